This design comes from an exercise in tuning for small area on the open sky130 flow, not from production work. Function was checked by simulation only, so behaviour that the tests miss may differ from the original. Runs are listed by start time; runs that overlapped did not see each other's results, and the first one shown may already differ from the original design. Not every run is shown, and edits may drop behaviour that the tests do not exercise. Power is estimated from default activity; no workload was simulated.

<file path="flow/design.v">
module register_file #(
    parameter int WIDTH = 32,
    parameter int ADDR  = 5
) (
    input  logic             clk,
    input  logic             reset,
    input  logic             RegWr,
    input  logic [ADDR-1:0]  Rw,
    input  logic [ADDR-1:0]  Ra,
    input  logic [ADDR-1:0]  Rb,
    input  logic [WIDTH-1:0] busW,
    output logic [WIDTH-1:0] busA,
    output logic [WIDTH-1:0] busB
);
    localparam int DEPTH = 2 ** ADDR;
    logic [WIDTH-1:0] regs [1:DEPTH-1];
    always_ff @(posedge clk or posedge reset) begin
        if (reset) begin
            for (int i = 1; i < DEPTH; i++) begin
                regs[i] <= '0;
            end
        end else if (RegWr && (Rw != '0)) begin
            regs[Rw] <= busW;
        end
    end
    always_comb begin
        busA = '0;
        busB = '0;
        if (Ra != '0) busA = regs[Ra];
        if (Rb != '0) busB = regs[Rb];
    end
endmodule
</file>
<file path="flow/run.sh">
#!/bin/bash
# synth_recipe.tcl (not shown) runs the flow's synth.tcl, then flattens the netlist and writes it again
# the make line also repeats each setting of config.mk as NAME=value (left out here)
make -C /OpenROAD-flow-scripts/flow DESIGN_CONFIG=/design/flow/config.mk WORK_HOME=/design/flow/orfs CLKGATE_MAP_FILE= SYNTH_SCRIPT=/design/flow/synth_recipe.tcl finish
</file>
<file path="flow/config.mk">
export PLATFORM = sky130hd
export DESIGN_NAME = register_file
export DESIGN_NICKNAME = register_file
export VERILOG_FILES = /design/flow/design.v
export SDC_FILE = /design/flow/constraint.sdc
export NUM_CORES = 4
export LEC_CHECK = 0
export CAP_MARGIN = 20
export CORE_MARGIN = 2
export CORE_UTILIZATION = 35
export SETUP_SLACK_MARGIN = 0.4
export SLEW_MARGIN = 20
</file>
<file path="flow/constraint.sdc">
create_clock -name core_clock -period 6.0 [get_ports {clk}]
set_input_delay 1.2000 -clock core_clock [delete_from_list [all_inputs] [get_ports {clk}]]
set_output_delay 1.2000 -clock core_clock [all_outputs]
set_load 0.01 [all_outputs]
</file>
==> results of run 1 <==
## cells in the final DEF, fill, tap and decap left out, types with 12 or more instances in the layout
cell type / instances
dfrtp_1: 992
mux2_1: 22
a22oi_1: 623
mux2_2: 977
nand4_1: 118
a2111oi_2: 38
clkinv_2: 17
bufinv_16: 17
a2111oi_0: 44
a222oi_1: 17
buf_4: 284
dlymetal6s2s_1: 21
nand2_1: 62
a2111oi_1: 36
and2_4: 27
and3_1: 377
or4_4: 18
nand3_1: 166
buf_6: 13
nand2_2: 12
clkdlybuf4s50_1: 76
clkbuf_16: 113
buf_12: 56
clkbuf_8: 20
nor2_4: 20
and2_2: 20
or4_1: 42
diode_2: 14
clkbuf_1: 18
## cell type report
type,count,area (µm²)
antenna,14,35.03
clock buffer,151,3171
clock inverter,52,764.5
fill,13560,82790
inverter,3,15.01
multi-input combinational,2786,24410
sequential,992,24820
tap,1903,2381
timing repair buffer,468,4564
## metrics by stage
| stage | cell area, µm² | power (mW) |
|---|---|---|
| 5_1_grt | 60140 | 20.32 |
| 6_report | 60170 | 19.80 |
| 4_1_cts | 59660 | 19.64 |
| 2_1_floorplan | 50250 | 10.62 |
| 3_3_place_gp | 55280 | 12.13 |
| 3_5_place_dp | 55310 | 12.21 |
## logic make-up (layout without fill, tap and decap cells)
family | after synthesis | count (layout)
multiplexers | 1007 | 1007
flip-flops | 992 | 992
AND/OR/NAND/NOR | 957 | 959
AO/OA/AOI/OAI | 820 | 820
buffers and inverters | 471 | 674
other | 0 | 14
## power by group through the flow
stage	combinational, mW	clock (mW)	sequential, mW
2_1_floorplan	1.81	0	8.81
3_3_place_gp	2.74	0	9.39
5_1_grt	3.06	7.77	9.49
3_5_place_dp	2.81	0	9.40
4_1_cts	2.86	7.49	9.30
6_report	2.91	7.46	9.43
## layer usage
metal | GRT usage (%) | wire length [µm] | up-vias | share of wire, %
met4 | 22.43 | 19850 | 28 | 7.1
met1 | 48.28 | 106400 | 23180 | 38
met3 | 13.52 | 38750 | 1135 | 14
met5 | 0 | 207 | - | 0.074
met2 | 51.64 | 112900 | 4047 | 41
li1 | - | - | 16650 | -
## worst max-delay path by stage
stage,endpoint,slack [ps],depth (start not counted)
after floorplan,regs[10][0]$_DFFE_PP0P_,-8870,1
after global placement,busA[18],-250,10
after detailed placement,busB[16],-80,10
after CTS,busB[16],290,10
after global routing,busB[11],250,11
final,busB[29],310,12
## what timing repair did
item | 4_1_cts | 5_1_grt
setup buffers | 14 | 11
setup endpoints to repair | 64 | 56
gates resized for setup | 111 | 106
cloned | 2 | 0
hold buffers | 0 | 0
hold endpoints to repair | 0 | 0
pin swaps | 5 | 6
==> impl_results.md, run 1 <==
- Status: finished clean
- Primary FF master, synth: dfrtp_1
- Layout Cells excl Fill: 6,369
- Slew Viols, Final: 0
- Post-DP HPWL: 174.9 mm
- Die width: 382.9 µm
- Fin. Hold Viols: 0
- Compound-Gate Fraction of Synth Area: 12.81%
- Root buffer cell: clkbuf_16
- DP Worst Slack: -79.67 ps
- Crit Path Class: input pin to output port
- Area leader, netlist: dfrtp_1
- Fin util: 42.09%
- Vias in the first global route: 42,760
- DRC violation count after routing: 0
- Largest Register: regs
- Wire per inst: 43.66 µm
- Flip-flop count of the largest register after layout: 992
- HP Start: regs[23][26]$_DFFE_PP0P_
- Worst-path maximum fanout: 30
- Yosys reg bits: 992
- Yosys cell types: 52
- RR Endpoint: regs[28][24]$_DFFE_PP0P_
- CTS buffer count: 109
- Hold Crit Endpoint: regs[23][26]$_DFFE_PP0P_
- Max_cap viols: 0
- Top Ports: 114
- Crit Reg-Reg Startpoint: regs[28][24]$_DFFE_PP0P_
- Global-route wire length before repair: 373.7 mm
- RD Place Congestion: 0.9866
- Final ANT Viol Nets: 0
- Seq pwr share: 47.6%
- Crit path buffers/inverters: 7
- Switching power: 5.874 mW
- Mean post-synth cell area: 11.83 µm²
- Arrival time worst endpoint: 4490 ps
- Total track usage: 36.91%
- Mapped Area: 50,240 µm²
- IO Port Bufs: 113
- Final setup fails: 0
- WP data required: 4800 ps
- Post-Route WL: 278.1 mm
- Max VDD drop: 0.0002353 V
- Crit-path cells: clkdlybuf4s50_1, buf_12, buf_16, nand3_2, buf_4, nor2_4, buf_6, buf_4, a22oi_1, nand3_1, or4_1, clkdlybuf4s50_1
- Clock Skew: 0 ps
- Lkg Pwr: 27.61 nW
- Final #Nets: 4,410
- Adder-cell share of the synthesized area: 0%
- H-tree depth: 3
- Setup TNS: 0 ps
- Fin crit share: 94.82%
- Total power per unit cell area: 329.2 nW/µm²
- Fraction of registers with async set/reset: 100.0%
- Clk pwr share: 37.7%
- DRT iter0 DRCs: 8,393
- Internal power: 13.93 mW
- Dominant cell by count in the synthesized netlist: dfrtp_1
- Critical Path Max Stage Delay: 560 ps
- Largest family of logic cells by synthesized area: multiplexers
- Syn Inst Count: 4,247
- Total core area: 143,000 µm²
- Syn Nets: 4,297
- Largest regs: regs: 992 flops
- Max-Slew Margin vs Limit: 20.87%
- CTS Sinks: 992
- XOR/XNOR Fraction of Synth Area: 0%
- Tightest Pin Transition: 1187 ps
- Initial antenna violation count: 33
- Startpoint types: input pin
- Share of cells above drive strength 1: 38.59%
- Skew-Pair Late Insertion Delay: 740 ps
- Site Rows: 139
- Via count: 45,040
- Logic pwr share: 14.7%
- Post-synth top area share: 49.41%
- Post-route setup slack: 310.8 ps
- Critical Path End Type: output port
- HP Class: flip-flop to flip-flop
- Final hold slack: 520.7 ps
- Most instantiated cells after synthesis: 992 x dfrtp_1, 977 x mux2_2, 630 x a22oi_1
- Area Growth Syn to Fin: 19.75%
- Fin crit period: 5689 ps
- Worst-path clk slew: 60 ps
- Post-synth EDFFs: 0
- Delay-heaviest family, CP: buffers and inverters
- Post-synthesis mux area share: 22.55%
- Part of the Yosys area used for sequential elements: 49.41%
- Die area: 146,600 µm²
- Die Height: 382.9 µm
- Largest net degree at the start of global routing: 148
- Placed cells: 6,123
- Worst reg-to-reg setup slack: 5080 ps
- Drt first pass iters: 8
- Synth warn: 2
- Clock Path Buffers: 3
- Hold path depth: 1
- GRT overflow: 0
- Crit path launch: Rb[1]
- Post-synthesis simple-gate area fraction: 11.31%
- Max Clk Rate: 0.1758 GHz
- Vias per Instance: 7.071
- Initial Util: 35.14%
- Synth area leaders: dfrtp_1 49%, mux2_2 22%, a22oi_1 9.4%
- Switching Share: 29.66%
- RSZ-0062 raised after global routing: true
- Worst r2r path cells: 1
- CTS tree: built
- Slowest cell on crit path: clkdlybuf4s50_1
==> run 2: changes to the inputs <==
==> flow/design.v (replaced) <==
module register_file #(
    parameter int WIDTH = 32,
    parameter int ADDR  = 5
) (
    input  logic             clk,
    input  logic             reset,
    input  logic             RegWr,
    input  logic [ADDR-1:0]  Rw,
    input  logic [ADDR-1:0]  Ra,
    input  logic [ADDR-1:0]  Rb,
    input  logic [WIDTH-1:0] busW,
    output logic [WIDTH-1:0] busA,
    output logic [WIDTH-1:0] busB
);
    localparam int DEPTH = 2 ** ADDR;
    localparam int NG    = (DEPTH - 1) / 3;    
    logic [WIDTH-1:0] regs [1:DEPTH-1];
    logic [DEPTH-1:1] valid;
    logic [DEPTH-1:1] we, wen;
    always_comb begin
        for (int i = 1; i < DEPTH; i++) begin
            we[i]  = RegWr && (Rw == ADDR'(i));
            wen[i] = !we[i];
        end
    end
    always_ff @(posedge clk or posedge reset) begin
        if (reset) valid <= '0;
        else       valid <= valid | we;
    end
    for (genvar i = 1; i < DEPTH; i++) begin : g_row
        logic [WIDTH-1:0] d;
        for (genvar b = 0; b < WIDTH; b++) begin : g_bit
            rf_ao22 u_hold (.a1(regs[i][b]), .a2(wen[i]), .b1(busW[b]), .b2(we[i]), .y(d[b]));
        end
        always_ff @(posedge clk) regs[i] <= d;
    end
    logic [DEPTH-1:1] selA, selB;
    always_comb begin
        for (int i = 1; i < DEPTH; i++) begin
            selA[i] = valid[i] && (Ra == ADDR'(i));
            selB[i] = valid[i] && (Rb == ADDR'(i));
        end
    end
    for (genvar b = 0; b < WIDTH; b++) begin : g_rd
        logic [DEPTH-1:1] c;
        for (genvar i = 1; i < DEPTH; i++) begin : g_c
            assign c[i] = regs[i][b];
        end
        rf_read #(.N(DEPTH - 1)) u_a (.sel(selA), .d(c), .y(busA[b]));
        rf_read #(.N(DEPTH - 1)) u_b (.sel(selB), .d(c), .y(busB[b]));
    end
endmodule
module rf_read #(
    parameter int N = 31
) (
    input  logic [N:1] sel,
    input  logic [N:1] d,
    output logic       y
);
    logic [10:0] t;
    for (genvar g = 0; g < 10; g++) begin : g_aoi
        rf_aoi222 u (.a1(sel[3*g+1]), .a2(d[3*g+1]),
                     .b1(sel[3*g+2]), .b2(d[3*g+2]),
                     .c1(sel[3*g+3]), .c2(d[3*g+3]), .y(t[g]));
    end
    rf_nand2 u_last (.a(sel[31]), .b(d[31]), .y(t[10]));
    logic [2:0] p;
    rf_nand4 u_n0 (.a(t[0]), .b(t[1]), .c(t[2]), .d(t[3]), .y(p[0]));
    rf_nand4 u_n1 (.a(t[4]), .b(t[5]), .c(t[6]), .d(t[7]), .y(p[1]));
    rf_nand3 u_n2 (.a(t[8]), .b(t[9]), .c(t[10]), .y(p[2]));
    rf_or3   u_o  (.a(p[0]), .b(p[1]), .c(p[2]), .y(y));
endmodule
module rf_ao22 (input logic a1, a2, b1, b2, output logic y);
    assign y = (a1 & a2) | (b1 & b2);
endmodule
module rf_aoi222 (input logic a1, a2, b1, b2, c1, c2, output logic y);
    assign y = !((a1 & a2) | (b1 & b2) | (c1 & c2));
endmodule
module rf_nand2 (input logic a, b, output logic y);
    assign y = !(a & b);
endmodule
module rf_nand3 (input logic a, b, c, output logic y);
    assign y = !(a & b & c);
endmodule
module rf_nand4 (input logic a, b, c, d, output logic y);
    assign y = !(a & b & c & d);
endmodule
module rf_or3 (input logic a, b, c, output logic y);
    assign y = a | b | c;
endmodule
--- a/flow/config.mk
+++ b/flow/config.mk
@@ -8,5 +8,5 @@
 export CAP_MARGIN = 20
 export CORE_MARGIN = 2
-export CORE_UTILIZATION = 35
-export SETUP_SLACK_MARGIN = 0.4
+export CORE_UTILIZATION = 55
 export SLEW_MARGIN = 20
+export SYNTH_HIERARCHICAL = 1
==> impl_results.md, run 2 <==
- Status: complete, but fails checks (was finished clean)
- SO Faults: setup timing
- Site Rows: 97 (was 139)
- IO Port Bufs: 113 (unchanged)
- Most instantiated cells after synthesis: 992 x a22o_1, 992 x dfxtp_1, 640 x a222oi_1 (was 992 x dfrtp_1, 977 x mux2_2, 630 x a22oi_1)
- Layout Cells excl Fill: 4,593 (was 6,369)
- DRC violation count after routing: 0 (unchanged)
- Post-synth top area share: 51.06% (was 49.41%)
- WP data required: 4800 ps (about the same)
- Crit Path Class: input pin to output port (unchanged)
- Worst reg-to-reg setup slack: 5290 ps (was 5080 ps)
- CTS Sinks: 1,023 (was 992)
- Arrival time worst endpoint: 4890 ps (was 4490 ps)
- HP Class: flip-flop to flip-flop (unchanged)
- Tightest Pin Transition: 1333 ps (was 1187 ps)
- Fin. Hold Viols: 0 (unchanged)
- Commonest non-fill, non-tap cells in the layout: 992 x a22o_1, 992 x dfxtp_1, 640 x a222oi_1 (was 992 x dfrtp_1, 977 x mux2_2, 623 x a22oi_1)
- Mapped Area: 38,890 µm² (was 50,240 µm²)
- Vias in the first global route: 38,440 (was 42,760)
- Share of cells above drive strength 1: 10.83% (was 38.59%)
- Met2 Routed Length: 72.65 mm (was 112.9 mm)
- Fraction of registers with async set/reset: 3.030% (was 100.0%)
- Max Clk Rate: 0.1643 GHz (was 0.1758 GHz)
- Total power per unit cell area: 395.2 nW/µm² (was 329.2 nW/µm²)
- Final #Nets: 3,614 (was 4,410)
- Top Ports: 114 (unchanged)
- Worst-path clk slew: 60 ps (about the same)
- Initial antenna violation count: 11 (was 33)
- Startpoint types: input pin (unchanged)
- Fin crit share: 101.5% (was 94.82%)
- Tot Pwr: 18.40 mW (was 19.80 mW)
- Syn Inst Count: 3,210 (was 4,247)
- Critical Path Max Stage Delay: 690 ps (was 560 ps)
- Synth warn: 9 (was 2)
- CTS tree: built (unchanged)
- Placed inst area: 42,850 µm² (was 55,310 µm²)
- Crit-path cells: clkdlybuf4s50_1, and2_1, and3_1, buf_4, a222oi_1, nand4_1, or3_1, clkdlybuf4s50_1 (was clkdlybuf4s50_1, buf_12, buf_16, nand3_2, buf_4, nor2_4, buf_6, buf_4, a22oi_1, nand3_1, or4_1, clkdlybuf4s50_1)
- Fin crit period: 6088 ps (was 5689 ps)
- Finished Cell Area: 46,550 µm² (was 60,170 µm²)
- Clk pwr share: 36.5% (was 37.7%)
- Switching Share: 26.55% (was 29.66%)
- Clock Skew: 0 ps (unchanged)
- M1 WL: 62.84 mm (was 106.4 mm)
- GRT overflow: 0 (unchanged)
- H-tree depth: 3 (unchanged)
- Vias per Instance: 8.685 (was 7.071)
- Total track usage: 47.47% (was 36.91%)
- RD Place Congestion: 0.9443 (was 0.9866)
- Slew Viols, Final: 0 (unchanged)
- Yosys cell types: 34 (was 52)
- CTS buffer count: 103 (was 109)
- Slowest cell on crit path: nand4_1 (was clkdlybuf4s50_1)
- Largest regs: regs: 992 flops, valid: 31 flops (was regs: 992 flops)
- Filler Cell Count: 5,331 (was 13,560)
- Die Height: 269.9 µm (was 382.9 µm)
- DRT iter0 DRCs: 10,240 (was 8,393)
- Max_cap viols: 0 (unchanged)
- Final setup fails: 3 (was 0)
- Root buffer cell: clkbuf_16 (unchanged)
- Via count: 39,890 (was 45,040)
- Clock Path Buffers: 3 (unchanged)
- Seq pwr share: 50.5% (was 47.6%)
- Switching power: 4.884 mW (was 5.874 mW)
- Setup TNS: -201.0 ps (was 0 ps)
- Primary FF master, synth: dfxtp_1 (was dfrtp_1)
- Die width: 269.9 µm (was 382.9 µm)
- Flip-flop count of the largest register after layout: 992 (unchanged)
- Max Used Layer: met5 (unchanged)
- Post-synth EDFFs: 0 (unchanged)
- Global-route wire length before repair: 258.9 mm (was 373.7 mm)
- Routed wl met3: 30.99 mm (was 38.75 mm)
- Final ANT Viol Nets: 0 (unchanged)
- Post-Route WL: 182.7 mm (was 278.1 mm)
- Total core area: 70,030 µm² (was 143,000 µm²)
- Worst-path maximum fanout: 32 (was 30)
- Internal power: 13.51 mW (was 13.93 mW)
- Critical Path End Type: output port (unchanged)
- Placed cells: 4,393 (was 6,123)
- Skew-Pair Late Insertion Delay: 660 ps (was 740 ps)
- Die area: 72,860 µm² (was 146,600 µm²)
- Multi-input logic area: 18,430 µm² (was 24,410 µm²)
- Synth area leaders: dfxtp_1 51%, a22o_1 22%, a222oi_1 16% (was dfrtp_1 49%, mux2_2 22%, a22oi_1 9.4%)
- Part of the Yosys area used for sequential elements: 53.06% (was 49.41%)
- Largest Register: regs (unchanged)
- # hold bufs at CTS: 0 (unchanged)
- Post-DP HPWL: 102.5 mm (was 174.9 mm)
- Register cell area after layout: 20,630 µm² (was 24,820 µm²)
- Max-Slew Margin vs Limit: 10.95% (was 20.87%)
- Largest net degree at the start of global routing: 33 (was 148)
- Post-route setup slack: -87.68 ps (was 310.8 ps)
- Area Growth Syn to Fin: 19.69% (was 19.75%)
- Drt first pass iters: 15 (was 8)
- Lkg Pwr: 17.85 nW (was 27.61 nW)
- Fin util: 66.47% (was 42.09%)
- Yosys reg bits: 1,023 (was 992)
- Mean post-synth cell area: 12.12 µm² (was 11.83 µm²)
- Max VDD drop: 0.0002866 V (was 0.0002353 V)
- RSZ-0062 raised after global routing: false (was true)
- Wire per inst: 39.77 µm (was 43.66 µm)
- Syn Nets: 3,260 (was 4,297)
- Initial Util: 55.54% (was 35.14%)
- Crit-path most repeated cell: clkdlybuf4s50_1
- Logic pwr share: 13.0% (was 14.7%)
- Area leader, netlist: dfxtp_1 (was dfrtp_1)
[run 2: changes by cell type in the layout (fill, tap and decap cells not counted), moves of 42 or more]
cell | before | now
and3_1 | 377 | 38
or3_1 | 2 | 64
a22oi_1 | 623 | 0
buf_4 | 284 | 127
nand3_1 | 166 | 68
a2111oi_0 | 44 | 0
dfxtp_1 | 0 | 992
a22o_1 | 9 | 992
or4_1 | 42 | 0
a222oi_1 | 17 | 640
mux2_2 | 977 | 0
dfrtp_1 | 992 | 31
[run 2: kinds of logic (layout without fill, tap and decap cells)]
logic type | after synthesis | count (layout) | share of synthesized area, %
other | 0 | 5 | 0
and+or+nand+nor | 499 | 499 | 7.213
AOI/OAI and AO/OA | 1663 | 1663 | 39.41
DFF | 1023 | 1023 | 53.06
buffers and inverters | 25 | 463 | 0.3217
[run 2: area by class of cell]
type / count / share of cell area, %
sequential: 1023 / 44.33
multi-input combinational: 2162 / 39.58
clock buffer: 150 / 6.639
timing repair buffer: 273 / 5.951
tap: 940 / 2.527
clock inverter: 39 / 0.9407
antenna: 5 / 0.02688
inverter: 1 / 0.008063
[run 2: worst paths after layout]
kind | start | to | depth (start not counted)
min in group asynchronous | reset | valid[3]$_DFF_PP0_ | 3
max | Rb[2] | busB[25] | 8
max reg2reg | regs[7][24]$_DFF_P_ | regs[7][24]$_DFF_P_ | 1
min reg2reg | valid[19]$_DFF_PP0_ | valid[19]$_DFF_PP0_ | 1
min | valid[19]$_DFF_PP0_ | valid[19]$_DFF_PP0_ | 1
max in group asynchronous | reset | valid[8]$_DFF_PP0_ | 3
[run 2: per-module statistics from Yosys (local to each module, per instance), excerpt]
| module | copies in the design | cell area, µm² | cells inside |
|---|---|---|---|
| rf_nand4 | 128 | 6.256 | 1 |
| rf_or3 | 64 | 6.256 | 1 |
| register_file | 1 | 22040 | 1258 |
| rf_nand3 | 64 | 5.005 | 1 |
| rf_nand2 | 64 | 3.754 | 1 |
| rf_ao22 | 992 | 8.758 | 1 |
| rf_aoi222 | 640 | 10.01 | 1 |
[run 2: metrics by stage]
step | worst slack [ps] | hold WS, ps
detailed placement | 268.2 | 454.2
global placement | 248.1 | 450.5
CTS | 225.2 | 467.8
floorplan | 548.8 | 433.2
finish | -87.68 | 467.8
global route | 34.49 | 485.8
[run 2: what timing repair did]
item / 4_1_cts / 5_1_grt
setup buffers: 0 / 0
resized for setup: 0 / 2
setup endpoints to repair: 0 / 2
[run 2: critical path, delay by kind of cell]
family / cells / cell delay (ps)
compound gates: 1 / 480
buf+inv: 3 / 1370
simple gates: 4 / 1810
[run 2: metal layers]
| metal | up-vias | global-route usage [%] |
|---|---|---|
| li1 | 15580 | - |
| met1 | 19260 | 58.87 |
| met2 | 4034 | 65.86 |
| met3 | 1016 | 18.93 |
| met4 | 4 | 35.98 |
| met5 | - | 0 |
[run 2: power by group through the flow]
stage | sequential (mW) | clock, mW | combinational [mW]
after floorplan | 9.03 | 0 | 1.58
after global placement | 9.22 | 0 | 2.23
after detailed placement | 9.33 | 0 | 2.32
after CTS | 9.21 | 6.69 | 2.33
after global routing | 9.41 | 7.00 | 2.50
final | 9.28 | 6.72 | 2.40
==> run 3: changes to the inputs <==
==> flow/flow/run.sh (new file) <==
#!/bin/bash
# The standard layout (standard.sh, which runs ORFS and writes out/final.def)
# with three changes: the port buffers are the smallest buffer, clock tree
# synthesis inserts no dummy loads, and after global routing the resizer
# downsizes gates on paths with positive slack.
set -uo pipefail
export BUFFER_PORTS_ARGS="-buffer_cell sky130_fd_sc_hd__buf_1"
export CTS_ARGS="-sink_clustering_enable -repair_clock_nets -dont_use_dummy_load"
export RECOVER_POWER=100
bash standard.sh finish > standard_make.log 2>&1
==> flow/standard.sh (new file) <==
#!/bin/bash
# synth_recipe.tcl (not shown) runs the flow's synth.tcl, then flattens the netlist and writes it again
# the make line also repeats each setting of config.mk as NAME=value (left out here)
make -C /OpenROAD-flow-scripts/flow DESIGN_CONFIG=/design/flow/config.mk WORK_HOME=/design/flow/orfs CLKGATE_MAP_FILE= SYNTH_SCRIPT=/design/flow/synth_recipe.tcl "${@:-finish}"
--- a/flow/config.mk
+++ b/flow/config.mk
@@ -8,5 +8,5 @@
 export CAP_MARGIN = 20
 export CORE_MARGIN = 2
-export CORE_UTILIZATION = 55
+export CORE_UTILIZATION = 45
 export SLEW_MARGIN = 20
 export SYNTH_HIERARCHICAL = 1
removed: flow/run.sh
==> impl_results.md, run 3 <==
- Status: complete, but fails checks (unchanged)
- SO Faults: capacitance limit, slew limit (was setup timing)
- Flip-flop count of the largest register after layout: 992 (unchanged)
- Max Clk Rate: 0.1730 GHz (was 0.1643 GHz)
- Fin util: 52.37% (was 66.47%)
- Die Height: 298.0 µm (was 269.9 µm)
- GRT overflow: 0 (unchanged)
- Clock Skew: 0 ps (unchanged)
- Hold path depth: 1 (unchanged)
- Largest net degree at the start of global routing: 33 (unchanged)
- Mean post-synth cell area: 12.12 µm² (unchanged)
- Final ANT Viol Nets: 0 (unchanged)
- Max-Slew Margin vs Limit: -133.2% (was 10.95%)
- Post-synth top area share: 51.06% (unchanged)
- H-tree depth: 3 (unchanged)
- Vias in the first global route: 38,660 (was 38,440)
- Commonest non-fill, non-tap cells in the layout: 992 x a22o_1, 992 x dfxtp_1, 640 x a222oi_1 (unchanged)
- Initial antenna violation count: 9 (was 11)
- Most instantiated cells after synthesis: 992 x a22o_1, 992 x dfxtp_1, 640 x a222oi_1 (unchanged)
- Switching power: 4.650 mW (was 4.884 mW)
- Via count: 40,010 (was 39,890)
- Setup TNS: 0 ps (was -201.0 ps)
- CTS buffer count: 106 (was 103)
- Fin crit share: 96.33% (was 101.5%)
- WP data required: 4800 ps (about the same)
- Clk pwr share: 32.8% (was 36.5%)
- DRC violation count after routing: 0 (unchanged)
- Vias per Instance: 8.465 (was 8.685)
- Initial Util: 45.53% (was 55.54%)
- Post-Route WL: 193.3 mm (was 182.7 mm)
- Filler Cell Count: 7,482 (was 5,331)
- Worst-path maximum fanout: 26 (was 32)
- Largest family of logic cells by synthesized area: compound AO/OA/AOI/OAI gates (unchanged)
- Finished Cell Area: 44,730 µm² (was 46,550 µm²)
- RR Endpoint: regs[12][21]$_DFF_P_ (was regs[7][24]$_DFF_P_)
- Compound-Gate Fraction of Synth Area: 39.41% (unchanged)
- Worst reg-to-reg setup slack: 5280 ps (was 5290 ps)
- Startpoint types: input pin (unchanged)
- Clock Path Buffers: 3 (unchanged)
- Post-synthesis mux area share: 0% (unchanged)
- Drt first pass iters: 14 (was 15)
- Max_cap viols: 37 (was 0)
- Post-synthesis simple-gate area fraction: 7.213% (unchanged)
- Yosys reg bits: 1,023 (unchanged)
- Placed inst area: 42,320 µm² (was 42,850 µm²)
- HP Class: flip-flop to flip-flop (unchanged)
- Total track usage: 41.15% (was 47.47%)
- Fraction of registers with async set/reset: 3.030% (unchanged)
- Switching Share: 27.04% (was 26.55%)
- # hold bufs at CTS: 0 (unchanged)
- Arrival time worst endpoint: 4580 ps (was 4890 ps)
- Postcts setup bufs: 0 (unchanged)
- Synth area leaders: dfxtp_1 51%, a22o_1 22%, a222oi_1 16% (unchanged)
- RSZ-0062 raised after global routing: false (unchanged)
- Post-synth EDFFs: 0 (unchanged)
- Max VDD drop: 0.0002918 V (was 0.0002866 V)
- Wire per inst: 40.90 µm (was 39.77 µm)
- Crit Path Class: input pin to output port (unchanged)
- Crit Reg-Reg Startpoint: regs[12][21]$_DFF_P_ (was regs[7][24]$_DFF_P_)
- Syn Inst Count: 3,210 (unchanged)
- Critical Path End Type: output port (unchanged)
- Total core area: 85,410 µm² (was 70,030 µm²)
- Tot Pwr: 17.19 mW (was 18.40 mW)
- Logic pwr share: 13.2% (was 13.0%)
- Primary FF master, synth: dfxtp_1 (unchanged)
- Total power per unit cell area: 384.3 nW/µm² (was 395.2 nW/µm²)
- Global-route wire length before repair: 270.7 mm (was 258.9 mm)
- CTS Sinks: 1,023 (unchanged)
- Worst r2r path cells: 1 (unchanged)
- Seq pwr share: 54.0% (was 50.5%)
- Fin. Hold Viols: 0 (unchanged)
- IO Port Bufs: 113 (unchanged)
- Lkg Pwr: 16.97 nW (was 17.85 nW)
- Part of the Yosys area used for sequential elements: 53.06% (unchanged)
- CTS tree: built (unchanged)
- Share of cells above drive strength 1: 7.937% (was 10.83%)
- Slew Viols, Final: 969 (was 0)
- Adder-cell share of the synthesized area: 0% (unchanged)
- Syn Nets: 3,260 (unchanged)
- Final #Nets: 3,630 (was 3,614)
- Synth warn: 9 (unchanged)
- Yosys cell types: 34 (unchanged)
- Internal power: 12.54 mW (was 13.51 mW)
- Worst-path clk slew: 50 ps (was 60 ps)
- Area leader, netlist: dfxtp_1 (unchanged)
- Site Rows: 107 (was 97)
- HP Start: valid[31]$_DFF_PP0_ (was valid[19]$_DFF_PP0_)
- RD Place Congestion: 0.9329 (was 0.9443)
- Largest regs: regs: 992 flops, valid: 31 flops (unchanged)
- Die width: 298.0 µm (was 269.9 µm)
- Mapped Area: 38,890 µm² (unchanged)
- Root buffer cell: clkbuf_16 (unchanged)
- Post-DP HPWL: 110.6 mm (was 102.5 mm)
- Hold Crit Endpoint: valid[31]$_DFF_PP0_ (was valid[19]$_DFF_PP0_)
- Final setup fails: 0 (was 3)
- XOR/XNOR Fraction of Synth Area: 0% (unchanged)
- Die area: 88,800 µm² (was 72,860 µm²)
- Post-CTS sizing: 0 (unchanged)
- Skew-Pair Late Insertion Delay: 660 ps (about the same)
- Fin crit period: 5780 ps (was 6088 ps)
- Largest Register: regs (unchanged)
- DRT iter0 DRCs: 9,875 (was 10,240)
- Tightest Pin Transition: 3485 ps (was 1333 ps)
- Top Ports: 114 (unchanged)
- Area Growth Syn to Fin: 15.02% (was 19.69%)
[run 3: cell counts after synthesis]
Identical to the previous run, type by type.
[run 3: worst max-delay path, stage by stage]
cell and delay [ps]:
clkbuf_1 230, and3b_1 260, and3_1 320, clkbuf_2 640, a222oi_1 560, nand4_1 560, or3_1 620, buf_1 170
[run 3: power groups by stage]
stage	combinational [mW]	clock (mW)	sequential, mW
floorplan	1.58	0	9.03
global placement	2.12	0	9.23
detailed placement	2.21	0	9.33
CTS	2.21	5.63	9.21
global route	2.37	5.89	9.41
finish	2.27	5.64	9.28
[run 3: cell families (layout without fill, tap and decap cells)]
| family | after synthesis | after routing |
|---|---|---|
| other | 0 | 4 |
| buffers and inverters | 25 | 393 |
| AO/OA/AOI/OAI | 1663 | 1663 |
| AND/OR/NAND/NOR | 499 | 499 |
| flip-flops | 1023 | 1023 |
[run 3: how the worst max path moves through the flow]
| stage | start | to | cells past startpoint |
|---|---|---|---|
| finish | Rb[4] | busB[23] | 8 |
| global route | Rb[4] | busB[23] | 8 |
| CTS | Ra[1] | busA[31] | 8 |
| detailed placement | Ra[1] | busA[31] | 8 |
| global placement | Ra[1] | busA[31] | 8 |
| floorplan | Ra[1] | busA[0] | 5 |
[run 3: layer usage]
layer / up-vias / GRT usage, % / routed length [µm]
met4: 19 / 29.40 / 16120
met1: 19620 / 52.37 / 69080
li1: 15530 / - / -
met2: 3898 / 57.60 / 77740
met5: - / 1.623 / 286
met3: 943 / 14.36 / 30080
[run 3: stage by stage]
step                      worst slack (ps)  instances  hold slack [ps]
after floorplan                      548.8       3210            433.2
after global placement               763.3       4606            445.2
after detailed placement             735.8       4612            450.3
after CTS                            726.0       4718            461.6
after global routing                 254.6       4722            493.2
final                                220.2       4726            463.2
[run 3: area by class of cell]
type	instances	area (µm²)	area share, %
diodes	4	10.01	0.02238
multi-input cells	2162	18280	40.86
well taps	1144	1431	3.200
clock buffers	106	2653	5.930
inverters	1	3.754	0.008391
repair buffers	286	1724	3.854
flip-flops and latches	1023	20630	46.13
[run 3: Yosys stat by module, one instance, submodules excluded, excerpt]
| module | times used | flip-flops and latches | cells |
|---|---|---|---|
| rf_or3 | 64 | 0 | 1 |
| rf_nand2 | 64 | 0 | 1 |
| rf_nand3 | 64 | 0 | 1 |
| rf_ao22 | 992 | 0 | 1 |
| rf_nand4 | 128 | 0 | 1 |
| register_file | 1 | 1023 | 1258 |
| rf_aoi222 | 640 | 0 | 1 |
==> run 4: changes to the inputs <==
==> flow/flow/run.sh (replaced) <==
#!/bin/bash
# The standard layout (standard.sh, which runs ORFS and writes out/final.def)
# with these changes: the port buffers are the smallest buffer; clock tree
# synthesis uses clkbuf_8 for clusters of at most 12 flip-flops within 60 um
# and inserts no dummy loads; after global routing the resizer downsizes gates
# on paths with positive slack. ORFS writes each step's log under orfs/logs/.
set -uo pipefail
export BUFFER_PORTS_ARGS="-buffer_cell sky130_fd_sc_hd__buf_1"
export CTS_ARGS="-sink_clustering_enable -repair_clock_nets -dont_use_dummy_load -buf_list sky130_fd_sc_hd__clkbuf_8 -sink_clustering_size 12 -sink_clustering_max_diameter 60"
export RECOVER_POWER=100
bash standard.sh finish > standard_make.log 2>&1
--- a/flow/config.mk
+++ b/flow/config.mk
@@ -9,4 +9,5 @@
 export CORE_MARGIN = 2
 export CORE_UTILIZATION = 45
+export PLACE_DENSITY = 0.55
 export SLEW_MARGIN = 20
 export SYNTH_HIERARCHICAL = 1
==> impl_results.md, run 4 <==
- Post-Route WL: 201.6 mm (was 193.3 mm)
- Setup TNS: 0 ps (unchanged)
- Largest net degree at the start of global routing: 33 (unchanged)
- CTS buffer count: 101 (was 106)
- Most instantiated cells after synthesis: 992 x a22o_1, 992 x dfxtp_1, 640 x a222oi_1 (unchanged)
- Mean post-synth cell area: 12.12 µm² (unchanged)
- Total core area: 85,410 µm² (unchanged)
- Slew Viols, Final: 973 (was 969)
- Crit-path cells: clkbuf_1, nor3b_1, and3_2, clkbuf_1, a222oi_1, nand4_1, or3_1, buf_1 (was clkbuf_1, and3b_1, and3_1, clkbuf_2, a222oi_1, nand4_1, or3_1, buf_1)
- Commonest non-fill, non-tap cells in the layout: 992 x a22o_1, 992 x dfxtp_1, 640 x a222oi_1 (unchanged)
- Max Clk Rate: 0.1767 GHz (was 0.1730 GHz)
- Arrival time worst endpoint: 4460 ps (was 4580 ps)
- Worst-path clk slew: 60 ps (was 50 ps)
- Die area: 88,800 µm² (unchanged)
- Max VDD drop: 0.0002073 V (was 0.0002918 V)
- Total power per unit cell area: 355.4 nW/µm² (was 384.3 nW/µm²)
- Synth warn: 9 (unchanged)
- Tightest Pin Transition: 3363 ps (was 3485 ps)
- Fin crit period: 5661 ps (was 5780 ps)
- Status: complete, but fails checks (unchanged)
- HP Class: flip-flop to flip-flop (unchanged)
- Seq pwr share: 60.1% (was 54.0%)
- Clock Path Buffers: 3 (unchanged)
- Post-DP HPWL: 112.8 mm (was 110.6 mm)
- Synth area leaders: dfxtp_1 51%, a22o_1 22%, a222oi_1 16% (unchanged)
- Wire per inst: 42.92 µm (was 40.90 µm)
- Mapped Area: 38,890 µm² (unchanged)
- Yosys cell types: 34 (unchanged)
- Crit-path most repeated cell: clkbuf_1
- Max_cap viols: 39 (was 37)
- Max-Slew Margin vs Limit: -125.0% (was -133.2%)
- Switching power: 4.492 mW (was 4.650 mW)
- Delay-heaviest family, CP: simple AND/OR/NAND/NOR gates (unchanged)
- Logic pwr share: 14.8% (was 13.2%)
- Startpoint types: input pin (unchanged)
- Via count: 39,880 (was 40,010)
- Lkg Pwr: 16.31 nW (was 16.97 nW)
- GRT overflow: 0 (unchanged)
- Final #Nets: 3,599 (was 3,630)
- Post-CTS sizing: 0 (unchanged)
- Yosys reg bits: 1,023 (unchanged)
- Die Height: 298.0 µm (unchanged)
- Syn Inst Count: 3,210 (unchanged)
- Finished Cell Area: 43,430 µm² (was 44,730 µm²)
- WP data required: 4800 ps (about the same)
- Largest regs: regs: 992 flops, valid: 31 flops (unchanged)
- Worst-path maximum fanout: 18 (was 26)
- Post-synth EDFFs: 0 (unchanged)
- Site Rows: 107 (unchanged)
- Final hold slack: 466.5 ps (was 463.2 ps)
- Initial Util: 45.53% (unchanged)
- Fin. Hold Viols: 0 (unchanged)
- Area leader, netlist: dfxtp_1 (unchanged)
- Placed inst area: 42,200 µm² (was 42,320 µm²)
- Area Growth Syn to Fin: 11.66% (was 15.02%)
- Share of cells above drive strength 1: 8.824% (was 7.937%)
- Flip-flop count of the largest register after layout: 992 (unchanged)
- Die width: 298.0 µm (unchanged)
- H-tree depth: 3 (unchanged)
- Fin crit share: 94.35% (was 96.33%)
- Clk pwr share: 25.2% (was 32.8%)
- Total track usage: 42.94% (was 41.15%)
- IO Port Bufs: 113 (unchanged)
- Critical Path Max Stage Delay: 890 ps (was 640 ps)
- Clock Skew: 0 ps (unchanged)
- CTS Sinks: 1,023 (unchanged)
- Part of the Yosys area used for sequential elements: 53.06% (unchanged)
- Skew-Pair Late Insertion Delay: 740 ps (was 660 ps)
- RD Place Congestion: 0.9370 (was 0.9329)
- Initial antenna violation count: 10 (was 9)
- Primary FF master, synth: dfxtp_1 (unchanged)
- Final setup fails: 0 (unchanged)
- Global-route wire length before repair: 279.1 mm (was 270.7 mm)
- Filler Cell Count: 7,692 (was 7,482)
- Internal power: 10.94 mW (was 12.54 mW)
- Syn Nets: 3,260 (unchanged)
- CTS tree: built (unchanged)
- Post-synth top area share: 51.06% (unchanged)
- Crit Path Class: input pin to output port (unchanged)
- Root buffer cell: clkbuf_8 (was clkbuf_16)
- Crit path buffers/inverters: 3 (unchanged)
- Slowest cell on crit path: and3_2 (was clkbuf_2)
- Drt first pass iters: 13 (was 14)
- Vias in the first global route: 38,380 (was 38,660)
- DRC violation count after routing: 0 (unchanged)
- Fraction of registers with async set/reset: 3.030% (unchanged)
- DRT iter0 DRCs: 9,005 (was 9,875)
- Final ANT Viol Nets: 0 (unchanged)
- Fin util: 50.84% (was 52.37%)
- Vias per Instance: 8.491 (was 8.465)
- Critical Path End Type: output port (unchanged)
- Top Ports: 114 (unchanged)
- Largest Register: regs (unchanged)
- Switching Share: 29.10% (was 27.04%)
- # hold bufs at CTS: 0 (unchanged)
- RSZ-0062 raised after global routing: false (unchanged)
- SO Faults: capacitance limit, slew limit (unchanged)
- Postcts setup bufs: 0 (unchanged)
## run 4: final cells by class
type	count	area, µm²	area share, %
multi-input cells	2162	18360	42.28
repair buffers	260	1592	3.665
inverters	1	3.754	0.008643
well taps	1144	1431	3.296
clock buffers	101	1390	3.201
diodes	6	15.01	0.03457
flip-flops and latches	1023	20630	47.52
## run 4: through the flow
| stage | instances | total power, mW | setup slack [ps] |
|---|---|---|---|
| detailed placement | 4587 | 11.56 | 677.9 |
| global placement | 4581 | 11.40 | 712.4 |
| floorplan | 3210 | 10.61 | 548.8 |
| CTS | 4688 | 15.31 | 694.6 |
| global route | 4693 | 15.91 | 302.0 |
| finish | 4697 | 15.44 | 339.2 |
## run 4: kinds of logic (layout without fill, tap and decap cells)
group	Yosys count	in the layout	share of synthesized area, %
buffers and inverters	25	362	0.3217
and+or+nand+nor	499	499	7.213
AOI/OAI and AO/OA	1663	1663	39.41
other	0	6	0
DFF	1023	1023	53.06
## run 4: routing by layer
| layer | up-vias | track usage [%] | wire [µm] |
|---|---|---|---|
| met5 | - | 0.4870 | 126 |
| li1 | 15440 | - | - |
| met2 | 3802 | 60.88 | 82270 |
| met1 | 19730 | 54.92 | 74020 |
| met3 | 902 | 13.18 | 28660 |
| met4 | 14 | 31.41 | 16530 |
## run 4: modules after synthesis, one instance, submodules excluded, a selection
module	cells inside	copies in the design	area (µm²)
rf_nand3	1	64	5.005
rf_or3	1	64	6.256
rf_nand4	1	128	6.256
register_file	1258	1	22040
rf_aoi222	1	640	10.01
rf_ao22	1	992	8.758
rf_nand2	1	64	3.754
## run 4: worst paths after layout
check,from,end,slack (ps),cells after the start
min in group asynchronous,reset,valid[29]$_DFF_PP0_,1190,3
worst max-delay path,Ra[1],busA[28],340,8
worst min-delay path,valid[31]$_DFF_PP0_,valid[31]$_DFF_PP0_,470,1
worst min register to register,valid[31]$_DFF_PP0_,valid[31]$_DFF_PP0_,470,1
max in group asynchronous,reset,valid[17]$_DFF_PP0_,3650,3
worst max register to register,regs[26][4]$_DFF_P_,regs[26][4]$_DFF_P_,5280,1
## run 4: power groups by stage
stage	Combinational [mW]	Sequential (mW)	Clock, mW
global placement	2.14	9.26	0
finish	2.28	9.27	3.88
floorplan	1.58	9.03	0
global route	2.38	9.40	4.12
CTS	2.23	9.20	3.89
detailed placement	2.22	9.34	0
==> run 5: changes to the inputs <==
==> flow/flow/run.sh (replaced) <==
#!/bin/bash
# The standard layout (standard.sh, which runs ORFS and writes out/final.def)
# with two changes: the port buffers are the smallest buffer, and clock tree
# synthesis uses clkbuf_8 for clusters of at most 12 flip-flops within 60 um
# and inserts no dummy loads. ORFS writes each step's log under orfs/logs/;
# make's own output goes to standard_make.log.
set -uo pipefail
export BUFFER_PORTS_ARGS="-buffer_cell sky130_fd_sc_hd__buf_1"
export CTS_ARGS="-sink_clustering_enable -repair_clock_nets -dont_use_dummy_load -buf_list sky130_fd_sc_hd__clkbuf_8 -sink_clustering_size 12 -sink_clustering_max_diameter 60"
bash standard.sh finish > standard_make.log 2>&1
--- a/flow/config.mk
+++ b/flow/config.mk
@@ -9,5 +9,4 @@
 export CORE_MARGIN = 2
 export CORE_UTILIZATION = 45
-export PLACE_DENSITY = 0.55
 export SLEW_MARGIN = 20
 export SYNTH_HIERARCHICAL = 1
==> impl_results.md, run 5 <==
- Status: finished clean (was complete, but fails checks)
- Compound-Gate Fraction of Synth Area: 39.41% (unchanged)
- Filler Cell Count: 7,537 (was 7,692)
- Lkg Pwr: 16.54 nW (was 16.31 nW)
- Post-Route WL: 193.0 mm (was 201.6 mm)
- Clock Path Buffers: 3 (unchanged)
- Slowest cell on crit path: or3_1 (was and3_2)
- Total core area: 85,410 µm² (unchanged)
- Postcts setup bufs: 0 (unchanged)
- Total power per unit cell area: 350.0 nW/µm² (was 355.4 nW/µm²)
- Most instantiated cells after synthesis: 992 x a22o_1, 992 x dfxtp_1, 640 x a222oi_1 (unchanged)
- Mapped Area: 38,890 µm² (unchanged)
- GRT overflow: 0 (unchanged)
- Yosys reg bits: 1,023 (unchanged)
- Via count: 39,800 (was 39,880)
- # hold bufs at CTS: 0 (unchanged)
- Largest family of logic cells by synthesized area: compound AO/OA/AOI/OAI gates (unchanged)
- Die width: 298.0 µm (unchanged)
- Final ANT Viol Nets: 0 (unchanged)
- CTS Sinks: 1,023 (unchanged)
- Largest net degree at the start of global routing: 33 (unchanged)
- Max Clk Rate: 0.1731 GHz (was 0.1767 GHz)
- Crit path launch: Ra[1] (unchanged)
- Worst-path maximum fanout: 19 (was 18)
- Most Crowded Layer GR: met2 (unchanged)
- Post-synth EDFFs: 0 (unchanged)
- Synth area leaders: dfxtp_1 51%, a22o_1 22%, a222oi_1 16% (unchanged)
- Post-CTS sizing: 0 (unchanged)
- Critical Path End Type: output port (unchanged)
- Post-synthesis mux area share: 0% (unchanged)
- Total track usage: 41.11% (was 42.94%)
- Worst-path clk slew: 70 ps (was 60 ps)
- Critical Path Max Stage Delay: 630 ps (was 890 ps)
- Root buffer cell: clkbuf_8 (unchanged)
- Max_cap viols: 0 (was 39)
- Tightest Pin Transition: 1277 ps (was 3363 ps)
- Met2 Track Usage GR: 58.08% (was 60.88%)
- XOR/XNOR Fraction of Synth Area: 0% (unchanged)
- RD Place Congestion: 0.9329 (was 0.9370)
- Max-Slew Margin vs Limit: 14.84% (was -125.0%)
- DRT iter0 DRCs: 9,272 (was 9,005)
- H-tree depth: 3 (unchanged)
- Tot Pwr: 15.33 mW (was 15.44 mW)
- Slew Viols, Final: 0 (was 973)
- Post-route setup slack: 222.6 ps (was 339.2 ps)
- Placed inst area: 42,320 µm² (was 42,200 µm²)
- Crit-path cells: buf_1, nor3b_1, and3_1, buf_4, a222oi_1, nand4_1, or3_1, buf_1 (was clkbuf_1, nor3b_1, and3_2, clkbuf_1, a222oi_1, nand4_1, or3_1, buf_1)
- Primary FF master, synth: dfxtp_1 (unchanged)
- Startpoint types: input pin (unchanged)
- Finished Cell Area: 43,790 µm² (was 43,430 µm²)
- Crit Path Class: input pin to output port (unchanged)
- RSZ-0062 raised after global routing: false (unchanged)
- Met1 usage: 52.30% (was 54.92%)
- Final setup fails: 0 (unchanged)
- Vias in the first global route: 38,590 (was 38,380)
- Largest regs: regs: 992 flops, valid: 31 flops (unchanged)
- Fin crit share: 96.29% (was 94.35%)
- DRC violation count after routing: 0 (unchanged)
- Fin crit period: 5777 ps (was 5661 ps)
- Initial Util: 45.53% (unchanged)
- Yosys cell types: 34 (unchanged)
- Part of the Yosys area used for sequential elements: 53.06% (unchanged)
- Synth warn: 9 (unchanged)
- Initial antenna violation count: 8 (was 10)
- Wire per inst: 40.88 µm (was 42.92 µm)
- Area leader, netlist: dfxtp_1 (unchanged)
- Post-synth top area share: 51.06% (unchanged)
- Post-synthesis simple-gate area fraction: 7.213% (unchanged)
- Crit Reg-Reg Startpoint: valid[14]$_DFF_PP0_ (was regs[26][4]$_DFF_P_)
- Syn Nets: 3,260 (unchanged)
- Skew-Pair Late Insertion Delay: 760 ps (was 740 ps)
- Site Rows: 107 (unchanged)
- Syn Inst Count: 3,210 (unchanged)
- Max VDD drop: 0.0001985 V (was 0.0002073 V)
- Setup TNS: 0 ps (unchanged)
- Top Ports: 114 (unchanged)
- CTS tree: built (unchanged)
- Largest Register: regs (unchanged)
- Crit-path most repeated cell: buf_1 (was clkbuf_1)
- Fin. Hold Viols: 0 (unchanged)
- Global-route wire length before repair: 270.5 mm (was 279.1 mm)
- Die area: 88,800 µm² (unchanged)
- Vias per Instance: 8.430 (was 8.491)
- Fraction of registers with async set/reset: 3.030% (unchanged)
- HP Class: flip-flop to flip-flop (unchanged)
- Final #Nets: 3,622 (was 3,599)
- CTS buffer count: 98 (was 101)
- Met3 usage: 14.45% (was 13.18%)
- Post-DP HPWL: 110.6 mm (was 112.8 mm)
- HP Start: valid[31]$_DFF_PP0_ (unchanged)
- Clock Skew: 0 ps (unchanged)
- Adder-cell share of the synthesized area: 0% (unchanged)
- WP data required: 4800 ps (about the same)
- Die Height: 298.0 µm (unchanged)
- Share of cells above drive strength 1: 9.356% (was 8.824%)
- Mean post-synth cell area: 12.12 µm² (unchanged)
- Drt first pass iters: 15 (was 13)
- DP Worst Slack: 735.8 ps (was 677.9 ps)
- IO Port Bufs: 113 (unchanged)
- Commonest non-fill, non-tap cells in the layout: 992 x a22o_1, 992 x dfxtp_1, 640 x a222oi_1 (unchanged)
- Flip-flop count of the largest register after layout: 992 (unchanged)
- Arrival time worst endpoint: 4580 ps (was 4460 ps)
- Area Growth Syn to Fin: 12.59% (was 11.66%)
run 5: final timing paths:
| kind | endpoint | slack (ps) | depth (start not counted) |
|---|---|---|---|
| worst max-delay path | busA[23] | 220 | 8 |
| worst min-delay path | valid[31]$_DFF_PP0_ | 460 | 1 |
| worst min register to register | valid[31]$_DFF_PP0_ | 460 | 1 |
| worst max register to register | valid[14]$_DFF_PP0_ | 5290 | 1 |
| min in group asynchronous | valid[18]$_DFF_PP0_ | 600 | 3 |
| max in group asynchronous | valid[23]$_DFF_PP0_ | 5060 | 3 |
run 5: metal layers:
metal / vias up / wire length [µm]
met4: 8 / 14640
met2: 3885 / 78860
met3: 859 / 30560
li1: 15500 / -
met5: - / 147
met1: 19550 / 68790
run 5: kinds of logic after synthesis:
logic type / count (synthesis)
AOI/OAI and AO/OA: 1663
DFF: 1023
and+or+nand+nor: 499
buffers and inverters: 25
run 5: area by class of cell:
| class | count | area, µm² | share of cell area [%] |
|---|---|---|---|
| inverter | 1 | 3.754 | 0.008572 |
| multi-input combinational | 2162 | 18420 | 42.07 |
| sequential | 1023 | 20630 | 47.12 |
| timing repair buffer | 286 | 1932 | 4.412 |
| tap | 1144 | 1431 | 3.269 |
| clock buffer | 98 | 1349 | 3.080 |
| antenna | 7 | 17.52 | 0.04000 |
run 5: stage by stage:
stage / hold slack, ps / util (%) / cells
2_1_floorplan: 433.2 / - / 3210
3_3_place_gp: 445.2 / 49.37 / 4606
3_5_place_dp: 450.3 / 49.55 / 4612
4_1_cts: 465.2 / 51.13 / 4710
5_1_grt: 498.5 / 51.25 / 4715
6_report: 464.9 / 51.27 / 4721
run 5: power by group:
group          switching, mW  internal [mW]  leakage (nW)
Sequential              1.12           8.15          8.61
Clock                   2.33           1.45         0.705
Combinational          0.968           1.30          7.22
run 5: worst max-delay path, delay by kind of cell:
family | cells | cell delay, ps
and+or+nand+nor | 4 | 2050
buffers and inverters | 3 | 990
AOI/OAI and AO/OA | 1 | 290
run 5: modules after synthesis (local to each module, per instance), excerpt:
module | cells | cell area [µm²] | times used
rf_aoi222 | 1 | 10.01 | 640
rf_nand3 | 1 | 5.005 | 64
rf_nand2 | 1 | 3.754 | 64
rf_ao22 | 1 | 8.758 | 992
rf_nand4 | 1 | 6.256 | 128
register_file | 1258 | 22040 | 1
rf_or3 | 1 | 6.256 | 64
==> run 6: changes to the inputs <==
==> flow/flow/run.sh (replaced) <==
#!/bin/bash
# The standard layout (standard.sh, which runs ORFS and writes out/final.def)
# with two changes: the port buffers are the smallest buffer, and clock tree
# synthesis uses clkbuf_8 for clusters of at most 14 flip-flops within 70 um
# and inserts no dummy loads. ORFS writes each step's log under orfs/logs/;
# make's own output goes to standard_make.log.
set -uo pipefail
export BUFFER_PORTS_ARGS="-buffer_cell sky130_fd_sc_hd__buf_1"
export CTS_ARGS="-sink_clustering_enable -repair_clock_nets -dont_use_dummy_load -buf_list sky130_fd_sc_hd__clkbuf_8 -sink_clustering_size 14 -sink_clustering_max_diameter 70"
bash standard.sh finish > standard_make.log 2>&1
--- a/flow/config.mk
+++ b/flow/config.mk
@@ -8,5 +8,5 @@
 export CAP_MARGIN = 20
 export CORE_MARGIN = 2
-export CORE_UTILIZATION = 45
+export CORE_UTILIZATION = 55
 export SLEW_MARGIN = 20
 export SYNTH_HIERARCHICAL = 1
==> impl_results.md, run 6 <==
- Status: finished clean (unchanged)
- Global-route wire length before repair: 262.6 mm (was 270.5 mm)
- Slew Viols, Final: 0 (unchanged)
- Register cell area after layout: 20,630 µm² (unchanged)
- Setup TNS: 0 ps (unchanged)
- Total track usage: 48.39% (was 41.11%)
- H-tree depth: 3 (unchanged)
- Top Ports: 114 (unchanged)
- Initial antenna violation count: 5 (was 8)
- RSZ-0062 raised after global routing: false (unchanged)
- Postcts setup bufs: 0 (unchanged)
- Largest Register: regs (unchanged)
- Finished Cell Area: 43,290 µm² (was 43,790 µm²)
- Post-Route WL: 186.7 mm (was 193.0 mm)
- RD Place Congestion: 0.9775 (was 0.9329)
- Die width: 269.9 µm (was 298.0 µm)
- Lkg Pwr: 16.38 nW (was 16.54 nW)
- Arrival time worst endpoint: 4500 ps (was 4580 ps)
- Fin. Hold Viols: 0 (unchanged)
- Area leader, netlist: dfxtp_1 (unchanged)
- Placed inst area: 41,910 µm² (was 42,320 µm²)
- CTS tree: built (unchanged)
- Mapped Area: 38,890 µm² (unchanged)
- DRT iter0 DRCs: 10,220 (was 9,272)
- Share of cells above drive strength 1: 8.883% (was 9.356%)
- Worst-path clk slew: 70 ps (about the same)
- Final ANT Viol Nets: 0 (unchanged)
- Synth warn: 9 (unchanged)
- Die Height: 269.9 µm (was 298.0 µm)
- Max VDD drop: 0.0002430 V (was 0.0001985 V)
- Area Growth Syn to Fin: 11.30% (was 12.59%)
- Yosys reg bits: 1,023 (unchanged)
- Worst-path maximum fanout: 32 (was 19)
- Tightest Pin Transition: 1356 ps (was 1277 ps)
- Syn Inst Count: 3,210 (unchanged)
- Fin crit share: 95.04% (was 96.29%)
- HP Class: flip-flop to flip-flop (unchanged)
- Part of the Yosys area used for sequential elements: 53.06% (unchanged)
- Total power per unit cell area: 347.4 nW/µm² (was 350.0 nW/µm²)
- Critical Path End Type: output port (unchanged)
- Wire per inst: 41.56 µm (was 40.88 µm)
- GRT overflow: 0 (unchanged)
- Fin crit period: 5702 ps (was 5777 ps)
- CTS Sinks: 1,023 (unchanged)
- Post-synth EDFFs: 0 (unchanged)
- Multi-input logic area: 18,430 µm² (was 18,420 µm²)
- Clock Skew: 0 ps (unchanged)
- Syn Nets: 3,260 (unchanged)
- CTS buffer count: 83 (was 98)
- Commonest non-fill, non-tap cells in the layout: 992 x a22o_1, 992 x dfxtp_1, 640 x a222oi_1 (unchanged)
- Post-DP HPWL: 104.1 mm (was 110.6 mm)
- Flip-flop count of the largest register after layout: 992 (unchanged)
- Filler Cell Count: 5,752 (was 7,537)
- Clock Path Buffers: 3 (unchanged)
- Primary FF master, synth: dfxtp_1 (unchanged)
- Drt first pass iters: 14 (was 15)
- Post-synth top area share: 51.06% (unchanged)
- IO Port Bufs: 113 (unchanged)
- Mean post-synth cell area: 12.12 µm² (unchanged)
- Via count: 39,860 (was 39,800)
- Most instantiated cells after synthesis: 992 x a22o_1, 992 x dfxtp_1, 640 x a222oi_1 (unchanged)
- Vias in the first global route: 38,660 (was 38,590)
- # hold bufs at CTS: 0 (unchanged)
- Largest net degree at the start of global routing: 33 (unchanged)
- DRC violation count after routing: 0 (unchanged)
- Site Rows: 97 (was 107)
- Post-CTS sizing: 0 (unchanged)
- Max Clk Rate: 0.1754 GHz (was 0.1731 GHz)
- Vias per Instance: 8.871 (was 8.430)
- Die area: 72,860 µm² (was 88,800 µm²)
- Max-Slew Margin vs Limit: 9.394% (was 14.84%)
- Final setup fails: 0 (unchanged)
- Synth area leaders: dfxtp_1 51%, a22o_1 22%, a222oi_1 16% (unchanged)
- Skew-Pair Late Insertion Delay: 730 ps (was 760 ps)
- Crit Path Class: input pin to output port (unchanged)
- Max_cap viols: 0 (unchanged)
- Root buffer cell: clkbuf_8 (unchanged)
- Final #Nets: 3,598 (was 3,622)
- Startpoint types: input pin (unchanged)
- Largest regs: regs: 992 flops, valid: 31 flops (unchanged)
- WP data required: 4800 ps (about the same)
- Initial Util: 55.54% (was 45.53%)
- Fraction of registers with async set/reset: 3.030% (unchanged)
- Yosys cell types: 34 (unchanged)
- Total core area: 70,030 µm² (was 85,410 µm²)
[run 6: cell counts after synthesis]
No cell type changed its count.
[run 6: final timing paths]
| check | startpoint | endpoint | slack, ps | cells past startpoint |
|---|---|---|---|---|
| setup / recovery | Ra[1] | busA[6] | 300 | 8 |
| hold / removal | valid[23]$_DFF_PP0_ | valid[23]$_DFF_PP0_ | 470 | 1 |
| setup reg to reg | valid[25]$_DFF_PP0_ | valid[25]$_DFF_PP0_ | 5280 | 1 |
| hold reg to reg | valid[23]$_DFF_PP0_ | valid[23]$_DFF_PP0_ | 470 | 1 |
| max in group asynchronous | reset | valid[15]$_DFF_PP0_ | 5020 | 3 |
| min in group asynchronous | reset | valid[9]$_DFF_PP0_ | 600 | 3 |
[run 6: cell type report]
type	count	share of cell area (%)
antenna	7	0.04047
sequential	1023	47.67
timing repair buffer	277	4.356
tap	940	2.717
multi-input combinational	2162	42.57
inverter	1	0.008671
clock buffer	83	2.639
[run 6: logic make-up (layout without fill, tap and decap cells)]
group           count (synthesis)  in the layout  share of synthesized area (%)
simple gates                  499            499                          7.213
compound gates               1663           1663                          39.41
buf+inv                        25            361                         0.3217
flops                        1023           1023                          53.06
other cells                     0              7                              0
[run 6: per-module statistics from Yosys, one instance, submodules excluded, excerpt]
module	cells	area, µm²	copies in the design	flip-flops and latches
rf_aoi222	1	10.01	640	0
rf_nand2	1	3.754	64	0
rf_or3	1	6.256	64	0
rf_nand4	1	6.256	128	0
rf_nand3	1	5.005	64	0
register_file	1258	22040	1	1023
rf_ao22	1	8.758	992	0
[run 6: worst max-delay path, cell delays in order]
cell,delay (ps)
buf_1,380
nor3b_1,220
and3_1,240
buf_4,320
a222oi_1,490
nand4_1,790
or3_1,670
buf_1,150
[run 6: report_power, final]
part           switching, mW  total (mW)  internal, mW
clock                   2.28        3.52          1.24
combinational          0.970        2.27          1.30
sequential              1.10        9.25          8.15
[run 6: metrics by stage]
stage	utilization, %	instances	hold WS (ps)	total power, mW	setup WS [ps]
5_1_grt	61.80	4488	473.6	15.48	228.5
3_5_place_dp	59.85	4395	448.8	11.52	687.2
6_report	61.81	4493	468.8	15.04	297.7
2_1_floorplan	-	3210	433.2	10.61	548.8
3_3_place_gp	59.74	4392	443.0	11.32	709.3
4_1_cts	61.48	4478	468.5	14.85	684.9
[run 6: layer usage]
metal	up-vias	GRT usage (%)	part of all wire (%)	routed length [µm]
li1	15430	-	-	-
met1	19250	59.91	34	64280
met2	4167	67.68	40	74070
met3	1007	18.37	17	30980
met4	4	37.13	9.3	17280
met5	-	0.7237	0.064	120
==> run 7: changes to the inputs <==
--- a/flow/config.mk
+++ b/flow/config.mk
@@ -6,7 +6,7 @@
 export NUM_CORES = 4
 export LEC_CHECK = 0
-export CAP_MARGIN = 20
+export CAP_MARGIN = 10
 export CORE_MARGIN = 2
 export CORE_UTILIZATION = 55
-export SLEW_MARGIN = 20
+export SLEW_MARGIN = 10
 export SYNTH_HIERARCHICAL = 1
==> impl_results.md, run 7 <==
- Status: finished clean (unchanged)
- Postcts setup bufs: 0 (unchanged)
- Share of cells above drive strength 1: 8.543% (was 8.883%)
- Part of the Yosys area used for sequential elements: 53.06% (unchanged)
- Final setup fails: 0 (unchanged)
- H-tree depth: 3 (unchanged)
- Vias in the first global route: 38,660 (about the same)
- Clock Path Buffers: 3 (unchanged)
- Critical Path Max Stage Delay: 670 ps (was 790 ps)
- Flip-flop count of the largest register after layout: 992 (unchanged)
- Worst reg-to-reg setup slack: 5290 ps (was 5280 ps)
- Post-DP HPWL: 103.6 mm (was 104.1 mm)
- Max Clk Rate: 0.1810 GHz (was 0.1754 GHz)
- Fraction of registers with async set/reset: 3.030% (unchanged)
- RSZ-0062 raised after global routing: false (unchanged)
- Max_cap viols: 0 (unchanged)
- Yosys cell types: 34 (unchanged)
- Arrival time worst endpoint: 4330 ps (was 4500 ps)
- Crit path buffers/inverters: 3 (unchanged)
- CTS buffer count: 83 (unchanged)
- Total track usage: 48.33% (was 48.39%)
- Global-route wire length before repair: 262.8 mm (was 262.6 mm)
- Top Ports: 114 (unchanged)
- Skew-Pair Late Insertion Delay: 730 ps (about the same)
- Final ANT Viol Nets: 0 (unchanged)
- Vias per Instance: 8.931 (was 8.871)
- Startpoint types: input pin (unchanged)
- Primary FF master, synth: dfxtp_1 (unchanged)
- Commonest non-fill, non-tap cells in the layout: 992 x a22o_1, 992 x dfxtp_1, 640 x a222oi_1 (unchanged)
- Slew Viols, Final: 0 (unchanged)
- Wire per inst: 41.59 µm (was 41.56 µm)
- Worst-path clk slew: 90 ps (was 70 ps)
- Crit-path cells: buf_1, nor3_1, and3_1, buf_4, a222oi_1, nand4_1, or3_1, buf_1 (was buf_1, nor3b_1, and3_1, buf_4, a222oi_1, nand4_1, or3_1, buf_1)
- Largest Register: regs (unchanged)
- DRT iter0 DRCs: 9,976 (was 10,220)
- Tightest Pin Transition: 1379 ps (was 1356 ps)
- GRT overflow: 0 (unchanged)
- Worst-path maximum fanout: 20 (was 32)
- Synth warn: 9 (unchanged)
- Root buffer cell: clkbuf_8 (unchanged)
- Crit Path Class: input pin to output port (unchanged)
- Yosys reg bits: 1,023 (unchanged)
- Delay-heaviest family, CP: simple AND/OR/NAND/NOR gates (unchanged)
- WP data required: 4800 ps (about the same)
- DRC violation count after routing: 0 (unchanged)
- Die area: 72,860 µm² (unchanged)
- Lkg Pwr: 16.27 nW (was 16.38 nW)
- Fin. Hold Viols: 0 (unchanged)
- Clock Skew: 0 ps (unchanged)
- Post-synth EDFFs: 0 (unchanged)
- Post-Route WL: 186.3 mm (was 186.7 mm)
- CTS tree: built (unchanged)
- Mapped Area: 38,890 µm² (unchanged)
- HP Class: flip-flop to flip-flop (unchanged)
- RD Place Congestion: 0.9775 (unchanged)
- Area Growth Syn to Fin: 10.54% (was 11.30%)
- Crit-path most repeated cell: buf_1 (unchanged)
- IO Port Bufs: 113 (unchanged)
- Largest net degree at the start of global routing: 33 (unchanged)
- Fin crit period: 5526 ps (was 5702 ps)
- Max-Slew Margin vs Limit: 7.859% (was 9.394%)
- Mean post-synth cell area: 12.12 µm² (unchanged)
- Syn Nets: 3,260 (unchanged)
- Placed cells: 4,392 (was 4,395)
- Site Rows: 97 (unchanged)
- Die width: 269.9 µm (unchanged)
- # hold bufs at CTS: 0 (unchanged)
- Initial antenna violation count: 6 (was 5)
- Total core area: 70,030 µm² (unchanged)
- Max VDD drop: 0.0002566 V (was 0.0002430 V)
- Syn Inst Count: 3,210 (unchanged)
- Synth area leaders: dfxtp_1 51%, a22o_1 22%, a222oi_1 16% (unchanged)
- Post-CTS sizing: 0 (unchanged)
- Die Height: 269.9 µm (unchanged)
- Fin crit share: 92.10% (was 95.04%)
- Most instantiated cells after synthesis: 992 x a22o_1, 992 x dfxtp_1, 640 x a222oi_1 (unchanged)
- Setup TNS: 0 ps (unchanged)
- Area leader, netlist: dfxtp_1 (unchanged)
- Total power per unit cell area: 349.7 nW/µm² (was 347.4 nW/µm²)
- Initial Util: 55.54% (unchanged)
- Critical Path End Type: output port (unchanged)
- Final #Nets: 3,587 (was 3,598)
- Via count: 40,000 (was 39,860)
- Layout Cells excl Fill: 4,479 (was 4,493)
- CTS Sinks: 1,023 (unchanged)
- Slowest cell on crit path: and3_1 (was nand4_1)
- Largest regs: regs: 992 flops, valid: 31 flops (unchanged)
- Drt first pass iters: 15 (was 14)
- Post-synth top area share: 51.06% (unchanged)
==> run 7: cell types whose count changed in the layout (fill, tap and decap cells not counted) <==
| cell | delta |
|---|---|
| buf_16 | -9 |
| diode_2 | -3 |
| and3_2 | -2 |
| and3_1 | +2 |
| buf_12 | -2 |
==> run 7: cell type report <==
type | instances | area [µm²]
antenna | 4 | 10.01
clock buffer | 83 | 1142
fill | 5766 | 27040
inverter | 1 | 3.754
multi-input combinational | 2162 | 18430
sequential | 1023 | 20630
tap | 940 | 1176
timing repair buffer | 266 | 1598
==> run 7: kinds of logic (layout without fill, tap and decap cells) <==
group | Yosys count | after routing | synth area share [%]
AO/OA/AOI/OAI | 1663 | 1663 | 39.41
flip-flops | 1023 | 1023 | 53.06
AND/OR/NAND/NOR | 499 | 499 | 7.213
buffers and inverters | 25 | 350 | 0.3217
other | 0 | 4 | 0
==> run 7: Yosys stat by module, one instance, submodules excluded, a selection <==
module	times used	cell area [µm²]
register_file	1	22040
rf_aoi222	640	10.01
rf_ao22	992	8.758
rf_nand4	128	6.256
rf_or3	64	6.256
rf_nand3	64	5.005
rf_nand2	64	3.754
==> run 7: power breakdown <==
group | total, mW | switching, mW | internal, mW | leakage (nW)
clock network | 3.52 | 2.28 | 1.24 | 0.597
logic | 2.27 | 0.969 | 1.30 | 7.06
registers | 9.25 | 1.10 | 8.15 | 8.61
==> run 7: per-stage QoR <==
step	hold WS, ps	power (mW)	instance area, µm²	setup slack [ps]	util, %
after floorplan	433.2	10.61	38890	548.8	-
after global placement	443.0	11.32	41840	709.3	59.74
after detailed placement	448.8	11.52	41840	700.0	59.74
after CTS	469.1	14.86	42980	695.4	61.38
after global routing	479.4	15.47	42990	540.9	61.38
final	471.9	15.04	42990	474.1	61.39
==> run 7: worst paths after layout <==
check                                    start                  end  cells after the start
max                                      Ra[1]              busA[7]                      8
min                        valid[20]$_DFF_PP0_  valid[20]$_DFF_PP0_                      1
max reg2reg                 regs[6][8]$_DFF_P_   regs[6][8]$_DFF_P_                      1
min reg2reg                valid[20]$_DFF_PP0_  valid[20]$_DFF_PP0_                      1
max in group asynchronous                reset  valid[26]$_DFF_PP0_                      3
min in group asynchronous                reset  valid[20]$_DFF_PP0_                      3
==> run 7: routing by layer <==
metal	wire length [µm]	up-vias	share of wire (%)	GRT usage, %
met5	39	-	0.021	0.3289
met2	74110	4242	40	67.48
met1	63470	19240	34	59.74
met3	31450	1098	17	18.55
met4	17200	6	9.2	37.34
li1	-	15420	-	-
==> run 8: changes to the inputs <==
==> flow/flow/run.sh (replaced) <==
#!/bin/bash
# The standard layout (standard.sh, which runs ORFS and writes out/final.def)
# with two changes: the port buffers are the smallest buffer, and clock tree
# synthesis uses clkbuf_4 for clusters of at most 8 flip-flops within 50 um
# and inserts no dummy loads. ORFS writes each step's log under orfs/logs/;
# make's own output goes to standard_make.log.
set -uo pipefail
export BUFFER_PORTS_ARGS="-buffer_cell sky130_fd_sc_hd__buf_1"
export CTS_ARGS="-sink_clustering_enable -repair_clock_nets -dont_use_dummy_load -buf_list sky130_fd_sc_hd__clkbuf_4 -sink_clustering_size 8 -sink_clustering_max_diameter 50"
bash standard.sh finish > standard_make.log 2>&1
==> impl_results.md, run 8 <==
- Post-Route WL: 187.0 mm (was 186.3 mm)
- Syn Nets: 3,260 (unchanged)
- Most Crowded Layer GR: met2 (unchanged)
- Post-CTS sizing: 0 (unchanged)
- Share of cells above drive strength 1: 10.24% (was 8.543%)
- Lkg Pwr: 16.36 nW (was 16.27 nW)
- Met1 usage: 59.93% (was 59.74%)
- Fin util: 61.38% (was 61.39%)
- Post-DP HPWL: 103.6 mm (unchanged)
- Total track usage: 48.81% (was 48.33%)
- Skew-Pair Late Insertion Delay: 1050 ps (was 730 ps)
- Setup TNS: 0 ps (unchanged)
- Mapped Area: 38,890 µm² (unchanged)
- Die Height: 269.9 µm (unchanged)
- Startpoint types: input pin (unchanged)
- Crit-path most repeated cell: buf_1 (unchanged)
- Most instantiated cells after synthesis: 992 x a22o_1, 992 x dfxtp_1, 640 x a222oi_1 (unchanged)
- Drt first pass iters: 13 (was 15)
- CTS tree: built (unchanged)
- Final setup fails: 0 (unchanged)
- IO Port Bufs: 113 (unchanged)
- Crit path buffers/inverters: 3 (unchanged)
- Fin crit period: 5555 ps (was 5526 ps)
- Global-route wire length before repair: 264.8 mm (was 262.8 mm)
- Largest Register: regs (unchanged)
- RSZ-0062 raised after global routing: false (unchanged)
- DRT iter0 DRCs: 10,030 (was 9,976)
- Fin. Hold Viols: 0 (unchanged)
- Max VDD drop: 0.0002464 V (was 0.0002566 V)
- Fin crit share: 92.59% (was 92.10%)
- Vias per Instance: 8.864 (was 8.931)
- Met3 usage: 19.92% (was 18.55%)
- Tightest Pin Transition: 1401 ps (was 1379 ps)
- Via count: 40,320 (was 40,000)
- Yosys reg bits: 1,023 (unchanged)
- Critical Path Max Stage Delay: 670 ps (about the same)
- Root buffer cell: clkbuf_4 (was clkbuf_8)
- Commonest non-fill, non-tap cells in the layout: 992 x a22o_1, 992 x dfxtp_1, 640 x a222oi_1 (unchanged)
- Syn Inst Count: 3,210 (unchanged)
- Status: finished clean (unchanged)
- Yosys cell types: 34 (unchanged)
- # hold bufs at CTS: 0 (unchanged)
- Critical Path End Type: output port (unchanged)
- Part of the Yosys area used for sequential elements: 53.06% (unchanged)
- Slew Viols, Final: 0 (unchanged)
- Initial Util: 55.54% (unchanged)
- Fraction of registers with async set/reset: 3.030% (unchanged)
- Slowest cell on crit path: and3_1 (unchanged)
- CTS buffer count: 150 (was 83)
- Largest regs: regs: 992 flops, valid: 31 flops (unchanged)
- Area leader, netlist: dfxtp_1 (unchanged)
- Finished Cell Area: 42,980 µm² (was 42,990 µm²)
- Clock Skew: 0 ps (unchanged)
- Crit-path cells: buf_1, nor3_1, and3_1, buf_4, a222oi_1, nand4_1, or3_1, buf_1 (unchanged)
- Max_cap viols: 0 (unchanged)
- Largest net degree at the start of global routing: 33 (unchanged)
- Wire per inst: 41.11 µm (was 41.59 µm)
- RD Place Congestion: 0.9775 (unchanged)
- Max Clk Rate: 0.1800 GHz (was 0.1810 GHz)
- Delay-heaviest family, CP: simple AND/OR/NAND/NOR gates (unchanged)
- HP Class: input pin to asynchronous set/reset pin (was flip-flop to flip-flop)
- Area Growth Syn to Fin: 10.51% (was 10.54%)
- WP data required: 4800 ps (about the same)
- DRC violation count after routing: 0 (unchanged)
- Post-synth top area share: 51.06% (unchanged)
- Max-Slew Margin vs Limit: 6.380% (was 7.859%)
- Mean post-synth cell area: 12.12 µm² (unchanged)
- Filler Cell Count: 5,817 (was 5,766)
- Vias in the first global route: 39,190 (was 38,660)
- Total core area: 70,030 µm² (unchanged)
- Primary FF master, synth: dfxtp_1 (unchanged)
- GRT overflow: 0 (unchanged)
- Crit Path Class: input pin to output port (unchanged)
- Postcts setup bufs: 0 (unchanged)
- Tot Pwr: 15.04 mW (about the same)
- Initial antenna violation count: 11 (was 6)
- Worst-path clk slew: 90 ps (about the same)
- Post-synth EDFFs: 0 (unchanged)
- Met2 Track Usage GR: 67.46% (was 67.48%)
- Synth warn: 9 (unchanged)
- Post-route setup slack: 444.6 ps (was 474.1 ps)
- Die width: 269.9 µm (unchanged)
- DP Worst Slack: 700.0 ps (unchanged)
- Final ANT Viol Nets: 0 (unchanged)
- Clock Path Buffers: 3 (unchanged)
- Die area: 72,860 µm² (unchanged)
- Top Ports: 114 (unchanged)
- Final #Nets: 3,654 (was 3,587)
- Arrival time worst endpoint: 4360 ps (was 4330 ps)
- Site Rows: 97 (unchanged)
- Flip-flop count of the largest register after layout: 992 (unchanged)
- Synth area leaders: dfxtp_1 51%, a22o_1 22%, a222oi_1 16% (unchanged)
- Worst-path maximum fanout: 20 (unchanged)
- Total power per unit cell area: 349.9 nW/µm² (was 349.7 nW/µm²)
- Placed inst area: 41,840 µm² (unchanged)
- CTS Sinks: 1,023 (unchanged)
- H-tree depth: 4 (was 3)
run 8: cell types whose count changed in the layout (fill, tap and decap cells not counted), sizes merged:
cell    before  now
clkbuf      83  150
diode        4    7
run 8: path summary, 6_finish.rpt:
kind / depth (start not counted) / from / slack [ps] / end
max reg2reg: 1 / regs[4][10]$_DFF_P_ / 5280 / regs[4][10]$_DFF_P_
min: 3 / reset / 240 / valid[20]$_DFF_PP0_
min reg2reg: 1 / valid[11]$_DFF_PP0_ / 470 / valid[11]$_DFF_PP0_
max: 8 / Ra[1] / 440 / busA[27]
min in group core_clock: 1 / valid[11]$_DFF_PP0_ / 470 / valid[11]$_DFF_PP0_
max in group asynchronous: 3 / reset / 5360 / valid[24]$_DFF_PP0_
run 8: per-module statistics from Yosys (local to each module, per instance), excerpt:
module / copies in the design / cell area, µm²
rf_nand3: 64 / 5.005
rf_nand2: 64 / 3.754
rf_or3: 64 / 6.256
rf_aoi222: 640 / 10.01
register_file: 1 / 22040
rf_ao22: 992 / 8.758
rf_nand4: 128 / 6.256
run 8: cell families (layout without fill, tap and decap cells):
group | count (synthesis) | in the layout | share of synthesized area, %
other | 0 | 7 | 0
buffers and inverters | 25 | 417 | 0.3217
DFF | 1023 | 1023 | 53.06
and+or+nand+nor | 499 | 499 | 7.213
AOI/OAI and AO/OA | 1663 | 1663 | 39.41
run 8: where the power goes:
part	switching [mW]	internal, mW
logic	0.968	1.30
registers	1.10	8.15
clock network	2.37	1.15
run 8: stage by stage:
step / std cells / hold WS (ps)
6_report: 4549 / 243.1
5_1_grt: 4546 / 238.4
4_1_cts: 4542 / 215.7
3_5_place_dp: 4392 / 448.8
3_3_place_gp: 4392 / 443.0
2_1_floorplan: 3210 / 433.2
run 8: layer usage:
metal  vias to the layer above  routed length [µm]
met5                         -                  78
met4                         6               17220
met3                      1159               32010
met2                      4302               74090
met1                     19260               63610
li1                      15590                   -
run 8: area by class of cell:
type | instances | area [µm²] | area share, %
sequential | 1023 | 20630 | 48.01
multi-input combinational | 2162 | 18430 | 42.87
timing repair buffer | 266 | 1598 | 3.717
tap | 940 | 1176 | 2.736
clock buffer | 150 | 1126 | 2.620
antenna | 7 | 17.52 | 0.04075
inverter | 1 | 3.754 | 0.008733

[static timing again, ports no longer ideal]
In the flow no input, the clock included, has a driving cell. The finished layouts below were timed again as built, in two steps. Step 1: set_driving_cell puts a clkbuf_16 on clk and a buf_2 on each other input, an assumption about the parent block. Step 2 times the ports against the registers' clock, not the clock port: input delays grow and output delays shrink by t, the midpoint of the rising clock arrivals with the driver on. Slacks: ideal / step 1 / step 2; pairs: ideal / step 1.
| run | shift t [ns] | setup WS [ns] | worst hold slack (ns) | slew at the worst register clock pin (ns) |
|---|---|---|---|---|
| run 1 | 0.825 | 0.311 / 0.279 / 0.279 | 0.521 / 0.521 / 0.521 | 0.07 / 0.07 |
| run 2 | 0.741 | -0.088 / -0.109 / -0.109 | 0.468 / 0.468 / 0.468 | 0.07 / 0.07 |
| run 3 | 0.746 | 0.220 / 0.196 / 0.196 | 0.463 / 0.463 / 0.463 | 0.07 / 0.07 |
| run 4 | 0.815 | 0.339 / 0.313 / 0.053 | 0.467 / 0.467 / 0.467 | 0.09 / 0.09 |
| run 5 | 0.821 | 0.223 / 0.198 / 0.198 | 0.465 / 0.465 / 0.465 | 0.09 / 0.09 |
| run 6 | 0.782 | 0.298 / 0.267 / 0.267 | 0.469 / 0.469 / 0.469 | 0.10 / 0.10 |
| run 7 | 0.793 | 0.474 / 0.439 / 0.439 | 0.472 / 0.472 / 0.472 | 0.10 / 0.10 |
| run 8 | 1.101 | 0.445 / 0.410 / 0.410 | 0.243 / 0.202 / 0.472 | 0.11 / 0.11 |
For run 4, which loses most, drivers alone change the setup slack by -0.026 ns; drivers and shift together by -0.286 ns.
